Source: an optimization exercise on an open RTL-to-GDS flow (aim: small area). Production flows keep margins and buffers that such runs may drop. Only simulation tests tie the RTL to the original design; equivalence was not proved. Runs are listed by start time; runs that overlapped did not see each other's results, and the first one shown may already differ from the original design. Not every run is shown, and edits may drop behaviour that the tests do not exercise. Power figures rest on the tool's default switching activity, not on a simulated workload. No driver is modelled on the clock port, so clocking that relies on it looks cheaper here than on a real chip.

## design/flow/design.v

```verilog
module regfile_mp_sb #(
    parameter int DATA_W   = 32,
    parameter int ADDR_W   = 5,
    parameter int NREAD    = 2,
    parameter int ZERO_REG = 1,
    parameter int BYPASS   = 1
) (
    input  logic                    Clk,
    input  logic                    Reset,
    input  logic                    we,
    input  logic [ADDR_W-1:0]       wa,
    input  logic [DATA_W-1:0]       wd,
    input  logic [DATA_W/8-1:0]     wbe,
    input  logic [NREAD*ADDR_W-1:0] ra,
    output logic [NREAD*DATA_W-1:0] rdata,
    output logic [NREAD-1:0]        rready,
    input  logic                    iss_valid,
    input  logic [ADDR_W-1:0]       iss_rd,
    output logic [ADDR_W:0]         busy_cnt
);
    localparam int DEPTH = 2**ADDR_W;
    localparam int NB    = DATA_W/8;
    logic [DATA_W-1:0] mem [DEPTH];
    logic [DEPTH-1:0]  busy, busy_nxt;
    logic [DATA_W-1:0] wmerge;
    logic              wr_ok, iss_ok, inc, dec;
    always_comb begin
        wr_ok    = we && !(ZERO_REG != 0 && wa == '0);
        iss_ok   = iss_valid && !(ZERO_REG != 0 && iss_rd == '0);
        wmerge   = mem[wa];
        for (int i = 0; i < NB; i++)
            wmerge[8*i +: 8] = wbe[i] ? wd[8*i +: 8] : mem[wa][8*i +: 8];
        busy_nxt = busy;
        if (wr_ok)
            busy_nxt[wa] = 1'b0;
        if (iss_ok)
            busy_nxt[iss_rd] = 1'b1;
        inc      = iss_ok && !busy[iss_rd];
        dec      = wr_ok && busy[wa] && !(iss_ok && iss_rd == wa);
    end
    always_ff @(posedge Clk) begin
        if (Reset) begin
            for (int r = 0; r < DEPTH; r++)
                mem[r] <= '0;
            busy     <= '0;
            busy_cnt <= '0;
        end else begin
            if (wr_ok)
                mem[wa] <= wmerge;
            busy     <= busy_nxt;
            busy_cnt <= busy_cnt + (ADDR_W+1)'(inc) - (ADDR_W+1)'(dec);
        end
    end
    for (genvar p = 0; p < NREAD; p++) begin : g_rd
        logic [ADDR_W-1:0] a;
        logic              hit;
        assign a   = ra[p*ADDR_W +: ADDR_W];
        assign hit = BYPASS != 0 && wr_ok && wa == a;
        assign rdata[p*DATA_W +: DATA_W] = (ZERO_REG != 0 && a == '0) ? '0 : hit ? wmerge : mem[a];
        assign rready[p] = !busy[a] || hit;
    end
endmodule
```

## design/flow/run.sh

```bash
#!/bin/bash
# synth_recipe.tcl (not shown) runs the flow's synth.tcl, then flattens the netlist and writes it again
# the make line also repeats each setting of config.mk as NAME=value (left out here)
make -C /OpenROAD-flow-scripts/flow DESIGN_CONFIG=/design/flow/config.mk WORK_HOME=/design/flow/orfs CLKGATE_MAP_FILE= SYNTH_SCRIPT=/design/flow/synth_recipe.tcl finish
```

## design/flow/config.mk

```make
export PLATFORM = sky130hd
export DESIGN_NAME = regfile_mp_sb
export DESIGN_NICKNAME = regfile_mp_sb
export VERILOG_FILES = /design/flow/design.v
export SDC_FILE = /design/flow/constraint.sdc
export NUM_CORES = 4
export LEC_CHECK = 0
export CAP_MARGIN = 20
export CORE_MARGIN = 2
export CORE_UTILIZATION = 35
export SLEW_MARGIN = 20
```

## design/flow/constraint.sdc

```tcl
create_clock -name core_clock -period 8.0 [get_ports {Clk}]
set_input_delay 1.6000 -clock core_clock [delete_from_list [all_inputs] [get_ports {Clk}]]
set_output_delay 1.6000 -clock core_clock [all_outputs]
set_load 0.01 [all_outputs]
```

==> impl_metrics.env, run 1 <==
export IMPL_status="timing/DRC/antenna clean"
export IMPL_grtUsageMet2_pct=44.4
export IMPL_ys_types=76
export IMPL_grt_util_met1_pct=38.9
export IMPL_die_y_um=437
export IMPL_wl_per_cell_um=40.5
export IMPL_synth_seq_cells=1062
export IMPL_grt_overflow=0
export IMPL_start_util_pct=35.3
export IMPL_ioPinCount=132
export IMPL_hold_viol=0
export IMPL_grt_use_met3_pct=13.7
export IMPL_drv_cap=0
export IMPL_numCtsBuffers=121
export IMPL_worstPathMaxFanout=36
export IMPL_synth_edf_count=1024
export IMPL_postLayoutCellArea_sq_um=73600
export IMPL_grt_max_degree=127
export IMPL_port_buffers=131
export IMPL_rows=158
export IMPL_place_hpwl_mm=176
export IMPL_insertion_delay_ps=800
export IMPL_clock_sinks=1062
export IMPL_synth_warnings=1
export IMPL_cts_max_level=3
export IMPL_power_density_nw_per_um2=203
export IMPL_synthArstFlopShare_pct=0
export IMPL_crit_path_end_kind="primary output"
export IMPL_clk_pin_slew_ps=60
export IMPL_fmax_mhz=136
export IMPL_finalCritPeriodShare_pct=92.1
export IMPL_vias=54155
export IMPL_dr_pass1_iters=10
export IMPL_worstPathRequired_ps=6400
export IMPL_post_cts_resized=0
export IMPL_busiest_layer="met2"
export IMPL_antenna_found_initial=16
export IMPL_syn_to_final_growth_pct=12.1
export IMPL_peakVddDrop_mv=0.188
export IMPL_fin_crit_ps=7360
export IMPL_drcViolationCount=0
export IMPL_syn_num_nets=5205
export IMPL_grt_pass1_vias=50778
export IMPL_ctsLongestPathBuffers=3
export IMPL_hold_depth=2
export IMPL_grt_pass1_wl_mm=418
export IMPL_die_w_um=437
export IMPL_critPathArrivalTime_ps=5760
export IMPL_drive_gt1_share_pct=22.4
export IMPL_cts_tree="built"
export IMPL_yosysSeqAreaShare_pct=48.0
export IMPL_ctsHoldBuffers=0
export IMPL_hold_class="register to register"
export IMPL_ctsRootBufferMaster="clkbuf_16"
export IMPL_ff2ff_path_depth=13
export IMPL_crit_type="input pin to primary output"
export IMPL_routed_wl_mm=310
export IMPL_synthCells=5128
export IMPL_placed_area_sq_um=69500
export IMPL_syn_mean_instance_area_sq_um=12.8
export IMPL_synth_main_ff_cell="edfxtp_1"
export IMPL_start_kind="input pin"
export IMPL_grtUsageTotal_pct=31.5
export IMPL_post_drt_via_cell_ratio=7.08
export IMPL_worst_pin_slew_ps=1330
export IMPL_fin_skew_ps=42.4
export IMPL_finalMaxSlewViolations=0
export IMPL_fin_setup_tns_ps=0
export IMPL_worstSetupStartpoint="wa[0]"
export IMPL_hold_start="busy[24]$_SDFF_PP0_"
export IMPL_drt_iter0_drc=9886
export IMPL_syn_area_sq_um=65700
export IMPL_max_slew_margin_rel_pct=11.3
export IMPL_post_cts_buffers=0
export IMPL_coreArea_sq_um=186000
export IMPL_rsz0062_at_grt="false"
export IMPL_setup_violations=0
export IMPL_fin_nets=5129
export IMPL_finalWeightedCongestion=0.927
export IMPL_dieArea_sq_um=191000
export IMPL_p_leak_nw=26.4
export IMPL_r2r_start="busy[3]$_SDFF_PP0_"
export IMPL_final_antenna_net_count=0
[cells in the final DEF, fill, tap and decap left out, types with 19 or more instances in the layout]
cell type,synthesis,layout
or2_2,20,20
dfxtp_1,38,38
o22ai_1,67,67
nand2b_1,62,28
diode_2,0,20
mux4_2,553,553
o21ai_0,124,124
nand3_1,58,58
buf_4,85,211
nand2_1,168,135
clkbuf_16,0,124
o211ai_1,34,34
mux2i_1,480,480
nand4_1,23,23
nor3_1,158,157
edfxtp_1,1024,1024
nor2_1,1002,996
clkdlybuf4s50_1,0,115
a221oi_1,140,140
buf_12,6,30
clkinv_1,1,26
clkinv_2,0,19
nand2_2,0,33
a21oi_1,104,104
a22oi_1,140,140
a221o_1,33,33
a311oi_1,22,22
nand2b_4,0,20
a211oi_1,19,19
[area by class of cell]
class	instances	area (sq um)
fill	17414	112000
sequential	1062	31500
multi-input combinational	3472	31300
timing repair buffer	369	3490
clock buffer	150	3270
tap	2480	3100
clock inverter	72	747
inverter	26	101
antenna	20	50.0
[Yosys cell counts (all sizes together), types with 18 or more instances]
cell | instances | share of area [%]
a22oi | 140 | 1.6
a2111oi | 28 | 0.62
a21oi | 104 | 0.79
nand2 | 168 | 0.96
or2 | 22 | 0.21
nand2b | 62 | 0.59
nor2b | 20 | 0.19
nor2 | 1002 | 5.7
dlygate4sd1 | 23 | 0.31
dfxtp | 38 | 1.2
nand3 | 58 | 0.44
o211ai | 34 | 0.39
edfxtp | 1024 | 47
nor3 | 162 | 1.3
mux4 | 575 | 20
inv | 25 | 0.14
a211oi | 19 | 0.22
clkbuf | 223 | 1.3
a31oi | 18 | 0.17
o22ai | 68 | 0.66
mux2i | 480 | 7.3
a311oi | 22 | 0.29
a221oi | 140 | 1.9
o21ai | 139 | 1.1
buf | 314 | 3.1
nand4 | 23 | 0.22
a221o | 33 | 0.50
[sequential cells by signal (all words and copies together), names as in the netlist]
signal,count
busy,32
busy_cnt,6
mem,1024
[through the flow]
step	setup slack (ps)	std cells	utilization [%]	hold WS, ps	power, mW
after global placement	595	7403	37.3	506	9.08
after CTS	779	7629	39.5	524	14.8
after detailed placement	813	7407	37.4	516	9.11
final	635	7651	39.6	527	14.9
after floorplan	1620	5128	-	477	8.06
after global routing	609	7632	39.6	554	15.1
[per-layer routing]
| metal | wire length (um) | up-vias | part of all wire [%] |
|---|---|---|---|
| met5 | 333 | - | 0.11 |
| met4 | 25400 | 22 | 8.2 |
| met3 | 54100 | 1391 | 17 |
| met2 | 128000 | 5673 | 41 |
| met1 | 102000 | 26995 | 33 |
| li1 | - | 20074 | - |
[cells by family after synthesis]
group / Yosys count / synth area share [%]
flip-flops: 1062 / 48.0
buffers and inverters: 594 / 4.90
XOR/XNOR: 26 / 0.347
adder cells (fa/ha/maj): 17 / 0.335
AND/OR/NAND/NOR: 1575 / 10.3
AO/OA/AOI/OAI: 783 / 8.74
multiplexers: 1071 / 27.4
[critical path: stages]
cell and delay [ps]:
buf_8 360, inv_1 160, ha_1 290, and3_1 200
ha_1 190, nor2b_1 300, o221a_2 260, nand3_1 120
nand2b_2 690, o22ai_1 860, clkdlybuf4s50_1 680
[power by group]
| group | switching, mW | internal (mW) |
|---|---|---|
| Combinational | 1.72 | 0.944 |
| Clock | 2.48 | 3.30 |
| Sequential | 0.155 | 6.31 |
| Total | 4.36 | 10.6 |
[path summary, 6_finish.rpt]
check | end | slack (ps)
worst max-delay path | rdata[37] | 640
worst min-delay path | busy[24]$_SDFF_PP0_ | 530
worst max register to register | busy_cnt[4]$_SDFF_PP0_ | 4810
worst min register to register | busy[24]$_SDFF_PP0_ | 530
==> inputs of run 2 (changes only) <==
==> design/flow/design.v (replaced) <==
module rf_aoi3 (
    input  logic a0, b0, a1, b1, a2, b2,
    output logic y
);
    assign y = !((a0 && b0) || (a1 && b1) || (a2 && b2));
endmodule
module rf_ld (
    input  logic ld,
    input  logic hold,
    input  logic d,
    input  logic q,
    output logic y
);
    assign y = (ld && d) || (hold && q);
endmodule
module rf_nand4 (
    input  logic a, b, c, d,
    output logic y
);
    assign y = !(a && b && c && d);
endmodule
module rf_nand2 (
    input  logic a, b,
    output logic y
);
    assign y = !(a && b);
endmodule
module rf_and4 (
    input  logic a, b, c, d,
    output logic y
);
    assign y = a && b && c && d;
endmodule
module rf_oai21 (
    input  logic a0, a1, b,
    output logic y
);
    assign y = !((a0 || a1) && b);
endmodule
module rf_ldsel (
    input  logic a, an, b, bn,
    output logic ld, hold
);
    assign hold = !(a && b);
    assign ld   = !(an || bn);
endmodule
module rf_rdbit #(
    parameter int N = 31
) (
    input  logic [N-1:0] d,
    input  logic [N-1:0] s,
    input  logic         byp,
    input  logic         nbyp,
    input  logic         w,
    output logic         y
);
    localparam int G = N / 3;
    logic [G-1:0] g;
    for (genvar k = 0; k < G; k++) begin : g_aoi
        rf_aoi3 u_aoi (
            .a0(s[3*k]),   .b0(d[3*k]),
            .a1(s[3*k+1]), .b1(d[3*k+1]),
            .a2(s[3*k+2]), .b2(d[3*k+2]),
            .y(g[k])
        );
    end
    if (N == 31) begin : g_t31
        logic n, a, p0, p1, z, bw;
        rf_nand2 u_n  (.a(s[30]), .b(d[30]), .y(n));
        rf_and4  u_a  (.a(g[0]), .b(g[1]), .c(g[2]), .d(g[3]), .y(a));
        rf_nand4 u_p0 (.a(a), .b(g[4]), .c(g[5]), .d(g[6]), .y(p0));
        rf_nand4 u_p1 (.a(g[7]), .b(g[8]), .c(g[9]), .d(n), .y(p1));
        rf_oai21 u_z  (.a0(p0), .a1(p1), .b(nbyp), .y(z));
        rf_nand2 u_bw (.a(byp), .b(w), .y(bw));
        rf_nand2 u_y  (.a(z), .b(bw), .y(y));
    end else begin : g_tn
        logic rest;
        always_comb begin
            rest = 1'b1;
            for (int j = 3*G; j < N; j++)
                rest = rest && !(s[j] && d[j]);
        end
        assign y = byp ? w : !(&g && rest);
    end
endmodule
module regfile_mp_sb #(
    parameter int DATA_W   = 32,
    parameter int ADDR_W   = 5,
    parameter int NREAD    = 2,
    parameter int ZERO_REG = 1,
    parameter int BYPASS   = 1
) (
    input  logic                    Clk,
    input  logic                    Reset,
    input  logic                    we,
    input  logic [ADDR_W-1:0]       wa,
    input  logic [DATA_W-1:0]       wd,
    input  logic [DATA_W/8-1:0]     wbe,
    input  logic [NREAD*ADDR_W-1:0] ra,
    output logic [NREAD*DATA_W-1:0] rdata,
    output logic [NREAD-1:0]        rready,
    input  logic                    iss_valid,
    input  logic [ADDR_W-1:0]       iss_rd,
    output logic [ADDR_W:0]         busy_cnt
);
    localparam int DEPTH = 2**ADDR_W;
    localparam int NB    = DATA_W/8;
    localparam int R0    = (ZERO_REG != 0) ? 1 : 0;    
    localparam int NR    = DEPTH - R0;                 
    logic [DATA_W-1:0] rf [DEPTH];
    logic [DEPTH-1:0]  busy;
    logic [DEPTH-1:0]  wdec, idec;
    logic [DATA_W-1:0] dcol;
    logic [DEPTH-1:0]  wsel;           
    logic [NB-1:0]     bsel;           
    logic              wr_ok, iss_ok, inc, dec;
    assign wr_ok  = we && !(ZERO_REG != 0 && wa == '0);
    assign iss_ok = iss_valid && !(ZERO_REG != 0 && iss_rd == '0);
    assign dcol   = wd & {DATA_W{!Reset}};
    assign wsel   = wdec | {DEPTH{Reset}};
    assign bsel   = wbe | {NB{Reset}};
    always_comb begin
        for (int r = 0; r < DEPTH; r++) begin
            wdec[r] = (r >= R0) && we && wa == ADDR_W'(r);
            idec[r] = (r >= R0) && iss_valid && iss_rd == ADDR_W'(r);
        end
    end
    if (R0 == 1) begin : g_zero
        assign rf[0]   = '0;
        assign busy[0] = 1'b0;
    end
    for (genvar r = R0; r < DEPTH; r++) begin : g_row
        for (genvar i = 0; i < NB; i++) begin : g_byte
            logic       ld, hold;
            logic [7:0] q, nxt;
            rf_ldsel u_sel (.a(wsel[r]), .an(!wsel[r]), .b(bsel[i]), .bn(!bsel[i]),
                            .ld(ld), .hold(hold));
            for (genvar b = 0; b < 8; b++) begin : g_bit
                rf_ld u_ld (.ld(ld), .hold(hold), .d(dcol[8*i + b]), .q(q[b]), .y(nxt[b]));
            end
            always_ff @(posedge Clk)
                q <= nxt;
            assign rf[r][8*i +: 8] = q;
        end
        logic b;
        always_ff @(posedge Clk)
            if (Reset)
                b <= 1'b0;
            else
                b <= idec[r] || (b && !wdec[r]);
        assign busy[r] = b;
    end
    assign inc = |(idec & ~busy);
    assign dec = |(wdec & busy & ~idec);
    always_ff @(posedge Clk)
        if (Reset)
            busy_cnt <= '0;
        else
            busy_cnt <= busy_cnt + (ADDR_W+1)'(inc) - (ADDR_W+1)'(dec);
    for (genvar p = 0; p < NREAD; p++) begin : g_rd
        logic [ADDR_W-1:0] a;
        logic [NR-1:0]     sel;
        logic              hit;
        assign a   = ra[p*ADDR_W +: ADDR_W];
        assign hit = BYPASS != 0 && wr_ok && wa == a;
        always_comb
            for (int r = 0; r < NR; r++)
                sel[r] = a == ADDR_W'(r + R0);
        logic [NB-1:0] byp;
        assign byp = {NB{hit}} & wbe;
        for (genvar j = 0; j < DATA_W; j++) begin : g_bit
            logic [NR-1:0] col;
            for (genvar r = 0; r < NR; r++) begin : g_col
                assign col[r] = rf[r + R0][j];
            end
            rf_rdbit #(.N(NR)) u_bit (
                .d(col), .s(sel), .byp(byp[j/8]), .nbyp(!byp[j/8]), .w(wd[j]),
                .y(rdata[p*DATA_W + j])
            );
        end
        assign rready[p] = !(|(sel & busy[DEPTH-1:R0])) || hit;
    end
endmodule
--- a/design/flow/config.mk
+++ b/design/flow/config.mk
@@ -7,5 +7,7 @@
 export LEC_CHECK = 0
 export CAP_MARGIN = 20
 export CORE_MARGIN = 2
-export CORE_UTILIZATION = 35
+export CORE_UTILIZATION = 50
+export CTS_BUF_LIST = sky130_fd_sc_hd__clkbuf_4 sky130_fd_sc_hd__clkbuf_8
 export SLEW_MARGIN = 20
+export SYNTH_HIERARCHICAL = 1
==> run 2 against run 1 <==
Clock power down 16%. Still clean on timing, DRC and antenna. Maximum frequency up 3.2%. Sequential share of layout area down 1.6 points. Combinational power down 34%. Synthesized cell count down 22%. Routed wire length down 39%. First-iteration DRC count down 0.71%. Die area down 54%. Worst setup slack better by 230 ps. Register-to-register slack worse by 190 ps. Design area down 32%.
==> impl_metrics.env, run 2 <==
export IMPL_status="timing/DRC/antenna clean"
export IMPL_ctsLongestPathBuffers=3
export IMPL_synth_top_area_share_pct=48.3
export IMPL_post_drt_via_cell_ratio=7.72
export IMPL_worstPathRequired_ps=6400
export IMPL_port_buffers=131
export IMPL_rsz0062_at_grt="false"
export IMPL_fin_crit_ps=7130
export IMPL_synth_main_ff_cell="dfxtp_1"
export IMPL_grtUsageTotal_pct=41.3
export IMPL_cts_max_level=4
export IMPL_synthArstFlopShare_pct=0
export IMPL_start_kind="input pin"
export IMPL_critPathArrivalTime_ps=5530
export IMPL_coreArea_sq_um=84900
export IMPL_rows=107
export IMPL_numCtsBuffers=171
export IMPL_post_cts_resized=0
export IMPL_synth_seq_cells=1029
export IMPL_drive_gt1_share_pct=11.7
export IMPL_syn_num_nets=4072
export IMPL_yosys_top_cells_area="dfxtp_1 (48%), a22o_1 (20%), a222oi_1 (15%)"
export IMPL_grt_max_degree=54
export IMPL_hold_slack_ps=496
export IMPL_drcViolationCount=0
export IMPL_finalMaxSlewViolations=0
export IMPL_syn_to_final_growth_pct=17.0
export IMPL_place_hpwl_mm=130
export IMPL_clock_sinks=1029
export IMPL_crit_path_end_kind="primary output"
export IMPL_finalWeightedCongestion=1.00
export IMPL_antenna_found_initial=3
export IMPL_insertion_delay_ps=860
export IMPL_cts_tree="built"
export IMPL_layout_common_cells="dfxtp_1 (1029), a22o_1 (993), a222oi_1 (640), nand2_1 (370), clkbuf_8 (207)"
export IMPL_worst_pin_slew_ps=1180
export IMPL_yosysSeqAreaShare_pct=48.3
export IMPL_vias=43519
export IMPL_fin_nets=4441
export IMPL_die_y_um=296
export IMPL_dr_pass1_iters=12
export IMPL_routed_wl_mm=189
export IMPL_wl_per_cell_um=33.6
export IMPL_clk_pin_slew_ps=50
export IMPL_ctsRootBufferMaster="clkbuf_8"
export IMPL_worstPathMaxFanout=18
export IMPL_max_slew_margin_rel_pct=21.4
export IMPL_ys_types=63
export IMPL_synthCells=4005
export IMPL_start_util_pct=50.3
export IMPL_fin_skew_ps=29.8
export IMPL_final_common_cell="dfxtp_1"
export IMPL_grt_pass1_vias=39936
export IMPL_post_cts_buffers=0
export IMPL_postLayoutCellArea_sq_um=50000
export IMPL_placed_area_sq_um=46500
export IMPL_yosysTopAreaCell="dfxtp_1"
export IMPL_largest_registers="g_row.g_byte.q x992, g_row.b x31, busy_cnt x6"
export IMPL_dieArea_sq_um=87700
export IMPL_fmax_mhz=140
export IMPL_drt_iter0_drc=9816
export IMPL_synth_edf_count=0
export IMPL_syn_mean_instance_area_sq_um=10.7
export IMPL_hold_class="register to register"
export IMPL_fin_setup_tns_ps=0
export IMPL_synth_warnings=8
export IMPL_regMostFlops="g_row.g_byte.q"
export IMPL_grt_overflow=0
export IMPL_p_leak_nw=19.2
export IMPL_grt_pass1_wl_mm=271
export IMPL_yosysMostFrequentCell="dfxtp_1"
export IMPL_final_antenna_net_count=0
export IMPL_ctsHoldBuffers=0
export IMPL_die_w_um=296
export IMPL_finalCritPeriodShare_pct=89.2
export IMPL_hold_viol=0
export IMPL_peakVddDrop_mv=0.162
export IMPL_power_density_nw_per_um2=255
export IMPL_ioPinCount=132
export IMPL_syn_area_sq_um=42700
export IMPL_setup_violations=0
export IMPL_crit_type="input pin to primary output"
export IMPL_drv_cap=0
export IMPL_yosys_top_cells_count="dfxtp_1 (1029), a22o_1 (993), a222oi_1 (640)"
export IMPL_largest_reg_flops=992
==> run 2: cell count changes in the layout (fill, tap and decap cells not counted), moves of 152 or more <==
cell      change
edfxtp_1   -1024
dfxtp_1     +991
a22o_1      +990
nor2_1      -801
a222oi_1    +640
mux4_2      -551
mux2i_1     -469
nand2_1     +235
clkbuf_8    +201
nor3_1      -152
==> run 2: through the flow <==
stage               util, %  std cells  worst slack [ps]  power [mW]
global placement       54.7       5345              1060        7.88
detailed placement     54.7       5345              1020        7.90
global route           58.9       5634               740        13.1
finish                 58.9       5634               867        12.7
floorplan                 -       4005              1830        7.10
CTS                    58.8       5630              1000        12.7
==> run 2: per-module statistics from Yosys (local to each module, per instance), excerpt <==
module,times used,cell area (sq um)
rf_nand4,128,6.26
rf_ldsel,124,7.51
rf_ld,992,8.76
rf_oai21,64,5.00
rf_aoi3,640,10.0
regfile_mp_sb,1,24300
rf_and4,64,8.76
rf_nand2,192,3.75
==> run 2: cells by family after synthesis <==
group	count (synthesis)	synth area share, %
XOR/XNOR	14	0.287
multiplexers	15	0.416
AO/OA/AOI/OAI	1829	38.2
adder cells (fa/ha/maj)	7	0.223
flip-flops	1029	48.3
AND/OR/NAND/NOR	989	11.4
buffers and inverters	122	1.16
==> run 2: critical path, stage by stage <==
cell and delay (ps):
clkdlybuf4s50_1 540, inv_1 170, or3_1 540, nor2_2 890, buf_4 360, a222oi_1 110, and4_1 230, nand4_1 180
o21ai_1 150, nand2_1 180, clkdlybuf4s50_1 550
==> run 2: cell type report <==
type / count / area [sq um]
multi-input combinational: 2854 / 21900
clock buffer: 263 / 3270
sequential: 1029 / 20600
inverter: 60 / 225
antenna: 4 / 10.0
clock inverter: 22 / 214
tap: 1144 / 1430
fill: 7532 / 34900
timing repair buffer: 258 / 2300
==> run 2: routing by layer <==
layer	GRT usage (%)	vias up	part of all wire, %
li1	-	18270	-
met1	55.3	21080	38
met2	60.3	3560	42
met3	9.48	609	13
met4	25.0	0	6.7
met5	0	-	0
==> run 2: final timing paths <==
check | from | to | slack, ps | cells past startpoint
setup / recovery | ra[0] | rdata[12] | 870 | 11
hold / removal | g_row[24].g_byte[2].q[6]$_DFF_P_ | g_row[24].g_byte[2].q[6]$_DFF_P_ | 500 | 1
setup reg to reg | g_row[28].b$_SDFF_PP0_ | busy_cnt[5]$_SDFF_PP0_ | 4620 | 13
hold reg to reg | g_row[24].g_byte[2].q[6]$_DFF_P_ | g_row[24].g_byte[2].q[6]$_DFF_P_ | 500 | 1
==> run 2: power by group <==
group | internal (mW) | switching, mW | leakage, nW | total [mW]
logic | 0.718 | 1.04 | 8.86 | 1.75
registers | 5.67 | 0.463 | 8.54 | 6.14
clock network | 2.65 | 2.18 | 1.84 | 4.83
==> inputs of run 3 (changes only) <==
--- a/design/flow/design.v
+++ b/design/flow/design.v
@@ -24,6 +24,12 @@
     output logic y
 );
     assign y = !(a && b);
+endmodule
+module rf_nor2 (
+    input  logic a, b,
+    output logic y
+);
+    assign y = !(a || b);
 endmodule
 module rf_and4 (
     input  logic a, b, c, d,
@@ -157,27 +163,40 @@
             busy_cnt <= '0;
         else
             busy_cnt <= busy_cnt + (ADDR_W+1)'(inc) - (ADDR_W+1)'(dec);
+    localparam int LO_W = ADDR_W / 2;
+    localparam int HI_W = ADDR_W - LO_W;
     for (genvar p = 0; p < NREAD; p++) begin : g_rd
-        logic [ADDR_W-1:0] a;
-        logic [NR-1:0]     sel;
-        logic              hit;
+        logic [ADDR_W-1:0]  a;
+        logic [2**LO_W-1:0] lo_n;
+        logic [2**HI_W-1:0] hi_n;
+        logic               hit;
+        logic [NB-1:0]      byp;
         assign a   = ra[p*ADDR_W +: ADDR_W];
         assign hit = BYPASS != 0 && wr_ok && wa == a;
-        always_comb
-            for (int r = 0; r < NR; r++)
-                sel[r] = a == ADDR_W'(r + R0);
-        logic [NB-1:0] byp;
         assign byp = {NB{hit}} & wbe;
-        for (genvar j = 0; j < DATA_W; j++) begin : g_bit
-            logic [NR-1:0] col;
-            for (genvar r = 0; r < NR; r++) begin : g_col
-                assign col[r] = rf[r + R0][j];
+        for (genvar k = 0; k < 2**LO_W; k++) begin : g_lo
+            assign lo_n[k] = a[LO_W-1:0] != LO_W'(k);
+        end
+        for (genvar k = 0; k < 2**HI_W; k++) begin : g_hi
+            assign hi_n[k] = a[ADDR_W-1:LO_W] != HI_W'(k);
+        end
+        for (genvar i = 0; i < NB; i++) begin : g_lane
+            logic [NR-1:0] sel;
+            for (genvar r = 0; r < NR; r++) begin : g_dec
+                rf_nor2 u_dec (.a(lo_n[(r + R0) % (2**LO_W)]), .b(hi_n[(r + R0) / (2**LO_W)]),
+                               .y(sel[r]));
             end
-            rf_rdbit #(.N(NR)) u_bit (
-                .d(col), .s(sel), .byp(byp[j/8]), .nbyp(!byp[j/8]), .w(wd[j]),
-                .y(rdata[p*DATA_W + j])
-            );
-        end
-        assign rready[p] = !(|(sel & busy[DEPTH-1:R0])) || hit;
-    end
-endmodule
+            for (genvar j = 8*i; j < 8*i + 8; j++) begin : g_bit
+                logic [NR-1:0] col;
+                for (genvar r = 0; r < NR; r++) begin : g_col
+                    assign col[r] = rf[r + R0][j];
+                end
+                rf_rdbit #(.N(NR)) u_bit (
+                    .d(col), .s(sel), .byp(byp[i]), .nbyp(!byp[i]), .w(wd[j]),
+                    .y(rdata[p*DATA_W + j])
+                );
+            end
+        end
+        assign rready[p] = busy[a] == 1'b0 || hit;
+    end
+endmodule
--- a/design/flow/config.mk
+++ b/design/flow/config.mk
@@ -7,7 +7,8 @@
 export LEC_CHECK = 0
 export CAP_MARGIN = 20
 export CORE_MARGIN = 2
-export CORE_UTILIZATION = 50
-export CTS_BUF_LIST = sky130_fd_sc_hd__clkbuf_4 sky130_fd_sc_hd__clkbuf_8
+export CORE_UTILIZATION = 55
+export CTS_CLUSTER_DIAMETER = 100
+export CTS_CLUSTER_SIZE = 30
 export SLEW_MARGIN = 20
 export SYNTH_HIERARCHICAL = 1
==> run 3 against run 2 <==
Still clean on timing, DRC and antenna. Final cell count shrank 4.0%. Register-to-register slack improved by 290 ps. Worst hold slack gained 15 ps. Critical path depth is 1 lower. Total power down 16%. First-iteration DRC count increased by 19%. Area after synthesis up 1.3%. Sequential cell count unchanged. Via count rose by 2.3%. Routed wire length rose by 1.7%. Worst setup slack got worse by 0.83 ps. Clock power decreased by 43%. Largest power group unchanged. Highest routed layer is now met5.
==> impl_metrics.env, run 3 <==
export IMPL_hold_class="register to register"
export IMPL_dr_pass1_iters=15
export IMPL_layout_common_cells="dfxtp_1 (1029), a22o_1 (992), a222oi_1 (640), nor2_1 (419), nand2_1 (398)"
export IMPL_port_buffers=131
export IMPL_yosys_top_cells_area="dfxtp_1 (48%), a22o_1 (20%), a222oi_1 (15%)"
export IMPL_grt_pass1_wl_mm=272
export IMPL_largest_registers="g_row.g_byte.q x992, g_row.b x31, busy_cnt x6"
export IMPL_synth_seq_cells=1029
export IMPL_finalMaxSlewViolations=0
export IMPL_ctsLongestPathBuffers=3
export IMPL_fmax_mhz=140
export IMPL_insertion_delay_ps=650
export IMPL_ctsHoldBuffers=0
export IMPL_final_antenna_net_count=0
export IMPL_power_density_nw_per_um2=224
export IMPL_clk_pin_slew_ps=110
export IMPL_start_kind="input pin"
export IMPL_dieArea_sq_um=80900
export IMPL_timing_critical_path_buf_inv=3
export IMPL_setup_violations=0
export IMPL_routed_wl_mm=192
export IMPL_crit_chain="clkdlybuf4s50_1, nand2_2, buf_4, nor2_1, a222oi_1, and4_1, nand4_1, o21ai_1, nand2_1, clkdlybuf4s50_1"
export IMPL_grtUsageTotal_pct=44.7
export IMPL_yosysTopAreaCell="dfxtp_1"
export IMPL_finalCritPeriodShare_pct=89.2
export IMPL_ioPinCount=132
export IMPL_drt_iter0_drc=11722
export IMPL_synth_warnings=8
export IMPL_antenna_found_initial=14
export IMPL_final_common_cell="dfxtp_1"
export IMPL_die_w_um=284
export IMPL_largest_reg_flops=992
export IMPL_fin_setup_tns_ps=0
export IMPL_crit_type="input pin to primary output"
export IMPL_worstPathRequired_ps=6400
export IMPL_cts_max_level=2
export IMPL_grt_pass1_vias=39031
export IMPL_yosysSeqAreaShare_pct=47.6
export IMPL_ctsRootBufferMaster="clkbuf_16"
export IMPL_syn_to_final_growth_pct=10.6
export IMPL_crit_path_end_kind="primary output"
export IMPL_crit_path_frequent_cell="clkdlybuf4s50_1"
export IMPL_worstPathMaxFanout=19
export IMPL_vias=44528
export IMPL_post_cts_buffers=0
export IMPL_clock_sinks=1029
export IMPL_fin_skew_ps=6.00
export IMPL_drcViolationCount=0
export IMPL_finalWeightedCongestion=1.06
export IMPL_wl_per_cell_um=35.5
export IMPL_peakVddDrop_mv=0.208
export IMPL_fin_nets=4413
export IMPL_synth_main_ff_cell="dfxtp_1"
export IMPL_worst_pin_slew_ps=1170
export IMPL_rows=102
export IMPL_fin_crit_ps=7130
export IMPL_ys_types=64
export IMPL_rsz0062_at_grt="false"
export IMPL_drive_gt1_share_pct=5.07
export IMPL_layout_setup_ws_ps=866
export IMPL_post_drt_via_cell_ratio=8.23
export IMPL_yosysMostFrequentCell="dfxtp_1"
export IMPL_syn_num_nets=4198
export IMPL_post_cts_resized=0
export IMPL_drv_cap=0
export IMPL_synthCells=4131
export IMPL_status="timing/DRC/antenna clean"
export IMPL_regMostFlops="g_row.g_byte.q"
export IMPL_grt_overflow=0
export IMPL_synth_top_area_share_pct=47.6
export IMPL_die_y_um=284
export IMPL_cts_tree="built"
export IMPL_syn_mean_instance_area_sq_um=10.5
export IMPL_hold_viol=0
export IMPL_synthArstFlopShare_pct=0
export IMPL_post_place_ws_ps=1130
export IMPL_postLayoutCellArea_sq_um=47800
export IMPL_hold_slack_ps=511
export IMPL_cp_top_family="simple AND/OR/NAND/NOR gates"
export IMPL_coreArea_sq_um=77600
export IMPL_placed_area_sq_um=46500
export IMPL_syn_area_sq_um=43200
export IMPL_place_hpwl_mm=128
export IMPL_numCtsBuffers=42
export IMPL_critPathArrivalTime_ps=5530
export IMPL_crit_path_top_delay_cell="nand2_2"
export IMPL_yosys_top_cells_count="dfxtp_1 (1029), a22o_1 (992), a222oi_1 (640)"
export IMPL_max_slew_margin_rel_pct=21.9
export IMPL_synth_edf_count=0
export IMPL_p_leak_nw=18.0
export IMPL_start_util_pct=55.7
export IMPL_critPathMaxStageDelay_ps=800
export IMPL_grt_max_degree=40
run 3: cell types whose count changed in the layout (fill, tap and decap cells not counted), moves of 10 or more:
cell / before / now
buf_4: 125 / 86
diode_2: 4 / 14
nor3_1: 5 / 21
clkbuf_4: 56 / 0
nor2_1: 195 / 419
nor2_2: 55 / 0
o21ai_0: 23 / 9
nand2_1: 370 / 398
nand2b_1: 42 / 7
clkbuf_16: 0 / 43
mux4_2: 2 / 13
clkbuf_8: 207 / 1
run 3: cells by family (layout without fill, tap and decap cells):
kind of cell | count (synthesis) | in the layout | synth area share (%)
AO/OA/AOI/OAI | 1790 | 1790 | 37.1
AND/OR/NAND/NOR | 1164 | 1164 | 12.8
flip-flops | 1029 | 1029 | 47.6
buffers and inverters | 103 | 328 | 0.995
multiplexers | 24 | 24 | 1.01
XOR/XNOR | 14 | 14 | 0.284
adder cells (fa/ha/maj) | 7 | 7 | 0.220
other | 0 | 14 | 0
run 3: per-stage QoR:
step	instances	util, %	power, mW
2_1_floorplan	4131	-	7.11
3_3_place_gp	5341	59.9	7.92
3_5_place_dp	5341	59.9	7.95
4_1_cts	5395	61.5	10.6
5_1_grt	5398	61.6	11.0
6_report	5410	61.6	10.7
run 3: worst register-to-register path: stages (launching register included):
cell	delay, ps
dfxtp_1	410
a311oi_1	250
o211ai_1	150
nor4_2	380
nand4_1	250
ha_1	360
inv_1	40
ha_1	200
fa_1	410
a21oi_1	160
nor2_1	50
nor2_1	100
xor2_1	160
nor2_1	50
run 3: area by class of cell:
class / count / area, sq um
timing repair buffer: 222 / 2070
sequential: 1029 / 20600
multi-input combinational: 2999 / 22400
clock inverter: 10 / 158
clock buffer: 44 / 1090
fill: 6666 / 29800
inverter: 52 / 195
tap: 1040 / 1300
antenna: 14 / 35.0
run 3: modules after synthesis, one instance, submodules excluded, excerpt:
| module | cells | copies in the design | flops+latches |
|---|---|---|---|
| regfile_mp_sb | 1555 | 1 | 1029 |
| rf_aoi3 | 1 | 640 | 0 |
| rf_ld | 1 | 992 | 0 |
| rf_ldsel | 2 | 124 | 0 |
| rf_nand4 | 1 | 128 | 0 |
| rf_oai21 | 1 | 64 | 0 |
run 3: layer usage:
layer	vias to the layer above	routed length (um)	global-route usage (%)
li1	18305	-	-
met1	21283	71600	60.2
met4	11	13100	25.8
met3	766	30900	16.4
met5	-	184	1.19
met2	4163	76400	61.0
run 3: path summary, 6_finish.rpt:
| kind | start | endpoint | slack (ps) | cells past startpoint |
|---|---|---|---|---|
| worst max-delay path | ra[0] | rdata[11] | 870 | 10 |
| worst min-delay path | g_row[16].g_byte[2].q[0]$_DFF_P_ | g_row[16].g_byte[2].q[0]$_DFF_P_ | 510 | 1 |
| worst max register to register | g_row[31].b$_SDFF_PP0_ | busy_cnt[4]$_SDFF_PP0_ | 4910 | 13 |
| worst min register to register | g_row[16].g_byte[2].q[0]$_DFF_P_ | g_row[16].g_byte[2].q[0]$_DFF_P_ | 510 | 1 |
run 3: where the power goes:
group | switching, mW | total (mW) | internal [mW]
Sequential | 0.517 | 6.18 | 5.66
Clock | 1.71 | 2.76 | 1.05
Combinational | 1.06 | 1.79 | 0.723
Total | 3.29 | 10.7 | 7.44
==> inputs of run 4 (changes only) <==
--- a/design/flow/design.v
+++ b/design/flow/design.v
@@ -44,11 +44,13 @@
     assign y = !((a0 || a1) && b);
 endmodule
 module rf_ldsel (
-    input  logic a, an, b, bn,
+    input  logic an, bn, rst,
     output logic ld, hold
 );
-    assign hold = !(a && b);
-    assign ld   = !(an || bn);
+    logic l;
+    rf_nor2 u_ld   (.a(an), .b(bn), .y(l));
+    rf_nor2 u_hold (.a(l), .b(rst), .y(hold));
+    assign ld = l;
 endmodule
 module rf_rdbit #(
     parameter int N = 31
@@ -116,20 +118,12 @@
     logic [DATA_W-1:0] rf [DEPTH];
     logic [DEPTH-1:0]  busy;
     logic [DEPTH-1:0]  wdec, idec;
-    logic [DATA_W-1:0] dcol;
-    logic [DEPTH-1:0]  wsel;           
-    logic [NB-1:0]     bsel;           
     logic              wr_ok, iss_ok, inc, dec;
     assign wr_ok  = we && !(ZERO_REG != 0 && wa == '0);
     assign iss_ok = iss_valid && !(ZERO_REG != 0 && iss_rd == '0);
-    assign dcol   = wd & {DATA_W{!Reset}};
-    assign wsel   = wdec | {DEPTH{Reset}};
-    assign bsel   = wbe | {NB{Reset}};
-    always_comb begin
-        for (int r = 0; r < DEPTH; r++) begin
-            wdec[r] = (r >= R0) && we && wa == ADDR_W'(r);
-            idec[r] = (r >= R0) && iss_valid && iss_rd == ADDR_W'(r);
-        end
+    for (genvar r = 0; r < DEPTH; r++) begin : g_dec
+        assign wdec[r] = (r >= R0) && we && !Reset && wa == ADDR_W'(r);
+        assign idec[r] = (r >= R0) && iss_valid && iss_rd == ADDR_W'(r);
     end
     if (R0 == 1) begin : g_zero
         assign rf[0]   = '0;
@@ -139,10 +133,9 @@
         for (genvar i = 0; i < NB; i++) begin : g_byte
             logic       ld, hold;
             logic [7:0] q, nxt;
-            rf_ldsel u_sel (.a(wsel[r]), .an(!wsel[r]), .b(bsel[i]), .bn(!bsel[i]),
-                            .ld(ld), .hold(hold));
+            rf_ldsel u_sel (.an(!wdec[r]), .bn(!wbe[i]), .rst(Reset), .ld(ld), .hold(hold));
             for (genvar b = 0; b < 8; b++) begin : g_bit
-                rf_ld u_ld (.ld(ld), .hold(hold), .d(dcol[8*i + b]), .q(q[b]), .y(nxt[b]));
+                rf_ld u_ld (.ld(ld), .hold(hold), .d(wd[8*i + b]), .q(q[b]), .y(nxt[b]));
             end
             always_ff @(posedge Clk)
                 q <= nxt;
@@ -156,8 +149,17 @@
                 b <= idec[r] || (b && !wdec[r]);
         assign busy[r] = b;
     end
-    assign inc = |(idec & ~busy);
-    assign dec = |(wdec & busy & ~idec);
+    logic ib, wb, same;
+    rf_rdbit #(.N(NR)) u_ib (
+        .d(busy[DEPTH-1:R0]), .s(idec[DEPTH-1:R0]), .byp(!iss_valid), .nbyp(iss_valid),
+        .w(!iss_valid), .y(ib)
+    );
+    rf_rdbit #(.N(NR)) u_wb (
+        .d(busy[DEPTH-1:R0]), .s(wdec[DEPTH-1:R0]), .byp(!we), .nbyp(we), .w(we), .y(wb)
+    );
+    assign same = iss_rd == wa;
+    assign inc  = iss_ok && !ib;
+    assign dec  = wb && !(iss_ok && same);
     always_ff @(posedge Clk)
         if (Reset)
             busy_cnt <= '0;
@@ -197,6 +199,10 @@
                 );
             end
         end
-        assign rready[p] = busy[a] == 1'b0 || hit;
-    end
-endmodule
+        logic nb;
+        rf_rdbit #(.N(NR)) u_busy (
+            .d(busy[DEPTH-1:R0]), .s(g_lane[0].sel), .byp(hit), .nbyp(!hit), .w(!hit), .y(nb)
+        );
+        assign rready[p] = !nb;
+    end
+endmodule
==> design/flow/flow/run.sh (new file) <==
#!/bin/bash
# Layout flow: the standard ORFS flow (standard.sh, unchanged synthesis and steps) with
# two placement/CTS arguments changed:
#  - port buffers use the smallest buffer, sky130_fd_sc_hd__buf_1 (every port still gets one);
#  - clock tree synthesis clusters up to 25 sinks within 100 um per leaf buffer and inserts no
#    dummy loads.
set -euo pipefail
export BUFFER_PORTS_ARGS="-buffer_cell sky130_fd_sc_hd__buf_1"
export CTS_ARGS="-sink_clustering_enable -repair_clock_nets -dont_use_dummy_load -sink_clustering_size 25 -sink_clustering_max_diameter 100"
bash standard.sh > standard.log 2>&1
==> design/flow/standard.sh (new file) <==
#!/bin/bash
# synth_recipe.tcl (not shown) runs the flow's synth.tcl, then flattens the netlist and writes it again
# the make line also repeats each setting of config.mk as NAME=value (left out here)
make -C /OpenROAD-flow-scripts/flow DESIGN_CONFIG=/design/flow/config.mk WORK_HOME=/design/flow/orfs CLKGATE_MAP_FILE= SYNTH_SCRIPT=/design/flow/synth_recipe.tcl "${@:-finish}"
--- a/design/flow/config.mk
+++ b/design/flow/config.mk
@@ -7,8 +7,8 @@
 export LEC_CHECK = 0
 export CAP_MARGIN = 20
 export CORE_MARGIN = 2
-export CORE_UTILIZATION = 55
+export CORE_UTILIZATION = 50
 export CTS_CLUSTER_DIAMETER = 100
-export CTS_CLUSTER_SIZE = 30
+export CTS_CLUSTER_SIZE = 25
 export SLEW_MARGIN = 20
 export SYNTH_HIERARCHICAL = 1
removed: design/flow/run.sh
==> run 4 against run 3 <==
First-iteration DRC count shrank 18%. Largest power group unchanged. Area after synthesis fell by 2.0%. Synthesized cell count down 2.2%. Via count fell by 5.4%. Count of clock-buffer cells in the layout rose by 3. Non-clock buffer count is 28 lower. Routed wire length shrank 5.9%. Design area down 3.8%. Critical path depth is the same. Die area increased by 7.7%.
==> impl_metrics.env, run 4 <==
export IMPL_hold_viol=0
export IMPL_drt_iter0_drc=9591
export IMPL_dieArea_sq_um=87100
export IMPL_fin_setup_tns_ps=0
export IMPL_drv_cap=0
export IMPL_p_leak_nw=16.3
export IMPL_post_cts_buffers=0
export IMPL_worstPathRequired_ps=6400
export IMPL_finalMaxSlewViolations=0
export IMPL_insertion_delay_ps=640
export IMPL_port_buffers=131
export IMPL_setup_violations=0
export IMPL_rows=106
export IMPL_syn_area_sq_um=42400
export IMPL_place_hpwl_mm=121
export IMPL_critPathMaxStageDelay_ps=780
export IMPL_drcViolationCount=0
export IMPL_regMostFlops="g_row.g_byte.q"
export IMPL_rsz0062_at_grt="false"
export IMPL_grt_pass1_wl_mm=261
export IMPL_cts_tree="built"
export IMPL_synthArstFlopShare_pct=0
export IMPL_vias=42129
export IMPL_yosysTopAreaCell="dfxtp_1"
export IMPL_grtUsageTotal_pct=39.6
export IMPL_post_drt_via_cell_ratio=7.80
export IMPL_synthCells=4039
export IMPL_clock_sinks=1029
export IMPL_pwr_share_seq_pct=60.8
export IMPL_synth_edf_count=0
export IMPL_timing_critical_path_buf_inv=3
export IMPL_die_y_um=295
export IMPL_sw_frac_of_total_pct=25.8
export IMPL_p_comb_share_pct=7.4
export IMPL_yosys_top_cells_area="dfxtp_1 (49%), a22o_1 (20%), a222oi_1 (16%)"
export IMPL_crit_path_top_delay_cell="a222oi_1"
export IMPL_largest_reg_flops=992
export IMPL_crit_chain="buf_1, nand2b_2, buf_4, nor2_1, a222oi_1, and4_1, nand4_1, o21ai_1, nand2_1, buf_1"
export IMPL_ctsLongestPathBuffers=3
export IMPL_ys_types=36
export IMPL_grt_max_degree=138
export IMPL_clockPowerShare_pct=31.8
export IMPL_fin_skew_ps=19.1
export IMPL_syn_to_final_growth_pct=8.54
export IMPL_dr_pass1_iters=14
export IMPL_synth_main_ff_cell="dfxtp_1"
export IMPL_crit_path_frequent_cell="buf_1"
export IMPL_ctsRootBufferMaster="clkbuf_16"
export IMPL_wl_per_cell_um=33.5
export IMPL_ioPinCount=132
export IMPL_hold_class="register to register"
export IMPL_max_slew_margin_rel_pct=20.8
export IMPL_yosysMostFrequentCell="dfxtp_1"
export IMPL_peakVddDrop_mv=0.157
export IMPL_largest_registers="g_row.g_byte.q x992, g_row.b x31, busy_cnt x6"
export IMPL_die_w_um=295
export IMPL_synth_seq_cells=1029
export IMPL_start_kind="input pin"
export IMPL_drive_gt1_share_pct=3.88
export IMPL_final_common_cell="dfxtp_1"
export IMPL_finalCritPeriodShare_pct=81.7
export IMPL_worstPathMaxFanout=11
export IMPL_synth_top_area_share_pct=48.6
export IMPL_start_util_pct=50.6
export IMPL_clk_pin_slew_ps=90
export IMPL_ctsHoldBuffers=0
export IMPL_coreArea_sq_um=83800
export IMPL_fin_crit_ps=6530
export IMPL_fmax_mhz=153
export IMPL_cts_max_level=2
export IMPL_r2r_setup_slack_ps=4680
export IMPL_switching_power_mw=2.20
export IMPL_critPathArrivalTime_ps=4930
export IMPL_syn_mean_instance_area_sq_um=10.5
export IMPL_synth_warnings=8
export IMPL_cp_top_family="simple AND/OR/NAND/NOR gates"
export IMPL_power_density_nw_per_um2=185
export IMPL_post_cts_resized=0
export IMPL_routed_wl_mm=181
export IMPL_grt_pass1_vias=37741
export IMPL_crit_path_end_kind="primary output"
export IMPL_antenna_found_initial=14
export IMPL_yosysSeqAreaShare_pct=48.6
export IMPL_fin_nets=4324
export IMPL_finalWeightedCongestion=1.01
export IMPL_p_total_mw=8.53
export IMPL_layout_common_cells="dfxtp_1 (1029), a22o_1 (992), a222oi_1 (680), nor2_1 (525), nand2_1 (266)"
export IMPL_grt_overflow=0
export IMPL_crit_type="input pin to primary output"
export IMPL_syn_num_nets=4106
export IMPL_p_int_mw=6.34
export IMPL_final_antenna_net_count=0
export IMPL_status="timing/DRC/antenna clean"
export IMPL_worst_pin_slew_ps=1190
export IMPL_numCtsBuffers=47
export IMPL_yosys_top_cells_count="dfxtp_1 (1029), a22o_1 (992), a222oi_1 (680)"
==> run 4: routing by layer <==
layer	share of wire, %	global-route usage, %
met1	41	56.7
met2	40	55.7
met3	13	9.29
met4	5.6	19.0
met5	0.031	0
==> run 4: worst paths after layout <==
path / startpoint / end / cells past startpoint
hold / removal: g_row[26].g_byte[3].q[5]$_DFF_P_ / g_row[26].g_byte[3].q[5]$_DFF_P_ / 1
hold reg to reg: g_row[26].g_byte[3].q[5]$_DFF_P_ / g_row[26].g_byte[3].q[5]$_DFF_P_ / 1
setup / recovery: ra[6] / rdata[40] / 10
setup reg to reg: g_row[1].b$_SDFF_PP0_ / busy_cnt[4]$_SDFF_PP0_ / 14
==> run 4: through the flow <==
step,setup WS (ps),instances,area [sq um],hold slack [ps],utilization (%)
floorplan,2980,4039,42400,460,-
global placement,1750,5342,44800,474,53.4
detailed placement,1760,5342,44800,477,53.4
CTS,1760,5389,46000,505,54.9
global route,1570,5393,46000,522,54.9
finish,1470,5401,46000,502,54.9
==> run 4: power groups by stage <==
stage	sequential, mW	combinational, mW	clock, mW
floorplan	5.30	0.277	0
global placement	5.30	0.607	0
detailed placement	5.30	0.606	0
CTS	5.18	0.607	2.74
global route	5.19	0.660	2.90
finish	5.19	0.635	2.71
==> run 4: cells by family after synthesis <==
group                    Yosys count  synth area share (%)
AO/OA/AOI/OAI                   1804                  38.2
XOR/XNOR                          19                 0.393
adder cells (fa/ha/maj)            7                 0.224
buffers and inverters            106                 0.968
flip-flops                      1029                  48.6
AND/OR/NAND/NOR                 1074                  11.6
==> run 4: per-module statistics from Yosys (local to each module, per instance), a selection <==
module         cell area, sq um  flip-flops and latches  copies in the design
rf_nand2                   3.75                       0                   204
rf_nor2                    3.75                       0                   496
rf_oai21                   5.00                       0                    68
rf_aoi3                    10.0                       0                   680
rf_ld                      8.76                       0                   992
rf_nand4                   6.26                       0                   136
regfile_mp_sb             22500                    1029                     1
==> run 4: cell type report <==
type | count | area, sq um
fillers | 7570 | 37800
multi-input cells | 2904 | 21500
flip-flops and latches | 1029 | 20600
well taps | 1134 | 1420
clock buffers | 47 | 1180
repair buffers | 194 | 1020
inverters | 81 | 304
diodes | 12 | 30.0
==> run 4: worst reg2reg max path, cell delays in order (launching register included) <==
cell	delay (ps)
dfxtp_1	400
a222oi_1	370
and4_1	270
nand4_1	130
o21ai_1	180
nand2_1	70
nand3b_1	150
ha_1	290
inv_1	90
ha_1	240
fa_1	420
a21o_1	200
a21oi_1	170
xor2_1	150
nor2_1	50
==> inputs of run 5 (changes only) <==
--- a/design/flow/design.v
+++ b/design/flow/design.v
@@ -182,26 +182,28 @@
         for (genvar k = 0; k < 2**HI_W; k++) begin : g_hi
             assign hi_n[k] = a[ADDR_W-1:LO_W] != HI_W'(k);
         end
-        for (genvar i = 0; i < NB; i++) begin : g_lane
+        for (genvar h = 0; h < (NB + 1) / 2; h++) begin : g_half
             logic [NR-1:0] sel;
             for (genvar r = 0; r < NR; r++) begin : g_dec
                 rf_nor2 u_dec (.a(lo_n[(r + R0) % (2**LO_W)]), .b(hi_n[(r + R0) / (2**LO_W)]),
                                .y(sel[r]));
             end
+        end
+        for (genvar i = 0; i < NB; i++) begin : g_lane
             for (genvar j = 8*i; j < 8*i + 8; j++) begin : g_bit
                 logic [NR-1:0] col;
                 for (genvar r = 0; r < NR; r++) begin : g_col
                     assign col[r] = rf[r + R0][j];
                 end
                 rf_rdbit #(.N(NR)) u_bit (
-                    .d(col), .s(sel), .byp(byp[i]), .nbyp(!byp[i]), .w(wd[j]),
+                    .d(col), .s(g_half[i/2].sel), .byp(byp[i]), .nbyp(!byp[i]), .w(wd[j]),
                     .y(rdata[p*DATA_W + j])
                 );
             end
         end
         logic nb;
         rf_rdbit #(.N(NR)) u_busy (
-            .d(busy[DEPTH-1:R0]), .s(g_lane[0].sel), .byp(hit), .nbyp(!hit), .w(!hit), .y(nb)
+            .d(busy[DEPTH-1:R0]), .s(g_half[0].sel), .byp(hit), .nbyp(!hit), .w(!hit), .y(nb)
         );
         assign rready[p] = !nb;
     end
==> run 5 against run 4 <==
Still clean on timing, DRC and antenna. Final cell count decreased by 1.9%. Clock power about the same. Maximum frequency increased by 3.6%. Critical path depth unchanged. Area after synthesis decreased by 1.1%. Total power decreased by 0.51%. Via count decreased by 2.1%. Non-clock buffer count increased by 75. Routed wire length decreased by 1.4%. Largest cell class unchanged. Largest power group unchanged.
==> impl_metrics.env, run 5 <==
export IMPL_status="timing/DRC/antenna clean"
export IMPL_post_cts_resized=0
export IMPL_yosys_top_cells_count="dfxtp_1 (1029), a22o_1 (992), a222oi_1 (680)"
export IMPL_synth_main_ff_cell="dfxtp_1"
export IMPL_hold_path_endpoint="g_row[2].g_byte[3].q[0]$_DFF_P_"
export IMPL_r2r_start="g_row[10].b$_SDFF_PP0_"
export IMPL_synth_top_area_share_pct=49.1
export IMPL_drv_cap=0
export IMPL_worst_pin_slew_ps=1190
export IMPL_yosys_top_cells_area="dfxtp_1 (49%), a22o_1 (21%), a222oi_1 (16%)"
export IMPL_antenna_found_initial=15
export IMPL_largest_registers="g_row.g_byte.q x992, g_row.b x31, busy_cnt x6"
export IMPL_dpl_cell_count=5239
export IMPL_ctsLongestPathBuffers=3
export IMPL_drive_gt1_share_pct=6.18
export IMPL_fin_skew_ps=26.7
export IMPL_r2r_setup_slack_ps=4570
export IMPL_critPathArrivalTime_ps=4700
export IMPL_hold_start="g_row[2].g_byte[3].q[0]$_DFF_P_"
export IMPL_yosysMostFrequentCell="dfxtp_1"
export IMPL_start_util_pct=50.3
export IMPL_layout_common_cells="dfxtp_1 (1029), a22o_1 (992), a222oi_1 (680), nor2_1 (372), nand2_1 (268)"
export IMPL_insertion_delay_ps=640
export IMPL_hold_depth=1
export IMPL_worstPathMaxFanout=16
export IMPL_place_hpwl_mm=122
export IMPL_cts_tree="built"
export IMPL_yosysTopAreaCell="dfxtp_1"
export IMPL_drt_iter0_drc=9438
export IMPL_worstPathRequired_ps=6400
export IMPL_dieArea_sq_um=86200
export IMPL_regArea_sq_um=20600
export IMPL_port_buffers=131
export IMPL_die_y_um=294
export IMPL_ys_types=36
export IMPL_numCtsBuffers=47
export IMPL_post_cts_buffers=0
export IMPL_rows=106
export IMPL_synth_adder_area_share_pct=0.227
export IMPL_regMostFlops="g_row.g_byte.q"
export IMPL_ctsHoldBuffers=0
export IMPL_final_fill_count=7438
export IMPL_final_common_cell="dfxtp_1"
export IMPL_crit_type="input pin to primary output"
export IMPL_synth_simple_area_share_pct=10.6
export IMPL_synth_edf_count=0
export IMPL_synth_comb_area_leader="compound AO/OA/AOI/OAI gates"
export IMPL_crit_path_frequent_cell="buf_1"
export IMPL_synthXorXnorAreaFrac_pct=0.397
export IMPL_grt_pass1_wl_mm=257
export IMPL_ff2ff_path_depth=14
export IMPL_setup_violations=0
export IMPL_ioPinCount=132
export IMPL_finalWeightedCongestion=1.01
export IMPL_postLayoutCellArea_sq_um=46100
export IMPL_syn_to_final_growth_pct=9.88
export IMPL_clock_sinks=1029
export IMPL_cts_max_level=2
export IMPL_timing_critical_path_buf_inv=3
export IMPL_postLayoutCoreUtil_pct=55.3
export IMPL_fin_setup_tns_ps=0
export IMPL_fin_nets=4275
export IMPL_crit_path_end_kind="primary output"
export IMPL_die_w_um=294
export IMPL_routed_wl_mm=178
export IMPL_fin_crit_ps=6300
export IMPL_finalMaxSlewViolations=0
export IMPL_multi_input_area_sq_um=21000
export IMPL_max_slew_margin_rel_pct=19.7
export IMPL_placed_area_sq_um=44800
export IMPL_syn_num_nets=3982
export IMPL_fmax_mhz=159
export IMPL_ctsRootBufferMaster="clkbuf_16"
export IMPL_finalCritPeriodShare_pct=78.8
export IMPL_grt_max_degree=48
export IMPL_hold_slack_ps=503
export IMPL_largest_reg_flops=992
export IMPL_clk_pin_slew_ps=90
export IMPL_worstSetupStartpoint="ra[7]"
export IMPL_grtUsageTotal_pct=39.2
export IMPL_critPathMaxStageDelay_ps=460
export IMPL_cp_top_family="simple AND/OR/NAND/NOR gates"
export IMPL_yosysSeqAreaShare_pct=49.1
export IMPL_dr_pass1_iters=17
export IMPL_synth_compound_area_share_pct=38.6
export IMPL_rsz0062_at_grt="false"
export IMPL_post_drt_via_cell_ratio=7.79
export IMPL_final_antenna_net_count=0
export IMPL_grt_overflow=0
export IMPL_syn_mean_instance_area_sq_um=10.7
export IMPL_synthCells=3915
export IMPL_start_kind="input pin"
export IMPL_crit_path_top_delay_cell="a222oi_1"
export IMPL_grt_pass1_vias=38074
export IMPL_muxShareOfSynthArea_pct=0
export IMPL_crit_chain="buf_1, or3_1, nor2_1, buf_4, a222oi_1, and4_1, nand4_1, o21ai_1, nand2_1, buf_1"
export IMPL_stdcell_count=5298
export IMPL_power_density_nw_per_um2=184
export IMPL_hold_viol=0
export IMPL_wl_per_cell_um=33.7
export IMPL_synth_warnings=8
export IMPL_vias=41251
export IMPL_drcViolationCount=0
export IMPL_syn_area_sq_um=41900
export IMPL_peakVddDrop_mv=0.185
export IMPL_coreArea_sq_um=83300
export IMPL_p_leak_nw=16.6
export IMPL_r2r_end="busy_cnt[4]$_SDFF_PP0_"
export IMPL_synthArstFlopShare_pct=0
export IMPL_synth_seq_cells=1029
export IMPL_hold_class="register to register"
[run 5: cell types whose count changed after synthesis, sizes merged]
cell	change
nor2	-124
[run 5: layout make-up]
cell class	count	area share, %
Timing Repair Buffer	269	3.41
Antenna cell	12	0.0652
Sequential cell	1029	44.7
Tap cell	1080	2.93
Multi-Input combinational cell	2780	45.7
Clock buffer	47	2.55
Inverter	81	0.660
[run 5: per-layer routing]
metal	wire length, um	vias up	GRT usage (%)	share of wire [%]
met5	36	-	0	0.020
met4	12600	6	24.2	7.0
met3	19600	596	6.19	11
met2	78800	3055	61.2	44
met1	67300	19898	51.1	38
li1	-	17696	-	-
[run 5: where the power goes]
group | internal, mW | switching [mW]
combinational | 0.129 | 0.470
sequential | 5.15 | 0.0309
clock | 1.06 | 1.65
total | 6.34 | 2.16
[run 5: kinds of logic after synthesis]
kind of cell             after synthesis
AO/OA/AOI/OAI                       1804
XOR/XNOR                              19
adder cells (fa/ha/maj)                7
buffers and inverters                106
flip-flops                          1029
AND/OR/NAND/NOR                      950
[run 5: worst max path at each step]
stage               slack [ps]        end  cells past startpoint
global route              1670   rdata[8]                      8
CTS                       1780  rdata[24]                      8
global placement          1550   rdata[1]                      9
detailed placement        1780  rdata[24]                      8
floorplan                 2760  rready[1]                      9
finish                    1700  rdata[49]                     10
[run 5: per-stage QoR]
stage | power [mW] | setup slack [ps]
2_1_floorplan | 5.56 | 2760
3_5_place_dp | 5.88 | 1780
5_1_grt | 8.72 | 1670
4_1_cts | 8.49 | 1780
6_report | 8.49 | 1700
3_3_place_gp | 5.88 | 1550
[run 5: Yosys stat by module (local to each module, per instance), a selection]
module | cells inside | flip-flops and latches | times used
rf_and4 | 1 | 0 | 68
rf_nor2 | 1 | 0 | 372
rf_ld | 1 | 0 | 992
regfile_mp_sb | 1395 | 1029 | 1
rf_nand4 | 1 | 0 | 136
rf_aoi3 | 1 | 0 | 680
rf_oai21 | 1 | 0 | 68
rf_nand2 | 1 | 0 | 204
==> inputs of run 6 (changes only) <==
==> design/flow/flow/run.sh (replaced) <==
#!/bin/bash
# Layout flow: the standard ORFS flow (standard.sh, unchanged synthesis and steps) with
# two placement/CTS arguments changed:
#  - port buffers use the smallest buffer, sky130_fd_sc_hd__buf_1 (every port still gets one);
#  - clock tree synthesis clusters up to 28 sinks within 100 um per leaf buffer and inserts no
#    dummy loads.
set -euo pipefail
export BUFFER_PORTS_ARGS="-buffer_cell sky130_fd_sc_hd__buf_1"
export CTS_ARGS="-sink_clustering_enable -repair_clock_nets -dont_use_dummy_load -sink_clustering_size 28 -sink_clustering_max_diameter 100"
bash standard.sh > standard.log 2>&1
==> design/flow/config.mk (replaced) <==
export PLATFORM = sky130hd
export DESIGN_NAME = regfile_mp_sb
export DESIGN_NICKNAME = regfile_mp_sb
export VERILOG_FILES = /design/flow/design.v
export SDC_FILE = /design/flow/constraint.sdc
export NUM_CORES = 4
export LEC_CHECK = 0
export CAP_MARGIN = 10
export CORE_MARGIN = 2
export CORE_UTILIZATION = 50
export CTS_CLUSTER_DIAMETER = 100
export CTS_CLUSTER_SIZE = 28
export SLEW_MARGIN = 10
export SYNTH_HIERARCHICAL = 1
==> run 6 against run 5 <==
Total power down 1.2%. Design area down 0.33%. Largest cell class unchanged. Highest routed layer unchanged. Critical endpoint is now rdata[54]. Still clean. Worst setup slack worse by 73 ps. Combinational power about the same. Synthesized cell count unchanged. Die area unchanged.
==> impl_metrics.env, run 6 <==
export IMPL_placed_area_sq_um=44800
export IMPL_vias=41304
export IMPL_syn_mean_instance_area_sq_um=10.7
export IMPL_drv_cap=0
export IMPL_critPathMaxStageDelay_ps=1190
export IMPL_crit_chain="buf_1, nand3b_1, nor2_1, a222oi_1, nand4_1, o21ai_1, nand2_1, buf_1"
export IMPL_yosysTopAreaCell="dfxtp_1"
export IMPL_final_antenna_net_count=0
export IMPL_hold_class="register to register"
export IMPL_crit_type="input pin to primary output"
export IMPL_grt_max_degree=48
export IMPL_dr_pass1_iters=11
export IMPL_ys_types=36
export IMPL_worstPathMaxFanout=16
export IMPL_postLayoutCellArea_sq_um=45900
export IMPL_die_y_um=294
export IMPL_cts_max_level=2
export IMPL_crit_path_top_delay_cell="nor2_1"
export IMPL_synthArstFlopShare_pct=0
export IMPL_p_int_mw=6.25
export IMPL_syn_num_nets=3982
export IMPL_ctsLongestPathBuffers=3
export IMPL_ff2ff_path_depth=14
export IMPL_synth_main_ff_cell="dfxtp_1"
export IMPL_fin_crit_ps=6380
export IMPL_routed_wl_mm=178
export IMPL_grt_pass1_wl_mm=256
export IMPL_drt_iter0_drc=9617
export IMPL_fmax_mhz=157
export IMPL_drive_gt1_share_pct=5.73
export IMPL_worst_pin_slew_ps=1350
export IMPL_yosys_top_cells_count="dfxtp_1 (1029), a22o_1 (992), a222oi_1 (680)"
export IMPL_crit_path_frequent_cell="buf_1"
export IMPL_ctsHoldBuffers=0
export IMPL_r2r_end="busy_cnt[4]$_SDFF_PP0_"
export IMPL_final_common_cell="dfxtp_1"
export IMPL_start_kind="input pin"
export IMPL_p_comb_share_pct=7.1
export IMPL_clock_sinks=1029
export IMPL_layout_common_cells="dfxtp_1 (1029), a22o_1 (992), a222oi_1 (680), nor2_1 (388), nand2_1 (268)"
export IMPL_switching_power_mw=2.13
export IMPL_critPathArrivalTime_ps=4780
export IMPL_coreArea_sq_um=83300
export IMPL_setup_violations=0
export IMPL_antenna_found_initial=17
export IMPL_wl_per_cell_um=33.7
export IMPL_rows=106
export IMPL_yosys_top_cells_area="dfxtp_1 (49%), a22o_1 (21%), a222oi_1 (16%)"
export IMPL_regMostFlops="g_row.g_byte.q"
export IMPL_cp_top_family="simple AND/OR/NAND/NOR gates"
export IMPL_yosysMostFrequentCell="dfxtp_1"
export IMPL_post_drt_via_cell_ratio=7.80
export IMPL_synth_top_area_share_pct=49.1
export IMPL_rsz0062_at_grt="false"
export IMPL_dieArea_sq_um=86200
export IMPL_post_cts_resized=0
export IMPL_fin_skew_ps=26.4
export IMPL_fin_setup_tns_ps=0
export IMPL_ctsRootBufferMaster="clkbuf_16"
export IMPL_syn_area_sq_um=41900
export IMPL_clk_pin_slew_ps=110
export IMPL_status="timing/DRC/antenna clean"
export IMPL_fin_nets=4272
export IMPL_grt_overflow=0
export IMPL_largest_reg_flops=992
export IMPL_grt_pass1_vias=37860
export IMPL_synth_seq_cells=1029
export IMPL_synthCells=3915
export IMPL_worst_path_stages=8
export IMPL_r2r_start="g_row[10].b$_SDFF_PP0_"
export IMPL_crit_path_end_kind="primary output"
export IMPL_syn_to_final_growth_pct=9.53
export IMPL_die_w_um=294
export IMPL_hold_viol=0
export IMPL_start_util_pct=50.3
export IMPL_crit_end="rdata[54]"
export IMPL_synth_edf_count=0
export IMPL_sw_frac_of_total_pct=25.4
export IMPL_finalMaxSlewViolations=0
export IMPL_power_density_nw_per_um2=183
export IMPL_yosysSeqAreaShare_pct=49.1
export IMPL_max_slew_margin_rel_pct=9.42
export IMPL_p_total_mw=8.39
export IMPL_timing_critical_path_buf_inv=2
export IMPL_p_leak_nw=16.5
export IMPL_largest_registers="g_row.g_byte.q x992, g_row.b x31, busy_cnt x6"
export IMPL_port_buffers=131
export IMPL_worstPathRequired_ps=6400
export IMPL_pwr_share_seq_pct=61.8
export IMPL_worstSetupStartpoint="ra[7]"
export IMPL_synth_warnings=8
export IMPL_clockPowerShare_pct=31.1
export IMPL_post_cts_buffers=0
export IMPL_ioPinCount=132
export IMPL_place_hpwl_mm=122
export IMPL_cts_tree="built"
export IMPL_finalCritPeriodShare_pct=79.7
export IMPL_numCtsBuffers=43
export IMPL_insertion_delay_ps=630
export IMPL_finalWeightedCongestion=1.01
export IMPL_peakVddDrop_mv=0.196
export IMPL_drcViolationCount=0
export IMPL_grtUsageTotal_pct=39.2
export IMPL_r2r_setup_slack_ps=4680
## run 6: cell counts after synthesis
Identical to the previous run, type by type.
## run 6: worst min-delay path by stage
| stage | slack, ps | endpoint | start | depth (start not counted) |
|---|---|---|---|---|
| 6_report | 510 | g_row[31].g_byte[0].q[7]$_DFF_P_ | g_row[31].g_byte[0].q[7]$_DFF_P_ | 1 |
| 5_1_grt | 520 | g_row[30].g_byte[2].q[0]$_DFF_P_ | g_row[30].g_byte[2].q[0]$_DFF_P_ | 1 |
| 4_1_cts | 510 | g_row[2].g_byte[3].q[3]$_DFF_P_ | g_row[2].g_byte[3].q[3]$_DFF_P_ | 1 |
| 3_5_place_dp | 470 | g_row[10].g_byte[2].q[1]$_DFF_P_ | g_row[10].g_byte[2].q[1]$_DFF_P_ | 1 |
| 3_3_place_gp | 470 | g_row[19].g_byte[0].q[3]$_DFF_P_ | g_row[19].g_byte[0].q[3]$_DFF_P_ | 1 |
| 2_1_floorplan | 460 | g_row[10].g_byte[0].q[0]$_DFF_P_ | g_row[10].g_byte[0].q[0]$_DFF_P_ | 1 |
## run 6: Yosys stat by module (local to each module, per instance), excerpt
module / cell area, sq um / flops+latches / cells inside / times used
rf_nand4: 6.26 / 0 / 1 / 136
rf_nand2: 3.75 / 0 / 1 / 204
regfile_mp_sb: 22500 / 1029 / 1395 / 1
rf_aoi3: 10.0 / 0 / 1 / 680
rf_ld: 8.76 / 0 / 1 / 992
rf_and4: 8.76 / 0 / 1 / 68
rf_oai21: 5.00 / 0 / 1 / 68
rf_nor2: 3.75 / 0 / 1 / 372
## run 6: stage by stage
step | util, % | hold WS, ps | setup slack (ps) | std cells
2_1_floorplan | - | 460 | 2760 | 3915
3_3_place_gp | 53.8 | 473 | 1550 | 5239
3_5_place_dp | 53.8 | 475 | 1560 | 5239
4_1_cts | 55.1 | 508 | 1560 | 5282
5_1_grt | 55.1 | 519 | 1560 | 5286
6_report | 55.1 | 507 | 1620 | 5295
## run 6: cell families after synthesis
group,Yosys count,synth area share (%)
buffers and inverters,106,0.979
AOI/OAI and AO/OA,1804,38.6
xor gates and xnor gates,19,0.397
and+or+nand+nor,950,10.6
DFF,1029,49.1
adders and majority gates,7,0.227
## run 6: area by class of cell
cell class	instances	area, sq um
flip-flops and latches	1029	20600
well taps	1080	1350
clock buffers	43	1080
diodes	12	30.0
fillers	7424	37400
repair buffers	270	1580
multi-input cells	2780	21000
inverters	81	304
## run 6: power by group through the flow
stage | sequential, mW | clock (mW) | combinational [mW]
final | 5.18 | 2.60 | 0.598
after global routing | 5.19 | 2.80 | 0.627
after global placement | 5.30 | 0 | 0.578
after CTS | 5.18 | 2.63 | 0.576
after floorplan | 5.30 | 0 | 0.263
after detailed placement | 5.30 | 0 | 0.574
## run 6: layer usage
layer	GRT usage, %	vias to the layer above	wire, um
li1	-	17703	-
met5	0	-	131
met1	51.5	19962	67500
met3	5.72	616	19300
met2	60.5	3015	78300
met4	24.6	8	13200
==> inputs of run 7 (changes only) <==
--- a/design/flow/design.v
+++ b/design/flow/design.v
@@ -182,28 +182,26 @@
         for (genvar k = 0; k < 2**HI_W; k++) begin : g_hi
             assign hi_n[k] = a[ADDR_W-1:LO_W] != HI_W'(k);
         end
-        for (genvar h = 0; h < (NB + 1) / 2; h++) begin : g_half
+        for (genvar i = 0; i < NB; i++) begin : g_lane
             logic [NR-1:0] sel;
             for (genvar r = 0; r < NR; r++) begin : g_dec
                 rf_nor2 u_dec (.a(lo_n[(r + R0) % (2**LO_W)]), .b(hi_n[(r + R0) / (2**LO_W)]),
                                .y(sel[r]));
             end
-        end
-        for (genvar i = 0; i < NB; i++) begin : g_lane
             for (genvar j = 8*i; j < 8*i + 8; j++) begin : g_bit
                 logic [NR-1:0] col;
                 for (genvar r = 0; r < NR; r++) begin : g_col
                     assign col[r] = rf[r + R0][j];
                 end
                 rf_rdbit #(.N(NR)) u_bit (
-                    .d(col), .s(g_half[i/2].sel), .byp(byp[i]), .nbyp(!byp[i]), .w(wd[j]),
+                    .d(col), .s(sel), .byp(byp[i]), .nbyp(!byp[i]), .w(wd[j]),
                     .y(rdata[p*DATA_W + j])
                 );
             end
         end
         logic nb;
         rf_rdbit #(.N(NR)) u_busy (
-            .d(busy[DEPTH-1:R0]), .s(g_half[0].sel), .byp(hit), .nbyp(!hit), .w(!hit), .y(nb)
+            .d(busy[DEPTH-1:R0]), .s(g_lane[0].sel), .byp(hit), .nbyp(!hit), .w(!hit), .y(nb)
         );
         assign rready[p] = !nb;
     end
==> run 7 against run 6 <==
Synthesized cell count increased by 3.2%. The layout now fails its checks (antenna rules). Clock skew decreased by 4.4 ps. Count of clock-buffer cells in the layout unchanged. Largest power group unchanged. First-iteration DRC count decreased by 1.6%. Design area about the same. Clock power about the same. Routed wire length increased by 0.98%. Via count increased by 1.7%. Worst setup slack got worse by 110 ps. Sequential power about the same. Total power increased by 0.40%. Global-route usage increased by 0.38 points.
==> impl_metrics.env, run 7 <==
export IMPL_port_buffers=131
export IMPL_ioPinCount=132
export IMPL_drive_gt1_share_pct=3.79
export IMPL_fin_skew_ps=22.0
export IMPL_violatedChecks="antenna rules"
export IMPL_r2r_end="busy_cnt[4]$_SDFF_PP0_"
export IMPL_post_drt_via_cell_ratio=7.78
export IMPL_yosys_top_cells_count="dfxtp_1 (1029), a22o_1 (992), a222oi_1 (680)"
export IMPL_cts_max_level=2
export IMPL_ctsLongestPathBuffers=3
export IMPL_final_common_cell="dfxtp_1"
export IMPL_syn_area_sq_um=42400
export IMPL_drcViolationCount=0
export IMPL_final_fill_count=7578
export IMPL_coreArea_sq_um=83800
export IMPL_syn_num_nets=4106
export IMPL_hold_path_endpoint="g_row[26].g_byte[3].q[5]$_DFF_P_"
export IMPL_rsz0062_at_grt="false"
export IMPL_post_cts_buffers=0
export IMPL_regArea_sq_um=20600
export IMPL_ctsRootBufferMaster="clkbuf_16"
export IMPL_r2r_start="g_row[1].b$_SDFF_PP0_"
export IMPL_hold_depth=1
export IMPL_grt_pass1_vias=37542
export IMPL_yosys_top_cells_area="dfxtp_1 (49%), a22o_1 (20%), a222oi_1 (16%)"
export IMPL_drt_iter0_drc=9467
export IMPL_finalMaxSlewViolations=0
export IMPL_synth_main_ff_cell="dfxtp_1"
export IMPL_wl_met2_mm=73.5
export IMPL_p_leak_nw=16.2
export IMPL_setup_violations=0
export IMPL_drv_cap=0
export IMPL_routed_wl_mm=180
export IMPL_largest_registers="g_row.g_byte.q x992, g_row.b x31, busy_cnt x6"
export IMPL_final_antenna_net_count=1
export IMPL_wl_met3_mm=22.9
export IMPL_hold_viol=0
export IMPL_syn_mean_instance_area_sq_um=10.5
export IMPL_syn_to_final_growth_pct=8.31
export IMPL_worst_pin_slew_ps=1310
export IMPL_status="complete, but fails checks"
export IMPL_highest_layer="met5"
export IMPL_peakVddDrop_mv=0.241
export IMPL_hold_class="register to register"
export IMPL_start_kind="input pin"
export IMPL_clk_pin_slew_ps=100
export IMPL_yosysTopAreaCell="dfxtp_1"
export IMPL_grtUsageTotal_pct=39.5
export IMPL_fin_nets=4320
export IMPL_antenna_found_initial=14
export IMPL_worstPathRequired_ps=6400
export IMPL_vias=42001
export IMPL_drt_met1_wl_mm=74.1
export IMPL_grt_overflow=0
export IMPL_r2r_setup_slack_ps=4730
export IMPL_rows=106
export IMPL_critPathArrivalTime_ps=4890
export IMPL_multi_input_area_sq_um=21500
export IMPL_grt_max_degree=138
export IMPL_max_slew_margin_rel_pct=12.3
export IMPL_power_density_nw_per_um2=183
export IMPL_ctsHoldBuffers=0
export IMPL_postLayoutCoreUtil_pct=54.8
export IMPL_die_y_um=295
export IMPL_synthArstFlopShare_pct=0
export IMPL_synth_top_area_share_pct=48.6
export IMPL_place_hpwl_mm=121
export IMPL_post_cts_resized=0
export IMPL_cts_tree="built"
export IMPL_insertion_delay_ps=640
export IMPL_wl_per_cell_um=33.4
export IMPL_numCtsBuffers=43
export IMPL_fin_crit_ps=6490
export IMPL_dr_pass1_iters=14
export IMPL_ff2ff_path_depth=14
export IMPL_finalCritPeriodShare_pct=81.1
export IMPL_largest_reg_flops=992
export IMPL_die_w_um=295
export IMPL_fmax_mhz=154
export IMPL_grt_pass1_wl_mm=260
export IMPL_finalWeightedCongestion=1.01
export IMPL_yosysMostFrequentCell="dfxtp_1"
export IMPL_layout_common_cells="dfxtp_1 (1029), a22o_1 (992), a222oi_1 (680), nor2_1 (525), nand2_1 (266)"
export IMPL_hold_start="g_row[26].g_byte[3].q[5]$_DFF_P_"
export IMPL_yosysSeqAreaShare_pct=48.6
export IMPL_fin_setup_tns_ps=0
export IMPL_dieArea_sq_um=87100
export IMPL_synthCells=4039
export IMPL_ys_types=36
export IMPL_clock_sinks=1029
export IMPL_synth_edf_count=0
export IMPL_crit_path_end_kind="primary output"
export IMPL_synth_warnings=8
export IMPL_synth_seq_cells=1029
export IMPL_crit_type="input pin to primary output"
export IMPL_regMostFlops="g_row.g_byte.q"
export IMPL_worstPathMaxFanout=10
export IMPL_start_util_pct=50.6
-- run 7: logic make-up after synthesis --
group,synth area share [%]
buffers and inverters,0.968
flip-flops,48.6
XOR/XNOR,0.393
AO/OA/AOI/OAI,38.2
AND/OR/NAND/NOR,11.6
adder cells (fa/ha/maj),0.224
-- run 7: final cells by class --
cell class                 count  area share [%]
multi-input combinational   2904            46.7
timing repair buffer         194            2.22
sequential                  1029            44.9
inverter                      81           0.662
antenna                       16          0.0872
tap                         1134            3.09
clock buffer                  43            2.34
-- run 7: worst max-delay path by stage --
| stage | startpoint | end | cells after the start |
|---|---|---|---|
| global placement | ra[5] | rdata[35] | 10 |
| floorplan | ra[7] | rready[1] | 9 |
| finish | ra[8] | rdata[56] | 10 |
| detailed placement | ra[1] | rdata[3] | 10 |
| global route | ra[8] | rdata[40] | 9 |
| CTS | ra[1] | rdata[3] | 10 |
-- run 7: metal layers --
metal	vias up	GRT usage (%)
met5	-	0.665
met4	12	18.7
met3	524	9.19
met2	3195	55.7
met1	20305	56.7
li1	17965	-
-- run 7: through the flow --
stage	setup slack (ps)	power (mW)	instance area, sq um	hold WS (ps)	std cells
final	1510	8.42	45900	505	5401
after global routing	1600	8.64	45900	521	5391
after CTS	1760	8.42	45900	507	5385
after detailed placement	1760	5.91	44800	477	5342
after global placement	1750	5.91	44800	474	5342
after floorplan	2980	5.57	42400	460	4039
-- run 7: modules after synthesis, one instance, submodules excluded, a selection --
module	cells	copies in the design	cell area, sq um
rf_nand2	1	204	3.75
rf_oai21	1	68	5.00
rf_and4	1	68	8.76
rf_aoi3	1	680	10.0
rf_ld	1	992	8.76
regfile_mp_sb	1395	1	22500
rf_nand4	1	136	6.26
rf_nor2	1	496	3.75
-- run 7: worst max-delay path, stage by stage --
cell and delay [ps]:
buf_1 400, nand3b_1 820, buf_4 500, nor2_1 510, a222oi_1 190, and4_1 270, nand4_1 150, o21ai_1 80
nand2_1 170, buf_1 180
-- run 7: report_power, final --
part / leakage, nW / internal [mW] / switching (mW)
combinational: 7.42 / 0.127 / 0.506
clock: 0.530 / 0.972 / 1.63
sequential: 8.29 / 5.15 / 0.0344
==> inputs of run 8 (changes only) <==
==> design/flow/flow/run.sh (replaced) <==
#!/bin/bash
# Layout flow: the standard ORFS flow (standard.sh, unchanged synthesis and steps) with
# two placement/CTS arguments changed:
#  - port buffers use the smallest buffer, sky130_fd_sc_hd__buf_1 (every port still gets one);
#  - clock tree synthesis clusters up to 30 sinks within 100 um per leaf buffer and inserts no
#    dummy loads.
set -euo pipefail
export BUFFER_PORTS_ARGS="-buffer_cell sky130_fd_sc_hd__buf_1"
export CTS_ARGS="-sink_clustering_enable -repair_clock_nets -dont_use_dummy_load -sink_clustering_size 30 -sink_clustering_max_diameter 100"
bash standard.sh > standard.log 2>&1
==> design/flow/config.mk (replaced) <==
export PLATFORM = sky130hd
export DESIGN_NAME = regfile_mp_sb
export DESIGN_NICKNAME = regfile_mp_sb
export VERILOG_FILES = /design/flow/design.v
export SDC_FILE = /design/flow/constraint.sdc
export NUM_CORES = 4
export LEC_CHECK = 0
export CAP_MARGIN = 0
export CORE_MARGIN = 2
export CORE_UTILIZATION = 50
export CTS_CLUSTER_DIAMETER = 100
export CTS_CLUSTER_SIZE = 30
export SLEW_MARGIN = 0
export SYNTH_HIERARCHICAL = 1
==> run 8 against run 7 <==
The run now finishes clean. Sequential cell count unchanged. Worst setup slack worse by 6.5 ps. Area after synthesis is the same. Maximum frequency hardly changed. Die area unchanged. Sequential power is essentially flat. Largest power group unchanged.
==> impl_metrics.env, run 8 <==
export IMPL_peakVddDrop_mv=0.222
export IMPL_synth_warnings=8
export IMPL_vias=42088
export IMPL_drv_cap=0
export IMPL_largest_reg_flops=992
export IMPL_synthCells=4039
export IMPL_layout_common_cells="dfxtp_1 (1029), a22o_1 (992), a222oi_1 (680), nor2_1 (525), nand2_1 (266)"
export IMPL_crit_type="input pin to primary output"
export IMPL_grtUsageTotal_pct=39.5
export IMPL_numCtsBuffers=41
export IMPL_worst_pin_slew_ps=1290
export IMPL_ioPinCount=132
export IMPL_dpl_cell_count=5342
export IMPL_insertion_delay_ps=650
export IMPL_yosys_top_cells_count="dfxtp_1 (1029), a22o_1 (992), a222oi_1 (680)"
export IMPL_synth_top_area_share_pct=48.6
export IMPL_grt_overflow=0
export IMPL_synth_main_ff_cell="dfxtp_1"
export IMPL_dr_pass1_iters=15
export IMPL_yosysTopAreaCell="dfxtp_1"
export IMPL_fin_crit_ps=6500
export IMPL_fin_setup_tns_ps=0
export IMPL_synthArstFlopShare_pct=0
export IMPL_yosysMostFrequentCell="dfxtp_1"
export IMPL_ctsRootBufferMaster="clkbuf_16"
export IMPL_place_hpwl_mm=121
export IMPL_finalMaxSlewViolations=0
export IMPL_setup_violations=0
export IMPL_ctsHoldBuffers=0
export IMPL_grt_pass1_vias=37545
export IMPL_finalWeightedCongestion=1.01
export IMPL_wl_per_cell_um=33.4
export IMPL_syn_mean_instance_area_sq_um=10.5
export IMPL_clk_pin_slew_ps=100
export IMPL_drcViolationCount=0
export IMPL_power_density_nw_per_um2=183
export IMPL_stdcell_count=5393
export IMPL_worstSetupStartpoint="ra[8]"
export IMPL_die_w_um=295
export IMPL_worstPathRequired_ps=6400
export IMPL_final_fill_count=7601
export IMPL_p_leak_nw=16.2
export IMPL_post_cts_resized=0
export IMPL_largest_registers="g_row.g_byte.q x992, g_row.b x31, busy_cnt x6"
export IMPL_syn_to_final_growth_pct=8.16
export IMPL_dieArea_sq_um=87100
export IMPL_rows=106
export IMPL_worstPathMaxFanout=10
export IMPL_drt_iter0_drc=9692
export IMPL_final_antenna_net_count=0
export IMPL_critPathArrivalTime_ps=4900
export IMPL_hold_slack_ps=506
export IMPL_rsz0062_at_grt="false"
export IMPL_start_util_pct=50.6
export IMPL_r2r_start="g_row[1].b$_SDFF_PP0_"
export IMPL_fin_skew_ps=23.5
export IMPL_yosys_top_cells_area="dfxtp_1 (49%), a22o_1 (20%), a222oi_1 (16%)"
export IMPL_post_drt_via_cell_ratio=7.80
export IMPL_hold_viol=0
export IMPL_cts_tree="built"
export IMPL_fmax_mhz=154
export IMPL_synth_edf_count=0
export IMPL_postLayoutCoreUtil_pct=54.7
export IMPL_placed_area_sq_um=44800
export IMPL_yosysSeqAreaShare_pct=48.6
export IMPL_status="timing/DRC/antenna clean"
export IMPL_hold_start="g_row[16].g_byte[2].q[7]$_DFF_P_"
export IMPL_postLayoutCellArea_sq_um=45900
export IMPL_die_y_um=295
export IMPL_cts_max_level=2
export IMPL_max_slew_margin_rel_pct=13.4
export IMPL_fin_nets=4318
export IMPL_hold_class="register to register"
export IMPL_antenna_found_initial=14
export IMPL_synth_seq_cells=1029
export IMPL_ys_types=36
export IMPL_finalCritPeriodShare_pct=81.2
export IMPL_coreArea_sq_um=83800
export IMPL_crit_path_end_kind="primary output"
export IMPL_ctsLongestPathBuffers=3
export IMPL_grt_max_degree=138
export IMPL_start_kind="input pin"
export IMPL_regMostFlops="g_row.g_byte.q"
export IMPL_routed_wl_mm=180
export IMPL_final_common_cell="dfxtp_1"
export IMPL_drive_gt1_share_pct=3.74
export IMPL_syn_num_nets=4106
export IMPL_grt_pass1_wl_mm=260
export IMPL_post_cts_buffers=0
export IMPL_port_buffers=131
export IMPL_clock_sinks=1029
export IMPL_syn_area_sq_um=42400
-- run 8: cells by family (layout without fill, tap and decap cells) --
| family | count (synthesis) | in the layout | share of synthesized area [%] |
|---|---|---|---|
| simple gates | 1074 | 1074 | 11.6 |
| compound gates | 1804 | 1804 | 38.2 |
| flops | 1029 | 1029 | 48.6 |
| buf+inv | 106 | 316 | 0.968 |
| xor+xnor | 19 | 19 | 0.393 |
| fa+ha+maj | 7 | 7 | 0.224 |
| other cells | 0 | 10 | 0 |
-- run 8: area by class of cell --
type                       count  area, sq um  area share (%)
multi-input combinational   2904        21500            46.8
clock buffer                  41         1030            2.24
antenna                       10         25.0          0.0546
inverter                      81          304           0.663
sequential                  1029        20600            44.9
timing repair buffer         194         1020            2.23
tap                         1134         1420            3.09
-- run 8: final timing paths --
check                                      to  slack, ps  cells after the start
max reg2reg            busy_cnt[4]$_SDFF_PP0_       4670                     14
min reg2reg  g_row[16].g_byte[2].q[7]$_DFF_P_        510                      1
max                                 rdata[62]       1500                     10
min          g_row[16].g_byte[2].q[7]$_DFF_P_        510                      1
-- run 8: worst max-delay path, cell delays in order --
cell and delay, ps:
buf_1 390, nand3b_1 860, buf_4 520, nor2_1 510, a222oi_1 190, and4_1 280, nand4_1 140, o21ai_1 70
nand2_1 140, buf_1 170
-- run 8: layer usage --
layer	up-vias	wire length, um	global-route usage (%)
li1	17953	-	-
met3	591	23700	9.02
met4	12	10100	19.1
met2	3344	72800	55.4
met5	-	71	0
met1	20188	73400	56.7
-- run 8: metrics by stage --
step	setup WS [ps]	power (mW)
floorplan	2980	5.57
CTS	1760	8.37
global route	1590	8.59
global placement	1750	5.91
finish	1500	8.37
detailed placement	1760	5.91
-- run 8: where the power goes --
part | total [mW] | switching [mW] | internal [mW] | leakage, nW
Clock | 2.55 | 1.62 | 0.931 | 0.505
Combinational | 0.633 | 0.506 | 0.127 | 7.42
Sequential | 5.19 | 0.0341 | 5.15 | 8.29
Total | 8.37 | 2.16 | 6.21 | 16.2
-- run 8: Yosys stat by module (local to each module, per instance), a selection --
module / cells inside / copies in the design
regfile_mp_sb: 1395 / 1
rf_and4: 1 / 68
rf_ld: 1 / 992
rf_nor2: 1 / 496
rf_oai21: 1 / 68
rf_nand2: 1 / 204
rf_nand4: 1 / 136
rf_aoi3: 1 / 680

[re-timing with driven ports]
The results above use ideal ports. As a check the final layouts listed here were re-extracted and re-timed, cells and wires unchanged. Step 1, drivers: a clkbuf_16 drives Clk and a buf_2 each remaining input, both assumed. Step 2, shift: input delay + t, output delay - t, t = (earliest + latest rising clock arrival at the registers) / 2. This alone moves slack from input paths to output paths. Slacks: no drivers / after step 1 / after step 2; pairs: no drivers / after step 1.
run	t (ns)	setup WS [ns]	hold slack, ns
run 1	0.865	0.635 / 0.543 / 0.543	0.527 / 0.527 / 0.527
run 2	0.913	0.867 / 0.793 / 0.793	0.496 / 0.496 / 0.496
run 3	0.710	0.866 / 0.842 / 0.842	0.511 / 0.511 / 0.511
run 4	0.706	1.465 / 1.440 / 1.440	0.502 / 0.502 / 0.502
run 5	0.713	1.695 / 1.549 / 1.549	0.503 / 0.503 / 0.503
run 6	0.692	1.622 / 1.480 / 1.480	0.507 / 0.507 / 0.507
run 7	0.714	1.510 / 1.478 / 1.478	0.505 / 0.505 / 0.505
run 8	0.704	1.504 / 1.471 / 1.471	0.506 / 0.506 / 0.506
For run 5, which loses most, drivers alone change the setup slack by -0.146 ns; drivers and shift together by -0.146 ns.
